Background: an optimization exercise with open tools, aiming at small area. Do not read the settings as production practice. Only simulation tests tie the RTL to the original design; equivalence was not proved. Runs are listed by start time; runs that overlapped did not see each other's results, and the first one shown may already differ from the original design. The series may have gaps, and a smaller design here may also do less where the tests do not look. Power figures rest on the tool's default switching activity, not on a simulated workload.

--- design/flow/run.sh ---
#!/bin/bash
# synth_recipe.tcl (not shown) runs the flow's synth.tcl, then flattens the netlist and writes it again
# the make line also repeats each setting of config.mk as NAME=value (left out here)
make -C /OpenROAD-flow-scripts/flow DESIGN_CONFIG=/design/flow/config.mk WORK_HOME=/design/flow/orfs CLKGATE_MAP_FILE= SYNTH_SCRIPT=/design/flow/synth_recipe.tcl finish
--- design/flow/config.mk ---
export PLATFORM = sky130hd
export DESIGN_NAME = descriptor_memory_top
export DESIGN_NICKNAME = descriptor_memory_top
export VERILOG_FILES = /design/flow/design.v
export SDC_FILE = /design/flow/constraint.sdc
export NUM_CORES = 4
export LEC_CHECK = 0
export CAP_MARGIN = 20
export CORE_MARGIN = 2
export CORE_UTILIZATION = 40
export SLEW_MARGIN = 20
--- design/flow/constraint.sdc ---
create_clock -name core_clock -period 8.0 [get_ports {clk_i}]
set_input_delay 1.6000 -clock core_clock [delete_from_list [all_inputs] [get_ports {clk_i}]]
set_output_delay 1.6000 -clock core_clock [all_outputs]
set_load 0.01 [all_outputs]
--- design/flow/design.v ---
module descriptor_memory_top (
    input  logic        clk_i,
    input  logic        rst_i,
    input  logic [4:0]  addr_i,
    input  logic        write_enable_i,
    input  logic [63:0] write_data_i,
    input  logic        clear_i,
    output logic [15:0] src_address_o,
    output logic [15:0] dst_address_o,
    output logic [31:0] payload_ptr_o,
    output logic        valid_o,
    output logic [5:0]  count_o
);
    descriptor_memory #(
        .NUM_DESCRIPTORS(24),
        .ADDR_W         (5)
    ) u_mem (
        .clk_i         (clk_i),
        .rst_i         (rst_i),
        .addr_i        (addr_i),
        .write_enable_i(write_enable_i),
        .write_data_i  (write_data_i),
        .clear_i       (clear_i),
        .src_address_o (src_address_o),
        .dst_address_o (dst_address_o),
        .payload_ptr_o (payload_ptr_o),
        .valid_o       (valid_o),
        .count_o       (count_o)
    );
endmodule

module descriptor_memory #(
    parameter int unsigned NUM_DESCRIPTORS = 16,
    parameter int unsigned ADDR_W          = $clog2(NUM_DESCRIPTORS)
) (
    input  logic              clk_i,
    input  logic              rst_i,
    input  logic [ADDR_W-1:0] addr_i,
    input  logic              write_enable_i,
    input  logic [63:0]       write_data_i,
    input  logic              clear_i,
    output logic [15:0]       src_address_o,
    output logic [15:0]       dst_address_o,
    output logic [31:0]       payload_ptr_o,
    output logic              valid_o,
    output logic [ADDR_W:0]   count_o
);
    localparam logic [ADDR_W:0] CNT_ONE = {{ADDR_W{1'b0}}, 1'b1};
    logic [NUM_DESCRIPTORS-1:0][63:0] mem_q;
    logic [NUM_DESCRIPTORS-1:0][63:0] mem_d;
    logic [NUM_DESCRIPTORS-1:0] valid_q, valid_d;
    logic [63:0]                rd_data_q, rd_data_d;
    logic                       rd_valid_q, rd_valid_d;
    logic [ADDR_W:0]            count_q, count_d;
    logic                       addr_in_range;
    logic [ADDR_W-1:0]          idx;
    always_comb begin
        addr_in_range = ({{(32-ADDR_W){1'b0}}, addr_i} < NUM_DESCRIPTORS);
        idx           = addr_in_range ? addr_i : '0;
    end
    always_comb begin
        mem_d      = mem_q;
        valid_d    = valid_q;
        count_d    = count_q;
        rd_data_d  = '0;
        rd_valid_d = 1'b0;
        if (clear_i) begin
            mem_d   = '0;
            valid_d = '0;
            count_d = '0;
        end else begin
            if (write_enable_i && addr_in_range) begin
                mem_d[idx]   = write_data_i;
                valid_d[idx] = 1'b1;
                if (!valid_q[idx]) begin
                    count_d = count_q + CNT_ONE;
                end
            end
            if (addr_in_range) begin
                rd_data_d  = mem_d[idx];
                rd_valid_d = valid_d[idx];
            end
        end
    end
    always_ff @(posedge clk_i or posedge rst_i) begin
        if (rst_i) begin
            mem_q      <= '0;
            valid_q    <= '0;
            rd_data_q  <= '0;
            rd_valid_q <= 1'b0;
            count_q    <= '0;
        end else begin
            mem_q      <= mem_d;
            valid_q    <= valid_d;
            rd_data_q  <= rd_data_d;
            rd_valid_q <= rd_valid_d;
            count_q    <= count_d;
        end
    end
    always_comb begin
        src_address_o = rd_data_q[63:48];
        dst_address_o = rd_data_q[47:32];
        payload_ptr_o = rd_data_q[31:0];
        valid_o       = rd_valid_q;
        count_o       = count_q;
    end
endmodule
==> results of run 1 <==
metal layers:
layer | part of all wire | vias to the layer above | global-route usage
li1 | - | 31550 | -
met1 | 0.38 | 37970 | 0.4663
met2 | 0.42 | 5517 | 0.5089
met3 | 0.12 | 1225 | 0.09859
met4 | 0.085 | 10 | 0.2635
met5 | 0.00016 | - | 0
registers in the layout, indices dropped and copies added (netlist names):
| register | cells |
|---|---|
| u_mem.valid_q | 24 |
| u_mem.count_q | 6 |
| u_mem.rd_data_q | 64 |
| u_mem.mem_q | 1536 |
| u_mem.rd_valid_q | 1 |
tightest hold or removal path: cells and delay by family (launching register included):
family	cells	cell delay, ns
DFF	1	0.32
and+or+nand+nor	1	0.08
AOI/OAI and AO/OA	1	0.07
final cells by class:
type / instances / area (um^2) / area share
well taps: 2656 / 3323 / 0.03644
clock inverters: 57 / 683.2 / 0.007492
flip-flops and latches: 1631 / 40810 / 0.4476
multi-input cells: 6626 / 36180 / 0.3968
clock buffers: 257 / 5204 / 0.05706
inverters: 17 / 77.57 / 0.0008507
diodes: 13 / 32.53 / 0.0003567
repair buffers: 539 / 4871 / 0.05342
power groups by stage:
stage               Combinational (mW)  Clock (mW)  Sequential [mW]
floorplan                         1.17           0             8.56
global placement                  2.23           0             8.57
detailed placement                2.24           0             8.57
CTS                               2.25        8.51             8.42
global route                      2.39        8.84             8.42
finish                            2.34        8.46             8.42
final timing paths:
| path | startpoint | endpoint | cells past startpoint |
|---|---|---|---|
| worst max-delay path | addr_i[3] | u_mem.rd_data_q[15] | 12 |
| min in group asynchronous | rst_i | u_mem.mem_q[567] | 2 |
| worst max register to register | u_mem.valid_q[14] | u_mem.count_q[5] | 8 |
| worst min register to register | u_mem.mem_q[316] | u_mem.mem_q[316] | 2 |
| max in group asynchronous | rst_i | u_mem.mem_q[1013] | 4 |
| worst min-delay path | u_mem.mem_q[316] | u_mem.mem_q[316] | 2 |
cells by family (layout without fill, tap and decap cells):
logic type,count (synthesis),count (layout),share of synthesized area
other cells,0,13,0
mux,625,625,0.08035
xor+xnor,8,8,0.0008699
fa+ha+maj,8,8,0.001243
buf+inv,969,870,0.04932
flops,1631,1631,0.5067
simple gates,3514,3514,0.1770
compound gates,2471,2471,0.1845
synth_stat cells (all sizes together) (8+ instances only):
cell type	instances
a22oi	27
nand2b	9
dfrtp	1631
o311ai	16
o32ai	15
o31ai	25
nor3	152
o22a	17
mux2	47
clkbuf	707
o41ai	12
mux4	9
nand3	87
o21ai	341
o22ai	403
nand4	25
or3	22
a211oi	48
or4	10
mux2i	569
a21o	14
a31oi	63
a311oi	8
buf	245
and3	32
a221oi	34
nand2	2167
inv	14
o221ai	130
a221o	31
o211ai	43
a21oi	1137
a2111oi	23
nor2	928
ha	8
o2111ai	13
nor2b	19
nor4	41
a222oi	14
==> run_results.csv, run 1 <==
group,metric,value,unit
place,dp_worst_setup_slack,0.5508,ns
die,die_x,452.7,um
power_and_ir_drop,p_seq_frac,0.438,
synthesis,synth_seq_cells,1631,
setup_path,crit_family,"simple AND/OR/NAND/NOR gates",
layout,nNetsFinal,9071,
detailed_routing,drc,0,
cts,clkTransAtPathRegs,0.06,ns
setup_path,cp_cell_sequence,"clkdlybuf4s50_1 > ha_1 > buf_4 > and2b_4 > buf_4 > nor2_1 > nand4_1 > buf_4 > mux2i_1 > o221ai_1 > nor4_1 > o31ai_1",
layout,instances_no_fill,11800,
setup_path,cpMaxStageDelayCell,"nor2_1",
sta,rsz0062_at_grt,"false",
layout,layout_commonest_cell,"nand2_1",
power_and_ir_drop,combPwrFrac,0.122,
cts,cts_buffers,175,
detailed_routing,wl_per_cell,31.96,um
setup_path,path_common_cell,"buf_4",
detailed_routing,drt_wl_total,377000,um
die,start_util,0.4030,
sta,tns,0,ns
synthesis,yosys_warnings,1,
synthesis,ys_types,98,
synthesis,async_flop_share,1.000,
setup_path,critPathCaptureType,"register",
layout,utilization,0.4563,
die,core_area,199900,um^2
layout,finalInstanceArea,91190,um^2
die,fp.dieH,452.7,um
power_and_ir_drop,peakVddDrop,0.1568,mV
detailed_routing,vias,76280,
layout,area_growth,13.21,%
setup_path,critPathMaxFanout,53,
sta,finalHoldViolations,0,
layout,drive_above_1_share,0.09434,
sta,finalCritPeriodShare,0.8733,
synthesis,synth.top_cell.area_share,0.5067,
cts,clock_sinks,1631,
global_routing,antenna_found_initial,24,
power_and_ir_drop,total_power,19.22,mW
setup_path,cpPeakStageDelay,1.07,ns
setup_path,worst-path-buf-inv,4,
synthesis,yosys-top-cells-area,"dfrtp_1 51%, nand2_1 10%, a21oi_1 7.1%",
synthesis,postSynthAreaPerCell,8.731,um^2
synthesis,ys_seq_area_frac,0.5067,
global_routing,grt_pass1_wl,533900,um
setup_path,criticalPathCategory,"input port to register",
setup_path,critPathRequiredTime,8.66,ns
power_and_ir_drop,power_frac_clock,0.440,
layout,n_fill_cell,19240,
cts,cts_hold_buffers,0,
setup_path,cp-start-kind,"input port",
worst_hold_path,hold_class,"register to register",
setup_path,r2r_slack,5.11,ns
status,status,"timing/DRC/antenna clean",
synthesis,synthesis.area,80550,um^2
cts,cts_max_path_buffers,3,
sta,worst_slack,1.013,ns
die,rows,164,
power_and_ir_drop,cellLeakagePower,40.82,nW
synthesis,synth_enable_flop_cells,0,
sta,clock_skew,0.03665,ns
place,gp_routability_congestion,0.9879,
detailed_routing,drt_first_iter_violations,11830,
sta,whs,0.5051,ns
global_routing,grt_pass1_vias,72700,
global_routing,grt_max_degree,221,
synthesis,synth_cells,9226,
global_routing,gr-usage-all-layers,0.3581,
place,place_area,85260,um^2
sta,setup-violations-final,0,
power_and_ir_drop,p_sw_frac,0.2847,
die,die-area,205000,um^2
run,max_cap_violations,0,
place,detailed_place_hpwl,235300,um
power_and_ir_drop,p_int,13.75,mW
cts,ctsResizeCount,0,
setup_path,cp.arrival,7.65,ns
sta,max_freq,143.1,MHz
global_routing,grt-ovfl-total,0,
synthesis,synth_ff_type,"dfrtp_1",
layout,final_cell_mix,"2154 x nand2_1, 1631 x dfrtp_1, 1135 x a21oi_1, 906 x nor2_1, 564 x mux2i_1",
synthesis,yosys.area.top_type,"dfrtp_1",
place,place_inst,11470,
cts,clock_latency,0.86,ns
cts,cts_tree,"built",
detailed_routing,ant_nets,0,
detailed_routing,firstDrtPassIters,9,
sta,slew_violations,0,
sta,relSlewSlack,0.09505,
cts,postCtsSetupRepairBufs,0,
power_and_ir_drop,p_switching,5.473,mW
cts,h-tree-depth,4,
die,ios,144,
sta,min_period,6.987,ns
place,io_buffers,143,
cts,cts_root_buffer,"clkbuf_16",
sta,max_slew.worst_pin.slew,1.347,ns
detailed_routing,viasPerCell,6.466,
synthesis,synth_fp_nets,9307,
power_and_ir_drop,power_density,210.8,nW/um^2
==> run 2, diff against run 1 <==
==> design/flow/design.v (replaced) <==
module descriptor_memory_top (
    input  logic        clk_i,
    input  logic        rst_i,
    input  logic [4:0]  addr_i,
    input  logic        write_enable_i,
    input  logic [63:0] write_data_i,
    input  logic        clear_i,
    output logic [15:0] src_address_o,
    output logic [15:0] dst_address_o,
    output logic [31:0] payload_ptr_o,
    output logic        valid_o,
    output logic [5:0]  count_o
);
    descriptor_memory #(
        .NUM_DESCRIPTORS(24),
        .ADDR_W         (5)
    ) u_mem (
        .clk_i         (clk_i),
        .rst_i         (rst_i),
        .addr_i        (addr_i),
        .write_enable_i(write_enable_i),
        .write_data_i  (write_data_i),
        .clear_i       (clear_i),
        .src_address_o (src_address_o),
        .dst_address_o (dst_address_o),
        .payload_ptr_o (payload_ptr_o),
        .valid_o       (valid_o),
        .count_o       (count_o)
    );
endmodule

module descriptor_memory #(
    parameter int unsigned NUM_DESCRIPTORS = 16,
    parameter int unsigned ADDR_W          = $clog2(NUM_DESCRIPTORS)
) (
    input  logic              clk_i,
    input  logic              rst_i,
    input  logic [ADDR_W-1:0] addr_i,
    input  logic              write_enable_i,
    input  logic [63:0]       write_data_i,
    input  logic              clear_i,
    output logic [15:0]       src_address_o,
    output logic [15:0]       dst_address_o,
    output logic [31:0]       payload_ptr_o,
    output logic              valid_o,
    output logic [ADDR_W:0]   count_o
);
    localparam logic [ADDR_W:0] CNT_ONE = {{ADDR_W{1'b0}}, 1'b1};
    logic [NUM_DESCRIPTORS-1:0][63:0] mem_q;
    logic [NUM_DESCRIPTORS-1:0]       valid_q;
    logic [NUM_DESCRIPTORS-1:0]       wsel;      
    logic [NUM_DESCRIPTORS-1:0]       wen;       
    logic [NUM_DESCRIPTORS-1:0]       rsel;      
    logic [ADDR_W-1:0]                raddr_q;
    logic [ADDR_W:0]                  count_q;
    logic [63:0]                      rd_data;
    always_comb begin
        for (int i = 0; i < NUM_DESCRIPTORS; i++) begin
            wsel[i] = (addr_i == ADDR_W'(i));
            wen[i]  = wsel[i] & write_enable_i & ~clear_i;
        end
    end
    always_ff @(posedge clk_i) begin
        for (int i = 0; i < NUM_DESCRIPTORS; i++) begin
            if (wen[i]) mem_q[i] <= write_data_i;
        end
    end
    always_ff @(posedge clk_i or posedge rst_i) begin
        if (rst_i) begin
            valid_q <= '0;
            count_q <= '0;
        end else begin
            if (clear_i) begin
                valid_q <= '0;
                count_q <= '0;
            end else begin
                valid_q <= valid_q | wen;
                if (|(wen & ~valid_q)) count_q <= count_q + CNT_ONE;
            end
        end
    end
    always_ff @(posedge clk_i) begin
        raddr_q <= addr_i;
    end
    always_comb begin
        for (int i = 0; i < NUM_DESCRIPTORS; i++) begin
            rsel[i] = (raddr_q == ADDR_W'(i)) & valid_q[i];
        end
        rd_data = '0;
        for (int i = 0; i < NUM_DESCRIPTORS; i++) begin
            rd_data = rd_data | ({64{rsel[i]}} & mem_q[i]);
        end
    end
    always_comb begin
        src_address_o = rd_data[63:48];
        dst_address_o = rd_data[47:32];
        payload_ptr_o = rd_data[31:0];
        valid_o       = |rsel;
        count_o       = count_q;
    end
endmodule
==> run 2 against run 1 <==
Net effect:
- via count decreased by 58%
- count of clock-buffer cells in the layout shrank 65
- still clean
- critical path depth decreased by 5
- fmax up 14%
==> run_results.csv, run 2 <==
group,metric,value,unit
cts,clock_sinks,1571,
detailed_routing,wl_met1,67480,um
worst_hold_path,min_from,"u_mem.valid_q[7]",
setup_path,worstReg2RegStart,"u_mem.valid_q[9]",
cts,clkTransAtPathRegs,0.06,ns
die,ios,144,
synthesis,yosys-top-cells-area,"edfxtp_1 82%, a22oi_1 10%, nand4_1 2.1%",
cts,cts_tree,"built",
cts,postCtsSetupRepairBufs,0,
setup_path,critPathCaptureType,"output port",
layout,layout_commonest_cell,"edfxtp_1",
synthesis,yosysMostFrequentCell,"edfxtp_1",
detailed_routing,wl_met2,83250,um
synthesis,ys_seq_area_frac,0.8342,
sta,min_period,6.120,ns
sta,tns,0,ns
place,place_area,60410,um^2
synthesis,yosys_warnings,1,
layout,n_fill_cell,11630,
place,gp_routability_congestion,0.7544,
synthesis,synth_cells,2962,
setup_path,worstReg2RegEnd,"u_mem.count_q[5]",
detailed_routing,drc,0,
setup_path,reg2reg_depth,4,
layout,largest_reg_flops,1536,
cts,cts_root_buffer,"clkbuf_16",
sta,slew_violations,0,
layout,max_flop_register,"u_mem.mem_q",
setup_path,critPathMaxFanout,42,
setup_path,startpoint,"u_mem.raddr_q[1]",
layout,nNetsFinal,3227,
synthesis,async_flop_share,0.01910,
synthesis,yosys.area.top_type,"edfxtp_1",
place,io_buffers,143,
run,max_cap_violations,0,
power_and_ir_drop,power_frac_clock,0.434,
setup_path,criticalPathCategory,"register to output port",
synthesis,synth_ff_type,"edfxtp_1",
cts,cts_buffers,157,
sta,relSlewSlack,0.2083,
layout,drive_above_1_share,0.1050,
power_and_ir_drop,p_sw_frac,0.1994,
layout,area_growth,16.23,%
worst_hold_path,hold_class,"register to register",
die,fp.dieH,379.2,um
layout,finalInstanceArea,65450,um^2
global_routing,grt_max_degree,55,
detailed_routing,dr_wl_met3,15030,um
setup_path,critPathRequiredTime,6.40,ns
layout,top_regs,"u_mem.mem_q (1536), u_mem.valid_q (24), u_mem.count_q (6)",
setup_path,cp.arrival,4.52,ns
synthesis,postSynthAreaPerCell,19.01,um^2
sta,worst_slack,1.880,ns
detailed_routing,viasPerCell,6.185,
layout,multi_input_area,8777,um^2
detailed_routing,vias,31880,
detailed_routing,top_layer,"met5",
sta,setup-violations-final,0,
synthesis,synth_fp_nets,3036,
layout,instances_no_fill,5154,
detailed_routing,drt_first_iter_violations,4630,
setup_path,cpPeakStageDelay,0.92,ns
layout,seq_area,46980,um^2
power_and_ir_drop,power_density,252.4,nW/um^2
sta,rsz0062_at_grt,"false",
global_routing,antenna_found_initial,9,
global_routing,gr-usage-all-layers,0.2341,
synthesis,synth_enable_flop_cells,1536,
synthesis,synthesis.area,56310,um^2
sta,finalHoldViolations,0,
detailed_routing,drt_wl_total,169900,um
setup_path,endpoint,"src_address_o[8]",
power_and_ir_drop,cellLeakagePower,20.14,nW
die,die_x,379.2,um
detailed_routing,wl_per_cell,32.97,um
place,dp_worst_setup_slack,2.692,ns
power_and_ir_drop,p_seq_frac,0.552,
detailed_routing,firstDrtPassIters,5,
power_and_ir_drop,peakVddDrop,0.2025,mV
sta,clock_skew,0.01323,ns
detailed_routing,ant_nets,0,
layout,final_cell_mix,"1536 x edfxtp_1, 768 x a22oi_1, 185 x nand4_1, 162 x clkbuf_16, 143 x clkdlybuf4s50_1",
power_and_ir_drop,p_switching,3.294,mW
global_routing,grt-ovfl-total,0,
power_and_ir_drop,p_int,13.23,mW
die,core_area,139500,um^2
place,place_inst,4868,
global_routing,grt_pass1_vias,30650,
status,status,"timing/DRC/antenna clean",
setup_path,cp-start-kind,"register",
sta,max_freq,163.4,MHz
place,detailed_place_hpwl,83030,um
synthesis,ys_types,41,
sta,whs,0.5339,ns
power_and_ir_drop,combPwrFrac,0.014,
die,start_util,0.4036,
synthesis,synthTopCellsByCount,"1536 x edfxtp_1, 768 x a22oi_1, 185 x nand4_1",
synthesis,synth.top_cell.area_share,0.8191,
cts,ctsResizeCount,0,
sta,max_slew.worst_pin.slew,1.187,ns
synthesis,synth_seq_cells,1571,
die,die-area,143800,um^2
setup_path,r2r_slack,5.77,ns
cts,cts_hold_buffers,0,
cts,clock_latency,0.78,ns
die,rows,137,
cts,cts_max_path_buffers,3,
cts,h-tree-depth,4,
sta,finalCritPeriodShare,0.7650,
setup_path,cp_cell_sequence,"nor2_1 > and3_4 > buf_4 > a22oi_1 > nand4_1 > or3_1 > clkdlybuf4s50_1",
worst_hold_path,min_path_cells,2,
global_routing,grt_pass1_wl,236400,um
setup_path,cpMaxStageDelayCell,"and3_4",
-- run 2: cells by family (layout without fill, tap and decap cells) --
logic type | count (synthesis) | count (layout) | share of synthesized area
simple gates | 393 | 393 | 0.04191
mux | 6 | 6 | 0.002800
fa+ha+maj | 1 | 1 | 0.0002222
compound gates | 795 | 795 | 0.1061
buf+inv | 196 | 509 | 0.01475
flops | 1571 | 1571 | 0.8342
other cells | 0 | 3 | 0
-- run 2: power groups by stage --
stage	clock (mW)	combinational, mW	sequential, mW
finish	7.18	0.227	9.12
detailed placement	0	0.225	9.29
global route	7.54	0.244	9.12
floorplan	0	0.0427	9.29
CTS	7.24	0.226	9.12
global placement	0	0.218	9.29
-- run 2: through the flow --
step / total power [mW] / utilization
floorplan: 9.328 / -
global placement: 9.505 / 0.4322
detailed placement: 9.515 / 0.4330
CTS: 16.58 / 0.4687
global route: 16.90 / 0.4690
finish: 16.52 / 0.4691
-- run 2: final cells by class --
cell class,count,area share
Inverter,12,0.0006882
Sequential cell,1571,0.7177
Antenna cell,3,0.0001147
Tap cell,1876,0.03586
Multi-Input combinational cell,1195,0.1341
Clock inverter,89,0.01225
Clock buffer,192,0.06381
Timing Repair Buffer,216,0.03541
-- run 2: per-layer routing --
| metal | vias up | GRT usage |
|---|---|---|
| li1 | 12990 | - |
| met1 | 16830 | 0.3202 |
| met2 | 1792 | 0.3885 |
| met3 | 261 | 0.03806 |
| met4 | 10 | 0.06394 |
| met5 | - | 0 |
-- run 2: critical path: cells and delay by family, from the launching register on --
family	cells	cell delay [ns]
simple gates	4	1.84
buf+inv	2	1.17
flops	1	0.50
compound gates	1	0.17
-- run 2: worst min-delay path by stage --
stage | slack (ns) | to
after floorplan | 0.47 | u_mem.valid_q[1]
after global placement | 0.52 | u_mem.valid_q[8]
after detailed placement | 0.52 | u_mem.valid_q[7]
after CTS | 0.53 | u_mem.valid_q[7]
after global routing | 0.55 | u_mem.valid_q[5]
final | 0.53 | u_mem.valid_q[7]
==> run 3, diff against run 2 <==
--- a/design/flow/design.v
+++ b/design/flow/design.v
@@ -86,10 +86,32 @@
         for (int i = 0; i < NUM_DESCRIPTORS; i++) begin
             rsel[i] = (raddr_q == ADDR_W'(i)) & valid_q[i];
         end
-        rd_data = '0;
-        for (int i = 0; i < NUM_DESCRIPTORS; i++) begin
-            rd_data = rd_data | ({64{rsel[i]}} & mem_q[i]);
+    end
+    localparam int unsigned NGRP = (NUM_DESCRIPTORS + 2) / 3;
+    logic [3*NGRP-1:0]        rsel_x;
+    logic [3*NGRP-1:0][63:0]  mem_x;
+    logic [NGRP-1:0][63:0]    grp_n;
+    always_comb begin
+        rsel_x = '0;
+        mem_x  = '0;
+        rsel_x[NUM_DESCRIPTORS-1:0] = rsel;
+        mem_x[NUM_DESCRIPTORS-1:0]  = mem_q;
+    end
+    for (genvar g = 0; g < NGRP; g++) begin : g_grp
+        for (genvar b = 0; b < 64; b++) begin : g_bit
+            descriptor_memory_aoi3 u_aoi (
+                .s_i (rsel_x[3*g +: 3]),
+                .d_i ({mem_x[3*g+2][b], mem_x[3*g+1][b], mem_x[3*g][b]}),
+                .y_no(grp_n[g][b])
+            );
         end
+    end
+    always_comb begin
+        rd_data = '1;
+        for (int g = 0; g < NGRP; g++) begin
+            rd_data = rd_data & grp_n[g];
+        end
+        rd_data = ~rd_data;
     end
     always_comb begin
         src_address_o = rd_data[63:48];
@@ -99,3 +121,10 @@
         count_o       = count_q;
     end
 endmodule
+module descriptor_memory_aoi3 (
+    input  logic [2:0] s_i,
+    input  logic [2:0] d_i,
+    output logic       y_no
+);
+    assign y_no = ~|(s_i & d_i);
+endmodule
==> design/flow/flow/run.sh (new file) <==
#!/bin/bash
set -euo pipefail
export BUFFER_PORTS_ARGS="-buffer_cell sky130_fd_sc_hd__buf_1"
export CTS_ARGS="-sink_clustering_enable -repair_clock_nets -buf_list sky130_fd_sc_hd__clkbuf_8 -sink_clustering_size 16 -sink_clustering_max_diameter 60 -dont_use_dummy_load"
export RECOVER_POWER=100
bash standard.sh > standard.log 2>&1
==> design/flow/standard.sh (new file) <==
#!/bin/bash
# synth_recipe.tcl (not shown) runs the flow's synth.tcl, then flattens the netlist and writes it again
# the make line also repeats each setting of config.mk as NAME=value (left out here)
make -C /OpenROAD-flow-scripts/flow DESIGN_CONFIG=/design/flow/config.mk WORK_HOME=/design/flow/orfs CLKGATE_MAP_FILE= SYNTH_SCRIPT=/design/flow/synth_recipe.tcl "${@:-finish}"
==> design/flow/config.mk (replaced) <==
export PLATFORM = sky130hd
export DESIGN_NAME = descriptor_memory_top
export DESIGN_NICKNAME = descriptor_memory_top
export VERILOG_FILES = /design/flow/design.v
export SDC_FILE = /design/flow/constraint.sdc
export NUM_CORES = 4
export LEC_CHECK = 0
export CAP_MARGIN = 10
export CORE_MARGIN = 2
export CORE_UTILIZATION = 70
export CTS_BUF_LIST = sky130_fd_sc_hd__clkbuf_8
export CTS_CLUSTER_DIAMETER = 80
export CTS_CLUSTER_SIZE = 30
export SLEW_MARGIN = 10
export SYNTH_HIERARCHICAL = 1
removed: design/flow/run.sh
==> run 3 against run 2 <==
Net effect:
- now fails the layout checks on capacitance limit, slew limit
- via count decreased by 4.0%
- count of clock-buffer cells in the layout fell by 81
- utilization grew 29 points
- wire length is 14% lower
- final area down 11%
- die area shrank 44%
- critical path depth unchanged
- hold slack better by 0.0085 ns
- largest power group unchanged
==> run_results.csv, run 3 <==
group,metric,value,unit
die,rows,102,
detailed_routing,drt_wl_total,145400,um
setup_path,cp.arrival,5.40,ns
power_and_ir_drop,power_frac_clock,0.274,
layout,n_fill_cell,4412,
cts,clkTransAtPathRegs,0.08,ns
synthesis,postSynthAreaPerCell,21.86,um^2
global_routing,grt_pass1_vias,30540,
detailed_routing,firstDrtPassIters,10,
global_routing,grt_max_degree,66,
worst_hold_path,hold_class,"register to register",
die,ios,144,
synthesis,yosys-top-cells-area,"edfxtp_1 84%, a222oi_1 9.4%, nand4_1 1.5%",
layout,layout_commonest_cell,"edfxtp_1",
setup_path,worstReg2RegEnd,"u_mem.count_q[0]",
global_routing,gr-usage-all-layers,0.3618,
detailed_routing,viasPerCell,7.952,
layout,final_cell_mix,"1536 x edfxtp_1, 512 x a222oi_1, 130 x nand4_1, 111 x clkbuf_8, 85 x clkbuf_1",
sta,setup-violations-final,0,
synthesis,yosysMostFrequentCell,"edfxtp_1",
status,so.violations,"capacitance limit, slew limit",
setup_path,startpoint,"u_mem.raddr_q[2]",
sta,worst_slack,1.003,ns
detailed_routing,ant_nets,0,
cts,cts_hold_buffers,0,
synthesis,synth_cells,2501,
synthesis,synth_enable_flop_cells,1536,
die,core_area,77340,um^2
power_and_ir_drop,power_density,219.1,nW/um^2
sta,relSlewSlack,-1.281,
setup_path,critPathCaptureType,"output port",
power_and_ir_drop,peakVddDrop,0.1996,mV
die,die_x,283.5,um
layout,drive_above_1_share,0.09429,
setup_path,r2r_slack,5.58,ns
sta,min_period,6.997,ns
power_and_ir_drop,p_switching,2.464,mW
setup_path,critPathMaxFanout,33,
setup_path,critPathRequiredTime,6.40,ns
synthesis,ys_seq_area_frac,0.8593,
status,status,"finished with violations",
sta,clock_skew,0.05813,ns
synthesis,yosys.area.top_type,"edfxtp_1",
synthesis,async_flop_share,0.01910,
layout,area_growth,6.930,%
die,die-area,80350,um^2
synthesis,synth_ff_type,"edfxtp_1",
synthesis,synthTopCellsByCount,"1536 x edfxtp_1, 512 x a222oi_1, 130 x nand4_1",
sta,slew_violations,1571,
power_and_ir_drop,p_int,10.35,mW
place,gp_routability_congestion,0.8746,
layout,top_regs,"u_mem.mem_q (1536), u_mem.valid_q (24), u_mem.count_q (6)",
place,io_buffers,143,
synthesis,yosys_warnings,7,
synthesis,synthesis.area,54670,um^2
layout,largest_reg_flops,1536,
cts,clock_latency,0.74,ns
detailed_routing,drt_first_iter_violations,6606,
cts,h-tree-depth,3,
cts,postCtsSetupRepairBufs,0,
global_routing,grt_pass1_wl,207300,um
setup_path,worstReg2RegStart,"u_mem.valid_q[5]",
detailed_routing,wl_per_cell,37.80,um
setup_path,reg2reg_depth,6,
power_and_ir_drop,p_seq_frac,0.711,
global_routing,antenna_found_initial,11,
layout,nNetsFinal,2876,
cts,clock_sinks,1571,
layout,multi_input_area,7719,um^2
synthesis,synth_seq_cells,1571,
cts,cts_tree,"built",
sta,max_freq,142.9,MHz
layout,seq_area,46980,um^2
synthesis,ys_types,55,
power_and_ir_drop,total_power,12.81,mW
sta,finalHoldViolations,0,
cts,cts_buffers,111,
detailed_routing,vias,30590,
synthesis,synth_fp_nets,2575,
power_and_ir_drop,p_sw_frac,0.1923,
die,fp.dieH,283.5,um
cts,cts_root_buffer,"clkbuf_8",
detailed_routing,drc,0,
sta,tns,0,ns
sta,max_slew.worst_pin.slew,3.422,ns
sta,whs,0.5424,ns
setup_path,cp-start-kind,"register",
die,start_util,0.7069,
cts,ctsResizeCount,0,
sta,finalCritPeriodShare,0.8746,
place,dp_worst_setup_slack,3.038,ns
power_and_ir_drop,cellLeakagePower,17.71,nW
global_routing,grt-ovfl-total,0,
place,detailed_place_hpwl,72790,um
layout,max_flop_register,"u_mem.mem_q",
power_and_ir_drop,combPwrFrac,0.015,
cts,cts_max_path_buffers,3,
sta,rsz0062_at_grt,"false",
synthesis,synth.top_cell.area_share,0.8437,
setup_path,endpoint,"dst_address_o[15]",
run,max_cap_violations,43,
setup_path,criticalPathCategory,"register to output port",
[run 3: cell count changes in the layout (fill, tap and decap cells not counted), moves of 26 or more]
cell,before,now
buf_1,0,74
nand4_1,185,130
nor2_1,29,62
clkbuf_1,29,85
clkbuf_16,162,0
clkdlybuf4s50_1,143,0
clkinv_1,40,0
or3_1,57,2
a222oi_1,1,512
a22oi_1,768,1
or2_2,3,64
clkbuf_8,1,111
clkinv_2,26,0
[run 3: kinds of logic (layout without fill, tap and decap cells)]
family / after synthesis / in the layout / share of synthesized area
buffers and inverters: 21 / 320 / 0.002357
flip-flops: 1571 / 1571 / 0.8593
AND/OR/NAND/NOR: 351 / 351 / 0.03742
multiplexers: 8 / 8 / 0.001602
adder cells (fa/ha/maj): 1 / 1 / 0.0002288
AO/OA/AOI/OAI: 549 / 549 / 0.09912
other: 0 / 7 / 0
[run 3: layer usage]
layer  wire length (um)  global-route usage  part of all wire  vias to the layer above
li1                   -                   -                 -                    12090
met1              50170              0.5109              0.35                    15580
met2              70800              0.5874              0.49                     2577
met3              19810             0.06479              0.14                      333
met4               4552              0.1206             0.031                       10
met5                 66                   0           0.00045                        -
[run 3: final cells by class]
type / instances / area share
clock buffers: 111 / 0.02613
diodes: 7 / 0.0002997
repair buffers: 202 / 0.01522
multi-input cells: 909 / 0.1320
well taps: 1040 / 0.02226
flip-flops and latches: 1571 / 0.8036
inverters: 7 / 0.0004709
[run 3: through the flow]
| stage | cells | util | cell area (um^2) |
|---|---|---|---|
| finish | 3847 | 0.7559 | 58460 |
| global route | 3844 | 0.7558 | 58450 |
| CTS | 3840 | 0.7589 | 58690 |
| detailed placement | 3729 | 0.7391 | 57160 |
| global placement | 3729 | 0.7391 | 57160 |
| floorplan | 2501 | - | 54670 |
[run 3: worst min path at each step]
stage	cells past startpoint	slack (ns)	to	from
2_1_floorplan	2	0.47	u_mem.valid_q[1]	u_mem.valid_q[1]
3_3_place_gp	2	0.53	u_mem.valid_q[20]	u_mem.valid_q[20]
3_5_place_dp	2	0.53	u_mem.valid_q[20]	u_mem.valid_q[20]
4_1_cts	2	0.55	u_mem.valid_q[20]	u_mem.valid_q[20]
5_1_grt	2	0.58	u_mem.valid_q[13]	u_mem.valid_q[13]
6_report	2	0.54	u_mem.valid_q[20]	u_mem.valid_q[20]
[run 3: power groups by stage]
stage,Combinational [mW],Sequential [mW],Clock (mW)
after floorplan,0.0557,9.29,0
after global placement,0.188,9.29,0
after detailed placement,0.202,9.29,0
after CTS,0.202,9.10,3.52
after global routing,0.215,9.11,3.80
final,0.198,9.11,3.51
[run 3: critical path, cell delays in order (launching register included)]
cell      delay (ns)
dfxtp_1         0.40
nor3b_1         0.86
and3_1          1.88
buf_4           0.78
a222oi_1        0.21
nand4_1         0.17
or2_2           0.18
buf_1           0.16
==> run 4, diff against run 3 <==
==> design/flow/flow/run.sh (replaced) <==
#!/bin/bash
set -euo pipefail
export BUFFER_PORTS_ARGS="-buffer_cell sky130_fd_sc_hd__buf_1"
export CTS_ARGS="-sink_clustering_enable -repair_clock_nets -buf_list sky130_fd_sc_hd__clkbuf_4 -sink_clustering_size 10 -sink_clustering_max_diameter 50 -dont_use_dummy_load"
export RECOVER_POWER=100
bash standard.sh > standard.log 2>&1
==> run 4 against run 3 <==
Net effect:
- still fails the layout checks on capacitance limit, slew limit
- combinational power about the same
- count of clock-buffer cells in the layout increased by 64
- hold slack better by 0.021 ns
- global-route usage increased by 0.30 points
- largest cell class unchanged
- largest power group unchanged
==> run_results.csv, run 4 <==
group,metric,value,unit
setup_path,cp.arrival,7.44,ns
die,ios,144,
synthesis,postSynthAreaPerCell,21.86,um^2
cts,h-tree-depth,4,
sta,setup-violations-final,0,
layout,layout_commonest_cell,"edfxtp_1",
synthesis,yosys-top-cells-area,"edfxtp_1 84%, a222oi_1 9.4%, nand4_1 1.5%",
cts,clock_sinks,1571,
setup_path,cp_cell_sequence,"buf_1 > clkbuf_1 > nor3b_1 > nand3b_1 > nor2_1 > buf_4",
setup_path,critPathCaptureType,"register",
setup_path,critPathMaxFanout,38,
setup_path,cpMaxStageDelayCell,"nor2_1",
worst_hold_path,min_from,"u_mem.valid_q[20]",
setup_path,critPathRequiredTime,8.59,ns
synthesis,yosys_warnings,7,
setup_path,r2r_slack,5.55,ns
die,fp.dieH,283.5,um
detailed_routing,viasPerCell,7.902,
detailed_routing,wl_per_cell,37.32,um
power_and_ir_drop,peakVddDrop,0.1746,mV
cts,cts_max_path_buffers,3,
setup_path,reg2reg_depth,6,
power_and_ir_drop,p_sw_frac,0.1979,
sta,tns,0,ns
detailed_routing,drt_wl_total,146000,um
die,core_area,77340,um^2
layout,utilization,0.7530,
layout,final_cell_mix,"1536 x edfxtp_1, 512 x a222oi_1, 175 x clkbuf_4, 130 x nand4_1, 85 x clkbuf_1",
global_routing,grt-ovfl-total,0,
layout,area_growth,6.521,%
worst_hold_path,holdPathEnd,"u_mem.valid_q[20]",
synthesis,yosys.area.top_type,"edfxtp_1",
cts,ctsResizeCount,0,
setup_path,criticalPathCategory,"input port to register",
sta,finalHoldViolations,0,
synthesis,ys_seq_area_frac,0.8593,
setup_path,crit_family,"simple AND/OR/NAND/NOR gates",
cts,cts_tree,"built",
layout,n_fill_cell,4531,
place,place_area,57160,um^2
detailed_routing,drc,0,
synthesis,synth_ff_type,"edfxtp_1",
sta,clock_skew,0.03212,ns
layout,top_regs,"u_mem.mem_q (1536), u_mem.valid_q (24), u_mem.count_q (6)",
detailed_routing,drt_first_iter_violations,6557,
synthesis,synthesis.area,54670,um^2
layout,largest_reg_flops,1536,
cts,postCtsSetupRepairBufs,0,
detailed_routing,firstDrtPassIters,10,
place,dp_worst_setup_slack,3.038,ns
worst_hold_path,min_path_cells,2,
sta,finalCritPeriodShare,0.8563,
sta,max_freq,146.0,MHz
cts,cts_hold_buffers,0,
global_routing,antenna_found_initial,11,
power_and_ir_drop,p_int,10.12,mW
synthesis,synth_enable_flop_cells,1536,
setup_path,worstReg2RegEnd,"u_mem.count_q[0]",
global_routing,grt_pass1_vias,30980,
synthesis,async_flop_share,0.01910,
detailed_routing,vias,30910,
sta,slew_violations,1553,
synthesis,synth_seq_cells,1571,
place,gp_routability_congestion,0.8746,
sta,relSlewSlack,-1.378,
setup_path,cp-start-kind,"input port",
power_and_ir_drop,power_density,216.6,nW/um^2
power_and_ir_drop,p_switching,2.496,mW
global_routing,grt_pass1_wl,208500,um
die,start_util,0.7069,
synthesis,synth_fp_nets,2575,
power_and_ir_drop,power_frac_clock,0.262,
synthesis,synthTopCellsByCount,"1536 x edfxtp_1, 512 x a222oi_1, 130 x nand4_1",
layout,max_flop_register,"u_mem.mem_q",
synthesis,synth_cells,2501,
die,die-area,80350,um^2
place,io_buffers,143,
die,rows,102,
setup_path,cpPeakStageDelay,2.72,ns
sta,min_period,6.850,ns
global_routing,grt_max_degree,66,
cts,clkTransAtPathRegs,0.10,ns
cts,clock_latency,1.07,ns
sta,worst_slack,1.150,ns
power_and_ir_drop,cellLeakagePower,17.71,nW
setup_path,worstReg2RegStart,"u_mem.valid_q[5]",
layout,nNetsFinal,2940,
sta,max_slew.worst_pin.slew,3.554,ns
synthesis,synth.top_cell.area_share,0.8437,
synthesis,yosysMostFrequentCell,"edfxtp_1",
synthesis,ys_types,55,
sta,rsz0062_at_grt,"false",
cts,cts_root_buffer,"clkbuf_4",
global_routing,gr-usage-all-layers,0.3648,
run,max_cap_violations,43,
status,so.violations,"capacitance limit, slew limit",
setup_path,worst-path-buf-inv,3,
place,detailed_place_hpwl,72790,um
die,die_x,283.5,um
worst_hold_path,hold_class,"register to register",
power_and_ir_drop,p_seq_frac,0.722,
status,status,"finished with violations",
sta,whs,0.5635,ns
layout,drive_above_1_share,0.1142,
detailed_routing,ant_nets,0,
layout,finalInstanceArea,58230,um^2
power_and_ir_drop,combPwrFrac,0.016,
cts,cts_buffers,175,
==> run 4: cell counts after synthesis <==
Identical to the previous run, type by type.
==> run 4: metal layers <==
layer,GRT usage,up-vias,part of all wire
li1,-,12310,-
met1,0.5074,15540,0.34
met2,0.5854,2676,0.49
met3,0.07773,380,0.14
met4,0.1331,10,0.034
met5,0,-,0.00056
==> run 4: logic make-up after synthesis <==
group                    count (synthesis)  synth area share
flip-flops                            1571            0.8593
AO/OA/AOI/OAI                          549           0.09912
AND/OR/NAND/NOR                        351           0.03742
buffers and inverters                   21          0.002357
multiplexers                             8          0.001602
adder cells (fa/ha/maj)                  1         0.0002288
==> run 4: worst max path at each step <==
stage,start,to,slack (ns),cells past startpoint
after global routing,clear_i,u_mem.mem_q[706],0.94,6
after CTS,u_mem.raddr_q[2],src_address_o[9],1.85,7
after detailed placement,u_mem.raddr_q[2],src_address_o[9],3.04,7
after floorplan,u_mem.raddr_q[4],src_address_o[1],1.71,6
after global placement,u_mem.raddr_q[2],payload_ptr_o[22],3.05,7
final,clear_i,u_mem.mem_q[706],1.15,6
==> run 4: area by class of cell <==
| cell class | count | area, um^2 | area share |
|---|---|---|---|
| timing repair buffer | 202 | 887.1 | 0.01523 |
| antenna | 8 | 20.02 | 0.0003438 |
| sequential | 1571 | 46980 | 0.8067 |
| inverter | 7 | 27.53 | 0.0004727 |
| tap | 1040 | 1301 | 0.02235 |
| clock buffer | 175 | 1314 | 0.02256 |
| multi-input combinational | 909 | 7709 | 0.1324 |
==> run 4: tightest hold or removal path: stages (launching register included) <==
cell and delay [ns]:
dfrtp_1 0.39, nor2_1 0.06, nor2_1 0.07
==> run 4: metrics by stage <==
stage                     std cells  power [mW]
after CTS                      3904       12.65
after detailed placement       3729       9.494
after global placement         3729       9.475
after global routing           3907       12.96
final                          3912       12.61
after floorplan                2501       9.343
==> run 4: power by group through the flow <==
| stage | Sequential (mW) | Combinational [mW] | Clock [mW] |
|---|---|---|---|
| CTS | 9.10 | 0.202 | 3.34 |
| finish | 9.11 | 0.197 | 3.31 |
| global placement | 9.29 | 0.188 | 0 |
| global route | 9.11 | 0.215 | 3.63 |
| floorplan | 9.29 | 0.0557 | 0 |
| detailed placement | 9.29 | 0.202 | 0 |
==> run 5, diff against run 4 <==
==> design/flow/flow/run.sh (replaced) <==
#!/bin/bash
set -euo pipefail
export BUFFER_PORTS_ARGS="-buffer_cell sky130_fd_sc_hd__buf_1"
export CTS_ARGS="-sink_clustering_enable -repair_clock_nets -buf_list sky130_fd_sc_hd__clkbuf_4 -sink_clustering_size 10 -sink_clustering_max_diameter 50 -dont_use_dummy_load"
bash standard.sh > standard.log 2>&1
==> run 5 against run 4 <==
Net effect:
- now clean on timing, DRC and antenna
- non-clock buffer count unchanged
- hold slack about the same
- die area unchanged
- cell count about the same
- sequential share of layout area down 0.36 points
==> run_results.csv, run 5 <==
group,metric,value,unit
synthesis,synth_enable_flop_cells,1536,
synthesis,synth.top_cell.area_share,0.8437,
synthesis,yosys-top-cells-area,"edfxtp_1 84%, a222oi_1 9.4%, nand4_1 1.5%",
setup_path,cpPeakStageDelay,0.92,ns
power_and_ir_drop,cellLeakagePower,17.82,nW
global_routing,grt_pass1_vias,30980,
layout,drive_above_1_share,0.1278,
run,max_cap_violations,0,
layout,instances_no_fill,3910,
layout,area_growth,6.997,%
setup_path,critPathRequiredTime,6.40,ns
detailed_routing,drt_wl_total,145600,um
synthesis,synth_cells,2501,
sta,max_slew.worst_pin.slew,1.273,ns
setup_path,critPathCaptureType,"output port",
detailed_routing,vias,30930,
cts,cts_tree,"built",
setup_path,criticalPathCategory,"register to output port",
global_routing,grt-ovfl-total,0,
synthesis,synthesis.area,54670,um^2
sta,slew_violations,0,
synthesis,synthTopCellsByCount,"1536 x edfxtp_1, 512 x a222oi_1, 130 x nand4_1",
sta,finalHoldViolations,0,
worst_hold_path,hold_class,"register to register",
synthesis,synth_fp_nets,2575,
synthesis,ys_seq_area_frac,0.8593,
global_routing,gr-usage-all-layers,0.3648,
setup_path,cpMaxStageDelayCell,"nor3b_1",
cts,cts_hold_buffers,0,
setup_path,cp_cell_sequence,"nor3b_1 > and3_4 > buf_4 > a222oi_1 > nand4_1 > or2_2 > buf_1",
synthesis,yosys_warnings,7,
sta,min_period,6.269,ns
place,io_buffers,143,
sta,relSlewSlack,0.1511,
detailed_routing,drc,0,
detailed_routing,drt_first_iter_violations,6829,
synthesis,synth_seq_cells,1571,
die,start_util,0.7069,
synthesis,yosysMostFrequentCell,"edfxtp_1",
detailed_routing,ant_nets,0,
sta,finalCritPeriodShare,0.7836,
place,detailed_place_hpwl,72790,um
die,fp.dieH,283.5,um
setup_path,worst-path-buf-inv,2,
die,rows,102,
cts,clkTransAtPathRegs,0.10,ns
power_and_ir_drop,peakVddDrop,0.1752,mV
setup_path,critPathMaxFanout,37,
place,place_inst,3729,
cts,cts_max_path_buffers,3,
sta,setup-violations-final,0,
cts,postCtsSetupRepairBufs,0,
cts,cts_buffers,175,
layout,nNetsFinal,2940,
detailed_routing,firstDrtPassIters,9,
global_routing,grt_pass1_wl,208500,um
layout,final_cell_mix,"1536 x edfxtp_1, 512 x a222oi_1, 175 x clkbuf_4, 143 x buf_1, 130 x nand4_1",
layout,layout_commonest_cell,"edfxtp_1",
layout,max_flop_register,"u_mem.mem_q",
power_and_ir_drop,power_density,215.7,nW/um^2
setup_path,cp-start-kind,"register",
cts,ctsResizeCount,0,
die,ios,144,
synthesis,synth_ff_type,"edfxtp_1",
global_routing,antenna_found_initial,11,
sta,tns,0,ns
layout,top_regs,"u_mem.mem_q (1536), u_mem.valid_q (24), u_mem.count_q (6)",
sta,rsz0062_at_grt,"false",
die,core_area,77340,um^2
status,status,"timing/DRC/antenna clean",
layout,largest_reg_flops,1536,
synthesis,yosys.area.top_type,"edfxtp_1",
sta,clock_skew,0.03196,ns
global_routing,grt_max_degree,66,
synthesis,async_flop_share,0.01910,
setup_path,crit_family,"simple AND/OR/NAND/NOR gates",
setup_path,cp.arrival,4.67,ns
synthesis,postSynthAreaPerCell,21.86,um^2
cts,clock_latency,1.07,ns
synthesis,ys_types,55,
die,die_x,283.5,um
place,gp_routability_congestion,0.8746,
cts,clock_sinks,1571,
die,die-area,80350,um^2
detailed_routing,wl_per_cell,37.25,um
sta,max_freq,159.5,MHz
detailed_routing,viasPerCell,7.909,
cts,cts_root_buffer,"clkbuf_4",
cts,h-tree-depth,4,
## run 5: metal layers
metal | routed length (um) | vias up | GRT usage | share of wire
met2 | 70880 | 2648 | 0.5854 | 0.49
met5 | 117 | - | 0 | 0.00080
met3 | 19760 | 378 | 0.07773 | 0.14
met1 | 49940 | 15590 | 0.5074 | 0.34
met4 | 4939 | 12 | 0.1331 | 0.034
li1 | - | 12300 | - | -
## run 5: cell type report
class	instances	area, um^2
fill	4476	18850
multi-input combinational	909	7868
tap	1040	1301
timing repair buffer	202	992.2
inverter	7	28.78
antenna	6	15.01
sequential	1571	46980
clock buffer	175	1314
## run 5: cells by family after synthesis
family          after synthesis  synth area share
compound gates              549           0.09912
fa+ha+maj                     1         0.0002288
buf+inv                      21          0.002357
flops                      1571            0.8593
mux                           8          0.001602
simple gates                351           0.03742
## run 5: path summary, 6_finish.rpt
kind,start,endpoint,slack (ns),cells past startpoint
worst max register to register,u_mem.valid_q[3],u_mem.count_q[0],5.95,6
worst max-delay path,u_mem.raddr_q[2],payload_ptr_o[22],1.73,7
max in group asynchronous,rst_i,u_mem.valid_q[12],7.08,3
worst min register to register,u_mem.valid_q[9],u_mem.valid_q[9],0.56,2
min in group asynchronous,rst_i,u_mem.valid_q[23],0.57,3
worst min-delay path,u_mem.valid_q[9],u_mem.valid_q[9],0.56,2
## run 5: power by group
part / switching [mW] / leakage, nW / internal [mW]
registers: 0.0227 / 14.3 / 9.08
logic: 0.175 / 2.74 / 0.0298
clock network: 2.30 / 0.805 / 1.01
total: 2.50 / 17.8 / 10.1
## run 5: per-stage QoR
| step | utilization | hold WS, ns | setup slack (ns) | instance area, um^2 | total power [mW] |
|---|---|---|---|---|---|
| 6_report | 0.7563 | 0.5639 | 1.731 | 58490 | 12.62 |
| 5_1_grt | 0.7562 | 0.5819 | 1.566 | 58490 | 12.97 |
| 4_1_cts | 0.7561 | 0.4793 | 1.845 | 58480 | 12.65 |
| 3_5_place_dp | 0.7391 | 0.5335 | 3.038 | 57160 | 9.494 |
| 3_3_place_gp | 0.7391 | 0.5266 | 3.052 | 57160 | 9.475 |
| 2_1_floorplan | - | 0.4712 | 1.707 | 54670 | 9.343 |
## run 5: worst reg2reg max path, cell delays in order, from the launching register on
cell and delay [ns]:
dfrtp_1 0.46, mux2i_1 0.14, a2bb2oi_2 0.20, nor3_2 0.07, nor4b_4 0.49, and2_4 0.27
mux2_4 0.30
==> run 6, diff against run 5 <==
==> design/flow/run.sh (new file) <==
#!/bin/bash
# synth_recipe.tcl (not shown) runs the flow's synth.tcl, then flattens the netlist and writes it again
# the make line also repeats each setting of config.mk as NAME=value (left out here)
make -C /OpenROAD-flow-scripts/flow DESIGN_CONFIG=/design/flow/config.mk WORK_HOME=/design/flow/orfs CLKGATE_MAP_FILE= SYNTH_SCRIPT=/design/flow/synth_recipe.tcl finish
--- a/design/flow/config.mk
+++ b/design/flow/config.mk
@@ -9,7 +9,7 @@
 export CORE_MARGIN = 2
 export CORE_UTILIZATION = 70
 export CTS_BUF_LIST = sky130_fd_sc_hd__clkbuf_8
-export CTS_CLUSTER_DIAMETER = 80
-export CTS_CLUSTER_SIZE = 30
+export CTS_CLUSTER_DIAMETER = 60
+export CTS_CLUSTER_SIZE = 16
 export SLEW_MARGIN = 10
 export SYNTH_HIERARCHICAL = 1
removed: design/flow/flow/run.sh
removed: design/flow/standard.sh
==> run 6 against run 5 <==
Net effect:
- still clean
- global-route usage shrank 1.8 points
- sequential share of layout area down 1.7 points
- cell count shrank 1.1%
- critical endpoint is now dst_address_o[9]
- highest routed layer is now met4
==> run_results.csv, run 6 <==
group,metric,value,unit
detailed_routing,vias,30010,
die,start_util,0.7069,
setup_path,cpMaxStageDelayCell,"nor2_4",
sta,max_freq,161.1,MHz
synthesis,yosys.area.top_type,"edfxtp_1",
synthesis,ys_types,55,
synthesis,synthXorXnorAreaFrac,0,
cts,clock_sinks,1571,
die,die-area,80350,um^2
global_routing,grt-ovfl-total,0,
die,rows,102,
cts,clkTransAtPathRegs,0.10,ns
worst_hold_path,hold_class,"register to register",
synthesis,yosys_warnings,7,
setup_path,critPathMaxFanout,35,
sta,min_period,6.206,ns
layout,final_cell_mix,"1536 x edfxtp_1, 512 x a222oi_1, 143 x clkdlybuf4s50_1, 130 x nand4_1, 113 x clkbuf_8",
synthesis,yosys-top-cells-area,"edfxtp_1 84%, a222oi_1 9.4%, nand4_1 1.5%",
sta,tns,0,ns
global_routing,gr-usage-all-layers,0.3471,
power_and_ir_drop,peakVddDrop,0.2237,mV
synthesis,synthSimpleGateAreaFrac,0.03742,
sta,finalCritPeriodShare,0.7757,
synthesis,synth.top_cell.area_share,0.8437,
setup_path,critPathCaptureType,"output port",
detailed_routing,drt_first_iter_violations,6037,
setup_path,cpPeakStageDelay,0.95,ns
sta,rsz0062_at_grt,"false",
layout,top_regs,"u_mem.mem_q (1536), u_mem.valid_q (24), u_mem.count_q (6)",
detailed_routing,wl_per_cell,35.88,um
detailed_routing,ant_nets,0,
layout,largest_reg_flops,1536,
synthesis,yosysMostFrequentCell,"edfxtp_1",
global_routing,grt_pass1_vias,30480,
layout,nNetsFinal,2868,
sta,whs,0.5668,ns
run,max_cap_violations,0,
synthesis,synth_comb_area_leader,"compound AO/OA/AOI/OAI gates",
power_and_ir_drop,cellLeakagePower,18.29,nW
synthesis,synth_ff_type,"edfxtp_1",
power_and_ir_drop,power_density,216.7,nW/um^2
setup_path,crit_family,"simple AND/OR/NAND/NOR gates",
die,core_area,77340,um^2
cts,cts_hold_buffers,0,
die,die_x,283.5,um
layout,area_growth,9.345,%
layout,drive_above_1_share,0.1081,
sta,setup-violations-final,0,
power_and_ir_drop,total_power,12.95,mW
detailed_routing,drt_wl_total,138700,um
layout,layout_commonest_cell,"edfxtp_1",
synthesis,synth_cells,2501,
status,status,"timing/DRC/antenna clean",
global_routing,grt_pass1_wl,201700,um
synthesis,synthesis.area,54670,um^2
place,detailed_place_hpwl,70300,um
setup_path,critPathRequiredTime,6.40,ns
cts,clock_latency,0.75,ns
die,fp.dieH,283.5,um
layout,max_flop_register,"u_mem.mem_q",
synthesis,synthTopCellsByCount,"1536 x edfxtp_1, 512 x a222oi_1, 130 x nand4_1",
detailed_routing,firstDrtPassIters,11,
cts,cts_tree,"built",
synthesis,synthAdderAreaFrac,0.0002289,
global_routing,grt_max_degree,66,
detailed_routing,viasPerCell,7.762,
sta,finalHoldViolations,0,
synthesis,postSynthAreaPerCell,21.86,um^2
synthesis,ys_seq_area_frac,0.8593,
synthesis,synth_fp_nets,2575,
global_routing,antenna_found_initial,4,
setup_path,cp-start-kind,"register",
sta,slew_violations,0,
setup_path,criticalPathCategory,"register to output port",
sta,clock_skew,0.01405,ns
place,io_buffers,143,
cts,h-tree-depth,3,
synthesis,synth_mux_area_frac,0.001602,
synthesis,synth_compound_area_frac,0.09912,
sta,max_slew.worst_pin.slew,1.307,ns
layout,utilization,0.7729,
cts,cts_max_path_buffers,3,
setup_path,cp.arrival,4.61,ns
cts,cts_root_buffer,"clkbuf_8",
sta,relSlewSlack,0.1290,
setup_path,cp_cell_sequence,"and2_1 > nand2_1 > nor2_4 > buf_4 > a222oi_1 > nand4_1 > or2_2 > clkdlybuf4s50_1",
place,gp_routability_congestion,0.8702,
synthesis,synth_enable_flop_cells,1536,
detailed_routing,drc,0,
die,ios,144,
cts,cts_buffers,110,
synthesis,async_flop_share,0.01910,
cts,postCtsSetupRepairBufs,0,
cts,ctsResizeCount,0,
synthesis,synth_seq_cells,1571,
setup_path,worst-path-buf-inv,2,
==> run 6: changes by cell type in the layout (fill, tap and decap cells not counted), moves of 4 or more <==
cell | before | now
buf_1 | 143 | 0
buf_12 | 1 | 5
buf_4 | 58 | 47
clkbuf_4 | 175 | 0
clkbuf_8 | 0 | 113
clkdlybuf4s50_1 | 0 | 143
inv_1 | 6 | 24
==> run 6: through the flow <==
| step | cell area (um^2) | cells | setup slack, ns |
|---|---|---|---|
| floorplan | 54670 | 2501 | 1.707 |
| global placement | 58060 | 3722 | 2.704 |
| detailed placement | 58060 | 3722 | 2.696 |
| CTS | 59760 | 3861 | 1.874 |
| global route | 59770 | 3865 | 1.689 |
| finish | 59780 | 3866 | 1.794 |
==> run 6: cell families (layout without fill, tap and decap cells) <==
group | count (synthesis) | count (layout)
multiplexers | 8 | 8
adder cells (fa/ha/maj) | 1 | 1
AO/OA/AOI/OAI | 549 | 549
buffers and inverters | 21 | 341
other | 0 | 5
flip-flops | 1571 | 1571
AND/OR/NAND/NOR | 351 | 351
==> run 6: routing by layer <==
metal	track usage	vias to the layer above	part of all wire
li1	-	12110	-
met1	0.4785	15160	0.34
met2	0.5645	2417	0.49
met3	0.05386	326	0.12
met4	0.1522	0	0.041
met5	0	-	0
==> run 6: cell type report <==
class | instances | area (um^2)
fillers | 4254 | 17560
flip-flops and latches | 1571 | 46980
repair buffers | 195 | 1884
clock inverters | 26 | 152.6
clock buffers | 113 | 1555
inverters | 7 | 28.78
diodes | 5 | 12.51
multi-input cells | 909 | 7868
well taps | 1040 | 1301
==> run 6: final timing paths <==
check,from,to,slack [ns],cells after the start
worst min-delay path,u_mem.valid_q[15],u_mem.valid_q[15],0.57,1
worst max register to register,u_mem.valid_q[23],u_mem.count_q[0],5.93,6
worst min register to register,u_mem.valid_q[15],u_mem.valid_q[15],0.57,1
max in group asynchronous,rst_i,u_mem.valid_q[9],6.45,3
min in group asynchronous,rst_i,u_mem.count_q[0],1.22,3
worst max-delay path,u_mem.raddr_q[1],dst_address_o[9],1.79,8
==> run 6: where the power goes <==
group	switching, mW	internal [mW]
clock	2.29	1.32
sequential	0.0227	9.08
combinational	0.177	0.0604
==> run 7, diff against run 6 <==
==> design/flow/flow/run.sh (new file) <==
#!/bin/bash
set -euo pipefail
export BUFFER_PORTS_ARGS="-buffer_cell sky130_fd_sc_hd__buf_1"
export CTS_ARGS="-sink_clustering_enable -repair_clock_nets -buf_list sky130_fd_sc_hd__clkbuf_4 -sink_clustering_size 10 -sink_clustering_max_diameter 50 -dont_use_dummy_load"
bash standard.sh > standard.log 2>&1
==> design/flow/standard.sh (new file) <==
#!/bin/bash
# synth_recipe.tcl (not shown) runs the flow's synth.tcl, then flattens the netlist and writes it again
# the make line also repeats each setting of config.mk as NAME=value (left out here)
make -C /OpenROAD-flow-scripts/flow DESIGN_CONFIG=/design/flow/config.mk WORK_HOME=/design/flow/orfs CLKGATE_MAP_FILE= SYNTH_SCRIPT=/design/flow/synth_recipe.tcl "${@:-finish}"
--- a/design/flow/config.mk
+++ b/design/flow/config.mk
@@ -7,9 +7,6 @@
 export LEC_CHECK = 0
 export CAP_MARGIN = 10
 export CORE_MARGIN = 2
-export CORE_UTILIZATION = 70
-export CTS_BUF_LIST = sky130_fd_sc_hd__clkbuf_8
-export CTS_CLUSTER_DIAMETER = 60
-export CTS_CLUSTER_SIZE = 16
+export CORE_UTILIZATION = 85
 export SLEW_MARGIN = 10
 export SYNTH_HIERARCHICAL = 1
removed: design/flow/run.sh
==> run 7 against run 6 <==
Net effect:
- area after synthesis did not move
- the flow now stops in global routing (5_1_grt)
- synthesized cell count did not move
==> run_results.csv, run 7 <==
group,metric,value,unit
cts,cts_max_path_buffers,3,
synthesis,synth_seq_cells,1571,
synthesis,async_flop_share,0.01910,
status,stop_stage,"global routing (5_1_grt)",
place,io_buffers,143,
synthesis,ys_seq_area_frac,0.8593,
synthesis,synth_enable_flop_cells,1536,
synthesis,yosys.area.top_type,"edfxtp_1",
die,start_util,0.8635,
synthesis,yosys_warnings,7,
synthesis,ys_types,55,
place,detailed_place_hpwl,71840,um
cts,clock_sinks,1571,
die,die_x,257.6,um
synthesis,yosys-top-cells-area,"edfxtp_1 84%, a222oi_1 9.4%, nand4_1 1.5%",
die,ios,144,
synthesis,yosysMostFrequentCell,"edfxtp_1",
cts,cts_buffers,175,
cts,h-tree-depth,4,
synthesis,synth.top_cell.area_share,0.8437,
cts,cts_hold_buffers,0,
global_routing,grt_max_degree,66,
die,fp.dieH,257.6,um
synthesis,synthesis.area,54670,um^2
status,status,"aborted with a tool error",
global_routing,antenna_found_initial,13,
place,gp_routability_congestion,0.8313,
synthesis,synth_fp_nets,2575,
status,first-error,"[ERROR DPL-0033] detailed placement checks failed during check placement.",
cts,postCtsSetupRepairBufs,0,
cts,cts_root_buffer,"clkbuf_4",
synthesis,synthTopCellsByCount,"1536 x edfxtp_1, 512 x a222oi_1, 130 x nand4_1",
die,rows,92,
cts,ctsResizeCount,0,
synthesis,postSynthAreaPerCell,21.86,um^2
synthesis,synth_cells,2501,
synthesis,synth_ff_type,"edfxtp_1",
## run 7: per-stage QoR
step           cell area, um^2  utilization  setup WS, ns  cells  total power, mW
3_5_place_dp             56740       0.8962         2.946   3511            9.495
2_1_floorplan            54670            -         1.707   2501            9.343
4_1_cts                  58060       0.9170         1.769   3686            12.70
3_3_place_gp             56720       0.8959         3.076   3510            9.468
## run 7: how the worst min path moves through the flow
stage / slack [ns] / start / depth (start not counted) / to
after floorplan: 0.47 / u_mem.valid_q[1] / 2 / u_mem.valid_q[1]
after CTS: 0.55 / u_mem.valid_q[21] / 2 / u_mem.valid_q[21]
after detailed placement: 0.53 / u_mem.valid_q[21] / 2 / u_mem.valid_q[21]
after global placement: 0.54 / u_mem.valid_q[1] / 2 / u_mem.valid_q[1]
## run 7: logic make-up after synthesis
family | count (synthesis) | synth area share
AOI/OAI and AO/OA | 549 | 0.09912
adders and majority gates | 1 | 0.0002288
buffers and inverters | 21 | 0.002357
DFF | 1571 | 0.8593
muxes | 8 | 0.001602
and+or+nand+nor | 351 | 0.03742
## run 7: power by group through the flow
| stage | Clock (mW) | Sequential [mW] | Combinational [mW] |
|---|---|---|---|
| after detailed placement | 0 | 9.29 | 0.200 |
| after floorplan | 0 | 9.29 | 0.0557 |
| after global placement | 0 | 9.29 | 0.182 |
| after CTS | 3.39 | 9.11 | 0.203 |
==> run 8, diff against run 7 <==
--- a/design/flow/design.v
+++ b/design/flow/design.v
@@ -54,11 +54,17 @@
     logic [ADDR_W-1:0]                raddr_q;
     logic [ADDR_W:0]                  count_q;
     logic [63:0]                      rd_data;
+    logic [NUM_DESCRIPTORS-1:0]       wen_n;
+    logic [NUM_DESCRIPTORS-1:0]       rsel_n;
     always_comb begin
         for (int i = 0; i < NUM_DESCRIPTORS; i++) begin
-            wsel[i] = (addr_i == ADDR_W'(i));
-            wen[i]  = wsel[i] & write_enable_i & ~clear_i;
+            wsel[i]  = (addr_i == ADDR_W'(i));
+            wen_n[i] = ~(wsel[i] & write_enable_i & ~clear_i);
         end
+    end
+    for (genvar i = 0; i < NUM_DESCRIPTORS; i++) begin : g_drv
+        descriptor_memory_inv u_wen  (.a_i(wen_n[i]),  .y_o(wen[i]));
+        descriptor_memory_inv u_rsel (.a_i(rsel_n[i]), .y_o(rsel[i]));
     end
     always_ff @(posedge clk_i) begin
         for (int i = 0; i < NUM_DESCRIPTORS; i++) begin
@@ -84,7 +90,7 @@
     end
     always_comb begin
         for (int i = 0; i < NUM_DESCRIPTORS; i++) begin
-            rsel[i] = (raddr_q == ADDR_W'(i)) & valid_q[i];
+            rsel_n[i] = ~((raddr_q == ADDR_W'(i)) & valid_q[i]);
         end
     end
     localparam int unsigned NGRP = (NUM_DESCRIPTORS + 2) / 3;
@@ -128,3 +134,9 @@
 );
     assign y_no = ~|(s_i & d_i);
 endmodule
+module descriptor_memory_inv (
+    input  logic a_i,
+    output logic y_o
+);
+    assign y_o = ~a_i;
+endmodule
--- a/design/flow/config.mk
+++ b/design/flow/config.mk
@@ -7,6 +7,9 @@
 export LEC_CHECK = 0
 export CAP_MARGIN = 10
 export CORE_MARGIN = 2
-export CORE_UTILIZATION = 85
+export CORE_UTILIZATION = 70
+export CTS_BUF_LIST = sky130_fd_sc_hd__clkbuf_8
+export CTS_CLUSTER_DIAMETER = 80
+export CTS_CLUSTER_SIZE = 30
 export SLEW_MARGIN = 10
 export SYNTH_HIERARCHICAL = 1
==> run 8 against run 7 <==
Net effect:
- the run now finishes clean
- area after synthesis is 0.25% lower
- synthesized cell count grew 0.88%
==> run_results.csv, run 8 <==
group,metric,value,unit
sta,slew_violations,0,
setup_path,worstReg2RegStart,"u_mem.valid_q[15]",
sta,finalCritPeriodShare,0.7599,
worst_hold_path,min_path_cells,2,
die,rows,102,
die,die-area,80150,um^2
sta,tns,0,ns
synthesis,synth_fp_nets,2597,
layout,finalInstanceArea,57970,um^2
layout,final_cell_mix,"1536 x edfxtp_1, 513 x a222oi_1, 175 x clkbuf_4, 143 x buf_1, 134 x nand4_1",
place,io_buffers,143,
sta,rsz0062_at_grt,"false",
setup_path,cp.arrival,4.48,ns
synthesis,synthTopCellsByCount,"1536 x edfxtp_1, 513 x a222oi_1, 134 x nand4_1",
synthesis,synthesis.area,54530,um^2
die,fp.dieH,283.1,um
detailed_routing,drc,0,
synthesis,synth_enable_flop_cells,1536,
power_and_ir_drop,total_power,12.59,mW
sta,relSlewSlack,0.1215,
synthesis,yosys.area.top_type,"edfxtp_1",
place,gp_routability_congestion,0.8244,
sta,min_period,6.079,ns
die,core_area,77340,um^2
synthesis,synth.top_cell.area_share,0.8458,
sta,clock_skew,0.04659,ns
synthesis,synth_seq_cells,1571,
power_and_ir_drop,peakVddDrop,0.1528,mV
worst_hold_path,holdPathEnd,"u_mem.valid_q[7]",
cts,cts_tree,"built",
setup_path,r2r_slack,5.72,ns
detailed_routing,firstDrtPassIters,7,
detailed_routing,drt_wl_total,138500,um
layout,top_regs,"u_mem.mem_q (1536), u_mem.valid_q (24), u_mem.count_q (6)",
layout,nNetsFinal,2938,
layout,area_growth,6.314,%
global_routing,grt_pass1_vias,30310,
detailed_routing,ant_nets,0,
layout,largest_reg_flops,1536,
synthesis,yosysMostFrequentCell,"edfxtp_1",
detailed_routing,wl_per_cell,35.49,um
worst_hold_path,min_from,"u_mem.valid_q[7]",
cts,h-tree-depth,4,
cts,postCtsSetupRepairBufs,0,
sta,max_slew.worst_pin.slew,1.318,ns
die,ios,144,
synthesis,postSynthAreaPerCell,21.61,um^2
cts,cts_buffers,175,
synthesis,yosys-top-cells-area,"edfxtp_1 85%, a222oi_1 9.4%, nand4_1 1.5%",
synthesis,synth_ff_type,"edfxtp_1",
place,detailed_place_hpwl,64670,um
setup_path,criticalPathCategory,"register to output port",
global_routing,grt_pass1_wl,199200,um
synthesis,synth_cells,2523,
run,max_cap_violations,0,
sta,setup-violations-final,0,
cts,clock_sinks,1571,
status,status,"timing/DRC/antenna clean",
detailed_routing,vias,30340,
sta,finalHoldViolations,0,
global_routing,antenna_found_initial,6,
synthesis,yosys_warnings,7,
global_routing,grt_max_degree,67,
cts,cts_root_buffer,"clkbuf_4",
global_routing,gr-usage-all-layers,0.3466,
setup_path,cp-start-kind,"register",
die,start_util,0.7051,
cts,clkTransAtPathRegs,0.11,ns
global_routing,grt-ovfl-total,0,
layout,drive_above_1_share,0.1118,
cts,cts_max_path_buffers,3,
synthesis,ys_types,37,
layout,utilization,0.7496,
cts,ctsResizeCount,0,
layout,max_flop_register,"u_mem.mem_q",
detailed_routing,drt_first_iter_violations,7008,
die,die_x,283.1,um
setup_path,critPathRequiredTime,6.40,ns
layout,layout_commonest_cell,"edfxtp_1",
place,place_area,56650,um^2
setup_path,critPathCaptureType,"output port",
setup_path,critPathMaxFanout,47,
worst_hold_path,hold_class,"register to register",
cts,clock_latency,1.03,ns
power_and_ir_drop,cellLeakagePower,17.84,nW
cts,cts_hold_buffers,0,
synthesis,async_flop_share,0.01910,
power_and_ir_drop,power_density,217.2,nW/um^2
setup_path,reg2reg_depth,5,
setup_path,worstReg2RegEnd,"u_mem.count_q[1]",
detailed_routing,viasPerCell,7.774,
synthesis,ys_seq_area_frac,0.8614,
sta,max_freq,164.5,MHz
## run 8: cell count changes after synthesis, sizes merged, moves of 6 or more
cell    delta
nor2b      +7
nand3     +15
nand2b     +6
nand2     +11
nand3b     -7
inv       +54
nor4       +6
and3      -16
nor2      -16
## run 8: Yosys stat by module (local to each module, per instance), excerpt
module	flip-flops and latches	copies in the design
descriptor_memory_inv	0	48
descriptor_memory_aoi3	0	512
## run 8: cell type report
| cell class | instances | area (um^2) |
|---|---|---|
| flip-flops and latches | 1571 | 46980 |
| fillers | 4455 | 19360 |
| multi-input cells | 885 | 7289 |
| clock buffers | 175 | 1314 |
| well taps | 1040 | 1301 |
| repair buffers | 170 | 743.2 |
| inverters | 61 | 349.1 |
| diodes | 1 | 2.502 |
## run 8: how the worst max path moves through the flow
stage / start / endpoint / slack [ns] / cells past startpoint
after floorplan: clear_i / u_mem.count_q[0] / 3.05 / 11
after global placement: clear_i / u_mem.count_q[1] / 3.01 / 11
after detailed placement: clear_i / u_mem.count_q[0] / 3.01 / 11
after CTS: u_mem.raddr_q[1] / payload_ptr_o[7] / 1.99 / 9
after global routing: u_mem.raddr_q[1] / payload_ptr_o[7] / 1.83 / 9
final: u_mem.raddr_q[1] / payload_ptr_o[7] / 1.92 / 9
## run 8: kinds of logic after synthesis
group | count (synthesis) | share of synthesized area
AND/OR/NAND/NOR | 355 | 0.03680
adder cells (fa/ha/maj) | 1 | 0.0002294
flip-flops | 1571 | 0.8614
multiplexers | 2 | 0.0005507
XOR/XNOR | 1 | 0.0001606
AO/OA/AOI/OAI | 526 | 0.09593
buffers and inverters | 67 | 0.004887
## run 8: per-stage QoR
step | cells | hold WS, ns | worst slack [ns]
4_1_cts | 3902 | 0.5372 | 1.990
6_report | 3903 | 0.5403 | 1.921
2_1_floorplan | 2523 | 0.4793 | 3.054
3_3_place_gp | 3727 | 0.5049 | 3.009
3_5_place_dp | 3727 | 0.5178 | 3.011
5_1_grt | 3903 | 0.5751 | 1.829
## run 8: critical path, stage by stage, from the launching register on
cell      delay, ns
dfxtp_1        0.46
nor2b_1        0.25
nor2b_1        0.29
nand4_1        0.39
inv_4          0.42
buf_4          0.84
a222oi_1       0.21
nand4_1        0.18
or2_2          0.16
buf_1          0.17
## run 8: metal layers
layer,vias up,share of wire,global-route usage
met4,6,0.027,0.1180
met3,301,0.15,0.09283
met2,2518,0.47,0.5258
met1,15290,0.36,0.5019
li1,12230,-,-
met5,-,0.00030,0
## run 8: report_power, final
| group | switching [mW] | total (mW) | internal [mW] |
|---|---|---|---|
| combinational | 0.165 | 0.195 | 0.0294 |
| sequential | 0.0269 | 9.11 | 9.08 |
| clock | 2.28 | 3.29 | 1.01 |
==> run 9, diff against run 8 <==
--- a/design/flow/config.mk
+++ b/design/flow/config.mk
@@ -7,9 +7,6 @@
 export LEC_CHECK = 0
 export CAP_MARGIN = 10
 export CORE_MARGIN = 2
-export CORE_UTILIZATION = 70
-export CTS_BUF_LIST = sky130_fd_sc_hd__clkbuf_8
-export CTS_CLUSTER_DIAMETER = 80
-export CTS_CLUSTER_SIZE = 30
+export CORE_UTILIZATION = 78
 export SLEW_MARGIN = 10
 export SYNTH_HIERARCHICAL = 1
==> run 9 against run 8 <==
Net effect:
- die area down 10%
- still clean
- critical path depth unchanged
- synthesized cell count unchanged
- clock skew up 0.029 ns
- cell count down 2.3%
- register-to-register slack worse by 0.14 ns
- total power about the same
- global-route usage up 4.6 points
- non-clock buffer count up 9
- flip-flop and latch count unchanged
- hold slack better by 0.0070 ns
- utilization up 9.0 points
==> run_results.csv, run 9 <==
group,metric,value,unit
die,fp.dieH,268.4,um
detailed_routing,viasPerCell,8.189,
worst_hold_path,min_path_cells,2,
synthesis,async_flop_share,0.01910,
setup_path,cpMaxStageDelayCell,"clkinv_2",
layout,utilization,0.8399,
setup_path,cp_cell_sequence,"nor2_1 > and2_1 > nand3_1 > clkinv_2 > buf_4 > a222oi_1 > nand4_1 > or2_2 > buf_1",
layout,n_fill_cell,3186,
synthesis,postSynthAreaPerCell,21.61,um^2
cts,clkTransAtPathRegs,0.10,ns
sta,slew_violations,0,
power_and_ir_drop,power_density,217.4,nW/um^2
setup_path,cpPeakStageDelay,0.65,ns
global_routing,grt-ovfl-total,0,
power_and_ir_drop,power_frac_clock,0.261,
power_and_ir_drop,p_sw_frac,0.1961,
sta,max_freq,163.8,MHz
power_and_ir_drop,cellLeakagePower,17.88,nW
place,detailed_place_hpwl,67910,um
sta,rsz0062_at_grt,"false",
worst_hold_path,min_from,"u_mem.valid_q[11]",
setup_path,cp.arrival,4.50,ns
cts,clock_sinks,1571,
global_routing,antenna_found_initial,8,
layout,layout_commonest_cell,"edfxtp_1",
setup_path,critPathRequiredTime,6.40,ns
sta,clock_skew,0.07515,ns
worst_hold_path,hold_class,"register to register",
synthesis,ys_seq_area_frac,0.8614,
place,io_buffers,143,
setup_path,worst-path-buf-inv,3,
layout,largest_reg_flops,1536,
synthesis,ys_types,37,
power_and_ir_drop,p_switching,2.468,mW
power_and_ir_drop,combPwrFrac,0.016,
setup_path,reg2reg_depth,5,
setup_path,critPathCaptureType,"output port",
synthesis,synthesis.area,54530,um^2
layout,area_growth,6.191,%
setup_path,crit_family,"buffers and inverters",
sta,min_period,6.104,ns
die,rows,96,
setup_path,cp-start-kind,"register",
sta,finalCritPeriodShare,0.7630,
synthesis,synth_enable_flop_cells,1536,
detailed_routing,vias,31220,
place,place_area,56570,um^2
cts,cts_buffers,175,
setup_path,critPathMaxFanout,35,
detailed_routing,wl_per_cell,36.41,um
synthesis,synth_cells,2523,
layout,max_flop_register,"u_mem.mem_q",
layout,finalInstanceArea,57910,um^2
layout,top_regs,"u_mem.mem_q (1536), u_mem.valid_q (24), u_mem.count_q (6)",
sta,max_slew.worst_pin.slew,1.237,ns
synthesis,yosys_warnings,7,
power_and_ir_drop,peakVddDrop,0.1705,mV
synthesis,yosysMostFrequentCell,"edfxtp_1",
detailed_routing,drt_wl_total,138800,um
layout,seq_area,46980,um^2
synthesis,synthTopCellsByCount,"1536 x edfxtp_1, 513 x a222oi_1, 134 x nand4_1",
die,die_x,268.4,um
setup_path,worstReg2RegEnd,"u_mem.count_q[1]",
layout,drive_above_1_share,0.1146,
cts,cts_tree,"built",
die,core_area,68950,um^2
detailed_routing,ant_nets,0,
detailed_routing,firstDrtPassIters,14,
global_routing,grt_pass1_vias,31030,
cts,ctsResizeCount,0,
cts,cts_root_buffer,"clkbuf_4",
die,ios,144,
detailed_routing,drc,0,
sta,relSlewSlack,0.1755,
synthesis,synth.top_cell.area_share,0.8458,
cts,cts_max_path_buffers,3,
cts,cts_hold_buffers,0,
global_routing,gr-usage-all-layers,0.3921,
synthesis,synth_seq_cells,1571,
detailed_routing,drt_first_iter_violations,8094,
cts,postCtsSetupRepairBufs,0,
cts,h-tree-depth,4,
layout,multi_input_area,7289,um^2
synthesis,yosys.area.top_type,"edfxtp_1",
synthesis,yosys-top-cells-area,"edfxtp_1 85%, a222oi_1 9.4%, nand4_1 1.5%",
synthesis,synth_fp_nets,2597,
cts,clock_latency,1.07,ns
setup_path,startpoint,"u_mem.raddr_q[2]",
layout,final_cell_mix,"1536 x edfxtp_1, 513 x a222oi_1, 175 x clkbuf_4, 143 x buf_1, 134 x nand4_1",
die,start_util,0.7909,
status,status,"timing/DRC/antenna clean",
setup_path,criticalPathCategory,"register to output port",
die,die-area,72040,um^2
setup_path,worstReg2RegStart,"u_mem.valid_q[15]",
sta,tns,0,ns
place,gp_routability_congestion,0.9010,
sta,finalHoldViolations,0,
power_and_ir_drop,p_seq_frac,0.724,
run,max_cap_violations,0,
layout,nNetsFinal,2947,
worst_hold_path,holdPathEnd,"u_mem.valid_q[11]",
power_and_ir_drop,p_int,10.12,mW
global_routing,grt_max_degree,67,
synthesis,synth_ff_type,"edfxtp_1",
global_routing,grt_pass1_wl,198600,um
setup_path,r2r_slack,5.58,ns
sta,setup-violations-final,0,
run 9: cell counts after synthesis:
Identical to the previous run, type by type.
run 9: metrics by stage:
step	cells	hold WS, ns	power [mW]	setup slack [ns]
floorplan	2523	0.4793	9.339	3.054
global placement	3627	0.5159	9.465	3.032
detailed placement	3627	0.5228	9.488	3.046
CTS	3802	0.5466	12.59	2.015
global route	3806	0.5887	12.90	1.791
finish	3812	0.5474	12.59	1.896
run 9: modules after synthesis (local to each module, per instance), a selection:
| module | cells inside | flip-flops and latches | cell area [um^2] |
|---|---|---|---|
| descriptor_memory_aoi3 | 1 | 0 | 10.01 |
| descriptor_memory_inv | 1 | 0 | 3.754 |
run 9: worst reg2reg max path, cell delays in order, from the launching register on:
cell     delay [ns]
dfrtp_1        0.45
nor2b_1        0.07
or4_4          0.55
nor4_4         0.46
and3_1         0.39
mux2_4         0.33
run 9: per-layer routing:
layer | global-route usage | vias up | wire length (um)
li1 | - | 12270 | -
met1 | 0.5444 | 15250 | 45480
met2 | 0.6000 | 3202 | 64420
met3 | 0.1138 | 493 | 22860
met4 | 0.1698 | 6 | 5935
met5 | 0 | - | 72
run 9: cell families (layout without fill, tap and decap cells):
logic type / count (synthesis) / after routing / share of synthesized area
AO/OA/AOI/OAI: 526 / 526 / 0.09593
XOR/XNOR: 1 / 1 / 0.0001606
adder cells (fa/ha/maj): 1 / 1 / 0.0002294
buffers and inverters: 67 / 415 / 0.004887
flip-flops: 1571 / 1571 / 0.8614
multiplexers: 2 / 2 / 0.0005507
other: 0 / 10 / 0
AND/OR/NAND/NOR: 355 / 355 / 0.03680
run 9: worst max-delay path by stage:
stage / endpoint / slack [ns] / cells past startpoint
finish: payload_ptr_o[23] / 1.90 / 9
global route: src_address_o[14] / 1.79 / 9
CTS: payload_ptr_o[23] / 2.02 / 9
detailed placement: u_mem.count_q[1] / 3.05 / 11
global placement: u_mem.count_q[1] / 3.03 / 11
floorplan: u_mem.count_q[0] / 3.05 / 11
run 9: layout make-up:
| type | count | share of cell area |
|---|---|---|
| diodes | 10 | 0.0004321 |
| repair buffers | 179 | 0.01394 |
| clock buffers | 175 | 0.02269 |
| well taps | 931 | 0.02012 |
| multi-input cells | 885 | 0.1259 |
| inverters | 61 | 0.005726 |
| flip-flops and latches | 1571 | 0.8112 |
run 9: power by group through the flow:
stage	combinational, mW	sequential, mW	clock, mW
2_1_floorplan	0.0478	9.29	0
3_3_place_gp	0.175	9.29	0
3_5_place_dp	0.191	9.30	0
4_1_cts	0.191	9.11	3.29
5_1_grt	0.213	9.12	3.57
6_report	0.195	9.11	3.28

-- static timing again, ports no longer ideal --
The flow's constraints put no driver on any port. The routed layouts listed below were extracted and timed again, unchanged, in two steps. Step 1, drivers: a clkbuf_16 drives clk_i and a buf_2 each remaining input, both assumed. Step 2 adds t to the input delays and takes it off the output delays; t is the mean of the earliest and latest rising clock arrival at the registers after step 1. Input paths then give back, and output paths get back, about the clock's delay inside the block. Slacks: no drivers / after step 1 / after step 2; pairs: no drivers / after step 1.
run	t, ns	slack for setup (ns)	worst setup path after step 2	latest minus earliest clock arrival (ns)	slew at the worst register clock pin (ns)
run 1	0.940	1.013 / 1.087 / 0.147	input to register	0.046 / 0.045	0.07 / 0.07
run 2	0.857	1.880 / 1.804 / 2.662	register to output	0.028 / 0.029	0.06 / 0.06
run 3	0.788	1.003 / 0.934 / 0.428	input to register	0.077 / 0.076	0.10 / 0.10
run 4	1.075	1.150 / 1.135 / 0.126	input to register	0.133 / 0.133	0.11 / 0.11
run 5	1.081	1.731 / 1.659 / 2.740	register to output	0.133 / 0.132	0.11 / 0.11
run 6	0.812	1.794 / 1.725 / 2.537	register to output	0.034 / 0.035	0.11 / 0.11
run 8	1.092	1.921 / 1.859 / 2.951	register to output	0.120 / 0.120	0.11 / 0.11
run 9	1.090	1.896 / 1.831 / 2.921	register to output	0.099 / 0.099	0.12 / 0.12
For run 4, which loses most, drivers alone change the setup slack by -0.015 ns; drivers and shift together by -1.024 ns.
